Context: an optimization exercise on an open-source flow, tuned for small area. The choices shown serve that exercise and are no tape-out recipe. At most, simulation tests tie the RTL to the original design; equivalence was not proved. The runs stand in the order in which they began. Some may have run side by side, so a run need not build on the results above it, and the first need not be the original design. Not every run is shown, and edits may drop behaviour that the tests do not exercise. Only the layout flow was run in run 3; the RTL was not checked for function there.

===== flow/constraint.sdc =====
create_clock -name core_clock -period 12.0 [get_ports {clk}]
set_input_delay 2.4000 -clock core_clock [delete_from_list [all_inputs] [get_ports {clk}]]
set_output_delay 2.4000 -clock core_clock [all_outputs]
set_load 0.01 [all_outputs]

===== flow/design.v =====
package cpu_pkg;
    localparam int DATA_W    = 16;
    localparam int NUM_REGS  = 8;
    localparam int REG_IDX_W = $clog2(NUM_REGS);
    localparam logic [6:0] op_mov = 7'd1;
    localparam logic [6:0] op_ldd = 7'd2;
    localparam logic [6:0] op_ldo = 7'd3;
    localparam logic [6:0] op_ldi = 7'd4;
    localparam logic [6:0] op_std = 7'd5;
    localparam logic [6:0] op_sto = 7'd6;
    localparam logic [6:0] op_add = 7'd7;
    localparam logic [6:0] op_adi = 7'd8;
    localparam logic [6:0] op_adc = 7'd9;
    localparam logic [6:0] op_sub = 7'd10;
    localparam logic [6:0] op_suc = 7'd11;
    localparam logic [6:0] op_cmp = 7'd12;
    localparam logic [6:0] op_cmi = 7'd13;
    localparam logic [6:0] op_jmp = 7'd14;
    localparam logic [3:0] alu_add    = 4'b0000;
    localparam logic [3:0] alu_sub    = 4'b0001;
    localparam logic [3:0] alu_pass_l = 4'b1001;
    localparam logic [3:0] alu_pass_r = 4'b1010;
    typedef struct packed {
        logic [REG_IDX_W-1:0] so_reg;
        logic [REG_IDX_W-1:0] fo_reg;
        logic [REG_IDX_W-1:0] tg_reg;
        logic [6:0]           opcode;
    } instr_reg_t;
    typedef struct packed {
        logic [4:0] unused;
        logic [3:0] cond;
        logic [6:0] opcode;
    } instr_jmp_t;
    typedef union packed {
        instr_reg_t rtype;
        instr_jmp_t jtype;
    } instr_u;
    typedef struct packed {
        logic [DATA_W-1:0] imm;      
        instr_u            instr;
    } prog_word_t;
    typedef struct packed {
        logic [3:0] spare;
        logic       ovf;
        logic       lt;
        logic       carry;
        logic       eq;
    } flags_t;
    typedef struct packed {
        logic                 pc_inc;
        logic                 pc_ie;
        logic                 reg_in_mux_ctl;
        logic                 alu_r_mux_ctl;
        logic                 alu_cin;
        logic                 ram_write;
        logic                 ram_read;
        logic                 flag_we;
        logic [3:0]           alu_mode;
        logic [REG_IDX_W-1:0] reg_l_ctl;
        logic [REG_IDX_W-1:0] reg_r_ctl;
        logic [NUM_REGS-1:0]  gp_reg_ie;
    } ctrl_t;
    typedef struct packed {
        logic              write;
        logic              read;
        logic [DATA_W-1:0] addr;
        logic [DATA_W-1:0] wdata;
    } mem_req_t;
endpackage
module instr_decoder (
    input  logic            clk,
    input  logic            rst_n,
    input  logic            run,
    input  cpu_pkg::instr_u instr,
    input  cpu_pkg::flags_t flags,
    output cpu_pkg::ctrl_t  ctrl
);
    logic jmp_en;
    always_comb begin
        ctrl        = '0;
        ctrl.pc_inc = 1'b1;
        case (instr.rtype.opcode)
            cpu_pkg::op_mov: begin
                ctrl.alu_mode                        = cpu_pkg::alu_pass_l;
                ctrl.reg_l_ctl                       = instr.rtype.fo_reg;
                ctrl.gp_reg_ie[instr.rtype.tg_reg]   = 1'b1;
            end
            cpu_pkg::op_ldd: begin                           
                ctrl.alu_mode                        = cpu_pkg::alu_pass_r;
                ctrl.alu_r_mux_ctl                   = 1'b1;
                ctrl.reg_in_mux_ctl                  = 1'b1;
                ctrl.ram_read                        = 1'b1;
                ctrl.gp_reg_ie[instr.rtype.tg_reg]   = 1'b1;
            end
            cpu_pkg::op_ldo: begin                           
                ctrl.alu_mode                        = cpu_pkg::alu_add;
                ctrl.reg_l_ctl                       = instr.rtype.fo_reg;
                ctrl.alu_r_mux_ctl                   = 1'b1;
                ctrl.reg_in_mux_ctl                  = 1'b1;
                ctrl.ram_read                        = 1'b1;
                ctrl.gp_reg_ie[instr.rtype.tg_reg]   = 1'b1;
            end
            cpu_pkg::op_ldi: begin
                ctrl.alu_mode                        = cpu_pkg::alu_pass_r;
                ctrl.alu_r_mux_ctl                   = 1'b1;
                ctrl.gp_reg_ie[instr.rtype.tg_reg]   = 1'b1;
            end
            cpu_pkg::op_std: begin
                ctrl.alu_mode                        = cpu_pkg::alu_pass_r;
                ctrl.alu_r_mux_ctl                   = 1'b1;
                ctrl.reg_r_ctl                       = instr.rtype.fo_reg;
                ctrl.ram_write                       = 1'b1;
            end
            cpu_pkg::op_sto: begin
                ctrl.alu_mode                        = cpu_pkg::alu_add;
                ctrl.alu_r_mux_ctl                   = 1'b1;
                ctrl.reg_r_ctl                       = instr.rtype.fo_reg;    
                ctrl.reg_l_ctl                       = instr.rtype.so_reg;    
                ctrl.ram_write                       = 1'b1;
            end
            cpu_pkg::op_add, cpu_pkg::op_adc: begin
                ctrl.alu_mode                        = cpu_pkg::alu_add;
                ctrl.reg_l_ctl                       = instr.rtype.fo_reg;
                ctrl.reg_r_ctl                       = instr.rtype.so_reg;
                ctrl.alu_cin                         = (instr.rtype.opcode == cpu_pkg::op_adc)
                                                       & flags.carry;
                ctrl.flag_we                         = 1'b1;
                ctrl.gp_reg_ie[instr.rtype.tg_reg]   = 1'b1;
            end
            cpu_pkg::op_adi: begin
                ctrl.alu_mode                        = cpu_pkg::alu_add;
                ctrl.reg_l_ctl                       = instr.rtype.fo_reg;
                ctrl.alu_r_mux_ctl                   = 1'b1;
                ctrl.flag_we                         = 1'b1;
                ctrl.gp_reg_ie[instr.rtype.tg_reg]   = 1'b1;
            end
            cpu_pkg::op_sub, cpu_pkg::op_suc: begin
                ctrl.alu_mode                        = cpu_pkg::alu_sub;
                ctrl.reg_l_ctl                       = instr.rtype.fo_reg;
                ctrl.reg_r_ctl                       = instr.rtype.so_reg;
                ctrl.alu_cin                         = (instr.rtype.opcode == cpu_pkg::op_suc)
                                                       & flags.carry;
                ctrl.flag_we                         = 1'b1;
                ctrl.gp_reg_ie[instr.rtype.tg_reg]   = 1'b1;
            end
            cpu_pkg::op_cmp: begin                           
                ctrl.alu_mode                        = cpu_pkg::alu_sub;
                ctrl.reg_l_ctl                       = instr.rtype.fo_reg;
                ctrl.reg_r_ctl                       = instr.rtype.so_reg;
                ctrl.flag_we                         = 1'b1;
            end
            cpu_pkg::op_cmi: begin
                ctrl.alu_mode                        = cpu_pkg::alu_sub;
                ctrl.reg_l_ctl                       = instr.rtype.fo_reg;
                ctrl.alu_r_mux_ctl                   = 1'b1;
                ctrl.flag_we                         = 1'b1;
            end
            cpu_pkg::op_jmp: begin                           
                ctrl.alu_mode                        = cpu_pkg::alu_pass_r;
                ctrl.alu_r_mux_ctl                   = 1'b1;
                ctrl.pc_ie                           = jmp_en;
                ctrl.pc_inc                          = ~jmp_en;
            end
            default: ctrl.pc_inc = 1'b1;                     
        endcase
        if (!run) begin
            ctrl.pc_inc    = 1'b0;
            ctrl.pc_ie     = 1'b0;
            ctrl.ram_write = 1'b0;
            ctrl.ram_read  = 1'b0;
            ctrl.flag_we   = 1'b0;
            ctrl.gp_reg_ie = '0;
        end
    end
    always_comb begin
        case (instr.jtype.cond)
            4'd1:    jmp_en = flags.carry;
            4'd2:    jmp_en = flags.eq;
            4'd3:    jmp_en = flags.lt;
            4'd4:    jmp_en = ~(flags.lt | flags.eq);    
            4'd5:    jmp_en = flags.lt | flags.eq;
            4'd6:    jmp_en = ~flags.lt;
            4'd7:    jmp_en = ~flags.eq;
            4'd8,
            4'd9:    jmp_en = flags.ovf;
            default: jmp_en = 1'b1;                      
        endcase
    end
endmodule
module fetch_unit #(
    parameter  int PROG_DEPTH = 64,
    localparam int PC_W       = $clog2(PROG_DEPTH)
) (
    input  logic                      clk,
    input  logic                      rst_n,
    input  logic                      run,
    input  logic                      prog_we,
    input  logic [PC_W-1:0]           prog_addr,
    input  cpu_pkg::prog_word_t       prog_wdata,
    input  logic                      pc_inc,
    input  logic                      pc_ie,
    input  logic [cpu_pkg::DATA_W-1:0] jump_target,
    output logic [PC_W-1:0]           pc,
    output cpu_pkg::prog_word_t       word
);
    logic [31:0] prog_mem [PROG_DEPTH];   
    always_ff @(posedge clk) begin
        if (prog_we && !run) begin        
            prog_mem[prog_addr] <= prog_wdata;
        end
    end
    assign word = prog_mem[pc];           
    always_ff @(posedge clk or negedge rst_n) begin
        if (!rst_n) begin
            pc <= '0;
        end else if (pc_ie) begin
            pc <= jump_target[PC_W-1:0];
        end else if (pc_inc) begin
            pc <= pc + 1'b1;
        end
    end
endmodule
module reg_file (
    input  logic                          clk,
    input  logic                          rst_n,
    input  logic [cpu_pkg::REG_IDX_W-1:0] l_sel,
    input  logic [cpu_pkg::REG_IDX_W-1:0] r_sel,
    input  logic [cpu_pkg::NUM_REGS-1:0]  we,
    input  logic [cpu_pkg::DATA_W-1:0]    wdata,
    output logic [cpu_pkg::DATA_W-1:0]    l_data,
    output logic [cpu_pkg::DATA_W-1:0]    r_data
);
    logic [cpu_pkg::DATA_W-1:0] regs [cpu_pkg::NUM_REGS];
    always_ff @(posedge clk or negedge rst_n) begin
        if (!rst_n) begin
            for (int i = 0; i < cpu_pkg::NUM_REGS; i++) begin
                regs[i] <= '0;
            end
        end else begin
            for (int i = 0; i < cpu_pkg::NUM_REGS; i++) begin
                if (we[i]) begin          
                    regs[i] <= wdata;
                end
            end
        end
    end
    assign l_data = regs[l_sel];
    assign r_data = regs[r_sel];
endmodule
module alu (
    input  logic                       clk,
    input  logic                       rst_n,
    input  logic [3:0]                 mode,
    input  logic [cpu_pkg::DATA_W-1:0] l,
    input  logic [cpu_pkg::DATA_W-1:0] r,
    input  logic                       cin,
    input  logic                       flag_we,
    output logic [cpu_pkg::DATA_W-1:0] result,
    output cpu_pkg::flags_t            flags
);
    localparam int MSB = cpu_pkg::DATA_W - 1;
    logic [cpu_pkg::DATA_W:0] wide;
    logic                     carry;
    logic                     ovf;
    cpu_pkg::flags_t          flags_next;
    always_comb begin
        wide   = '0;
        carry  = 1'b0;
        ovf    = 1'b0;
        result = '0;                      
        case (mode)
            cpu_pkg::alu_add: begin
                wide   = {1'b0, l} + {1'b0, r} + {{cpu_pkg::DATA_W{1'b0}}, cin};
                result = wide[MSB:0];
                carry  = wide[cpu_pkg::DATA_W];
                ovf    = (l[MSB] == r[MSB]) && (result[MSB] != l[MSB]);
            end
            cpu_pkg::alu_sub: begin
                wide   = {1'b0, l} - {1'b0, r} - {{cpu_pkg::DATA_W{1'b0}}, cin};
                result = wide[MSB:0];
                carry  = wide[cpu_pkg::DATA_W];    
                ovf    = (l[MSB] != r[MSB]) && (result[MSB] != l[MSB]);
            end
            cpu_pkg::alu_pass_l: result = l;
            cpu_pkg::alu_pass_r: result = r;
            default:             result = '0;
        endcase
        flags_next       = '0;
        flags_next.ovf   = ovf;
        flags_next.lt    = result[MSB] ^ ovf;      
        flags_next.carry = carry;
        flags_next.eq    = (result == '0);
    end
    always_ff @(posedge clk or negedge rst_n) begin
        if (!rst_n) begin
            flags <= '0;
        end else if (flag_we) begin
            flags <= flags_next;
        end
    end
endmodule
module cpu_core #(
    parameter  int PROG_DEPTH = 64,
    localparam int PC_W       = $clog2(PROG_DEPTH)
) (
    input  logic                       clk,
    input  logic                       rst_n,
    input  logic                       run,
    input  logic                       prog_we,
    input  logic [PC_W-1:0]            prog_addr,
    input  cpu_pkg::prog_word_t        prog_wdata,
    output cpu_pkg::mem_req_t          mem_req,
    input  logic [cpu_pkg::DATA_W-1:0] mem_rdata,
    output logic [PC_W-1:0]            pc
);
    cpu_pkg::prog_word_t        word;
    cpu_pkg::ctrl_t             ctrl;
    cpu_pkg::flags_t            flags;
    logic [cpu_pkg::DATA_W-1:0] l_data;
    logic [cpu_pkg::DATA_W-1:0] r_data;
    logic [cpu_pkg::DATA_W-1:0] alu_r;
    logic [cpu_pkg::DATA_W-1:0] alu_result;
    logic [cpu_pkg::DATA_W-1:0] reg_wdata;
    assign alu_r     = ctrl.alu_r_mux_ctl ? word.imm : r_data;
    assign reg_wdata = ctrl.reg_in_mux_ctl ? mem_rdata : alu_result;
    assign mem_req.write = ctrl.ram_write;
    assign mem_req.read  = ctrl.ram_read;
    assign mem_req.addr  = alu_result;
    assign mem_req.wdata = r_data;
    instr_decoder u_decoder (
        .clk   (clk),
        .rst_n (rst_n),
        .run   (run),
        .instr (word.instr),
        .flags (flags),
        .ctrl  (ctrl)
    );
    fetch_unit #(.PROG_DEPTH(PROG_DEPTH)) u_fetch (
        .clk         (clk),
        .rst_n       (rst_n),
        .run         (run),
        .prog_we     (prog_we),
        .prog_addr   (prog_addr),
        .prog_wdata  (prog_wdata),
        .pc_inc      (ctrl.pc_inc),
        .pc_ie       (ctrl.pc_ie),
        .jump_target (alu_result),    
        .pc          (pc),
        .word        (word)
    );
    reg_file u_regs (
        .clk    (clk),
        .rst_n  (rst_n),
        .l_sel  (ctrl.reg_l_ctl),
        .r_sel  (ctrl.reg_r_ctl),
        .we     (ctrl.gp_reg_ie),
        .wdata  (reg_wdata),
        .l_data (l_data),
        .r_data (r_data)
    );
    alu u_alu (
        .clk     (clk),
        .rst_n   (rst_n),
        .mode    (ctrl.alu_mode),
        .l       (l_data),
        .r       (alu_r),
        .cin     (ctrl.alu_cin),
        .flag_we (ctrl.flag_we),
        .result  (alu_result),
        .flags   (flags)
    );
endmodule
module cpu_top (
    input  logic        clk,
    input  logic        rst_n,
    input  logic        run,
    input  logic        prog_we,
    input  logic [5:0]  prog_addr,
    input  logic [31:0] prog_wdata,
    input  logic [15:0] mem_rdata,
    output logic        mem_write,
    output logic        mem_read,
    output logic [15:0] mem_addr,
    output logic [15:0] mem_wdata,
    output logic [5:0]  pc
);
    cpu_pkg::mem_req_t mem_req;
    cpu_core #(.PROG_DEPTH(64)) u_core (
        .clk        (clk),
        .rst_n      (rst_n),
        .run        (run),
        .prog_we    (prog_we),
        .prog_addr  (prog_addr),
        .prog_wdata (prog_wdata),
        .mem_req    (mem_req),
        .mem_rdata  (mem_rdata),
        .pc         (pc)
    );
    assign mem_write = mem_req.write;
    assign mem_read  = mem_req.read;
    assign mem_addr  = mem_req.addr;
    assign mem_wdata = mem_req.wdata;
endmodule

===== flow/run.sh =====
#!/bin/bash
# synth_recipe.tcl (not shown) runs the flow's synth.tcl, then flattens the netlist and writes it again
# the make line also repeats each setting of config.mk as NAME=value (left out here)
make -C /OpenROAD-flow-scripts/flow DESIGN_CONFIG=/design/flow/config.mk WORK_HOME=/design/flow/orfs CLKGATE_MAP_FILE= SYNTH_SCRIPT=/design/flow/synth_recipe.tcl finish

===== flow/config.mk =====
export PLATFORM = sky130hd
export DESIGN_NAME = cpu_top
export DESIGN_NICKNAME = cpu_top
export VERILOG_FILES = /design/flow/design.v
export SDC_FILE = /design/flow/constraint.sdc
export NUM_CORES = 4
export LEC_CHECK = 0
export CAP_MARGIN = 20
export CORE_MARGIN = 2
export CORE_UTILIZATION = 45
export PLACE_DENSITY = 0.6
export SLEW_MARGIN = 20

==> results.py, run 1 <==
metrics = {
    "status": {
        "status": "timing/DRC/antenna clean",
    },
    "synthesis": {
        "syn_inst": 4335,
        "ys_types": 111,
        "syn_area_sq_mm": 0.0888,
        "ys_warn_count": 5,
        "syn_area_per_cell_sq_um": 20.5,
        "ys_seq_elements": 2186,
        "ys.flop_type": "edfxtp_1",
        "synth_seq_area_share_pct": 73.1,
        "synthTopCellsByCount": "edfxtp_1 (2048), mux4_2 (565), nor2_1 (151)",
        "yosysMostFrequentCell": "edfxtp_1",
        "synth-async-reset-ratio_pct": 6.31,
        "synthTopCellsByArea": "edfxtp_1 (69%), mux4_2 (14%), dfrtp_1 (3.9%)",
        "netlist.area_leader.share_pct": 69.2,
        "synth_top_cell_by_area": "edfxtp_1",
        "synth_edf_count": 2048,
    },
    "setup_path": {
        "startpoint_type": "register",
        "cp_common_cell": "o21ai_0",
        "path_class": "register to primary output",
        "crit_slowest_cell": "mux4_2",
        "r2r_start": "u_core.u_fetch.pc[0]",
        "arrival_ps": 9270,
        "crit_start": "u_core.u_fetch.pc[0]",
        "end_kind": "primary output",
        "path_max_fanout": 25,
        "worst-r2r-cell-count": 31,
        "slowest_delay_ps": 560,
        "r2r-end": "u_core.u_alu.flags[0]",
        "reg2reg_setup_slack_ps": 2840,
        "cp_data_required_time_ps": 9600,
    },
    "sta": {
        "setup_viol": 0,
        "finalSetupTns_ps": 0,
        "worst_pin_slew_ps": 1080,
        "hold_violations": 0,
        "fmax_ghz": 0.0857,
        "rsz0062_at_grt": "no",
        "fin_crit_sh_pct": 97.2,
        "finalWorstSetupSlack_ps": 334,
        "fin_skew_ps": 70.8,
        "slew-limit-headroom_pct": 28.2,
        "period_needed_ps": 11670,
        "slew_viol_final": 0,
    },
    "floorplanning": {
        "pin_count": 98,
        "core-area_sq_mm": 0.197,
        "std_cell_rows": 163,
        "initial_utilization_pct": 45.1,
        "die_w_um": 448,
        "die_area_sq_mm": 0.201,
        "die_y_um": 448,
    },
    "clock_tree": {
        "cts_sinks": 2186,
        "htree_levels": 4,
        "clock_latency_ps": 880,
        "clockBufferDepth": 3,
        "hold_buffers": 0,
        "cts_tree": "built",
        "cts-root-buf": "clkbuf_16",
        "clk_transition_reported_paths_ps": 60,
        "cts_buffers": 214,
    },
    "detailed_routing": {
        "route.met2.wl_um": 119000,
        "drtIter0Drc": 5391,
        "vias_per_cell": 6.17,
        "wl_met3_um": 18700,
        "drc": 0,
        "final_antenna_net_count": 0,
        "wl_um": 247000,
        "dr_total_vias": 45900,
        "wl_per_cell_um": 33.2,
        "first_pass_iters": 7,
        "top_layer_used": "met5",
        "wl_met1_um": 103000,
    },
    "place": {
        "hpwl_um": 138000,
        "portBuffers": 97,
        "place_worst_setup_slack_ps": 683,
        "gp_congestion": 0.925,
    },
    "grt": {
        "track_usage_pct": 24.7,
        "grt_max_degree": 89,
        "overflow": 0,
        "grt_pass1_vias": 45500,
        "antenna_found_initial": 17,
        "grt_pass1_wl_um": 348000,
    },
    "cells_and_area": {
        "n_fill_cell": 15500,
        "syn_to_final_growth_pct": 13.7,
        "drive_gt1_share_pct": 29.2,
        "nets": 4743,
    },
    "worst_hold_path": {
        "hold_class": "register to register",
        "whs_endpoint": "u_core.u_regs.regs[4][6]",
        "worstHoldStart": "u_core.u_regs.regs[4][6]",
        "worstHoldPathCells": 2,
    },
    "flow_run": {
        "maxCapViolCount": 0,
    },
}
## worst max path at each step
stage / endpoint / slack [ps] / depth (start not counted)
CTS: mem_addr[14] / 20 / 29
detailed placement: mem_addr[14] / 680 / 27
finish: mem_addr[14] / 330 / 29
global route: mem_addr[14] / 60 / 29
global placement: mem_addr[14] / 220 / 33
floorplan: mem_addr[14] / 2040 / 35
## metrics by stage
step	util [%]	cell area (sq um)	std cells	hold slack [ps]
floorplan	-	88800	4335	462
global placement	47.7	93900	7044	498
detailed placement	47.7	93900	7044	498
CTS	51.2	101000	7435	519
global route	51.3	101000	7440	546
finish	51.3	101000	7442	520
## flip-flops by register name, indices dropped and copies added (netlist names)
| register | flops |
|---|---|
| u_core.u_alu.flags | 4 |
| u_core.u_fetch.pc | 6 |
| u_core.u_fetch.prog_mem | 2048 |
| u_core.u_regs.regs | 128 |
## cells by family after synthesis
logic type	synth area share, %
muxes	17.6
DFF	73.1
adders and majority gates	0.795
buffers and inverters	1.84
xor gates and xnor gates	0.237
and+or+nand+nor	2.99
AOI/OAI and AO/OA	3.43
## layout by cell type, fill, tap and decap left out, types with 79 or more instances in the layout
cell       instances
buf_4            204
mux2_2           146
edfxtp_1        2048
inv_1             79
dfrtp_1          133
mux4_2           565
nand2_1          125
clkbuf_16        215
nor2_1            86
mux2i_1           88
## critical path: cells and delay by family, from the launching register on
family          cells  cell delay [ps]
flops               1              500
fa+ha+maj           2              750
xor+xnor            1              140
simple gates        3              810
mux                 2             1100
buf+inv             5             1310
compound gates     16             3780
## cell type report
type	instances	area (sq um)	share of cell area, %
Antenna cell	3	7.51	0.00743
Clock buffer	272	5650	5.60
Clock inverter	112	1100	1.09
Inverter	85	327	0.323
Multi-Input combinational cell	1836	22900	22.7
Sequential cell	2186	65000	64.3
Tap cell	2640	3300	3.27
Timing Repair Buffer	308	2730	2.70
## per-layer routing
layer / vias to the layer above / track usage, %
met4: 6 / 6.75
li1: 18600 / -
met3: 345 / 4.04
met2: 1984 / 39.5
met1: 24900 / 35.4
met5: - / 0
## repair_timing
item,4_1_cts,5_1_grt
setup endpoints to repair,3,7
setup buffers,7,2
endpoints found under the hold margin,0,0
pin swaps,0,4
gates resized for setup,10,23
Power of run 1 is not shown: the default activity estimate is doubtful for this run.
==> run 2: changes to the inputs <==
==> flow/design.v (replaced) <==
package cpu_pkg;
    localparam int DATA_W    = 16;
    localparam int NUM_REGS  = 8;
    localparam int REG_IDX_W = $clog2(NUM_REGS);
    localparam int ENC_W     = 24;      
    localparam logic [6:0] op_mov = 7'd1;
    localparam logic [6:0] op_ldd = 7'd2;
    localparam logic [6:0] op_ldo = 7'd3;
    localparam logic [6:0] op_ldi = 7'd4;
    localparam logic [6:0] op_std = 7'd5;
    localparam logic [6:0] op_sto = 7'd6;
    localparam logic [6:0] op_add = 7'd7;
    localparam logic [6:0] op_adi = 7'd8;
    localparam logic [6:0] op_adc = 7'd9;
    localparam logic [6:0] op_sub = 7'd10;
    localparam logic [6:0] op_suc = 7'd11;
    localparam logic [6:0] op_cmp = 7'd12;
    localparam logic [6:0] op_cmi = 7'd13;
    localparam logic [6:0] op_jmp = 7'd14;
    localparam logic [2:0] jc_always = 3'd0;
    localparam logic [2:0] jc_carry  = 3'd1;
    localparam logic [2:0] jc_eq     = 3'd2;
    localparam logic [2:0] jc_lt     = 3'd3;
    localparam logic [2:0] jc_le     = 3'd4;
    localparam logic [2:0] jc_ovf    = 3'd5;
    function automatic logic [ENC_W-1:0] encode(input logic [31:0] w);
        logic [15:0] imm;
        logic [2:0]  so, fo, tg;
        logic [3:0]  cond;
        logic [2:0]  src;
        logic        inv;
        imm  = w[31:16];
        so   = w[15:13];
        fo   = w[12:10];
        tg   = w[9:7];
        cond = w[10:7];
        src  = jc_always;
        inv  = 1'b0;
        case (cond)
            4'd1:       begin src = jc_carry; inv = 1'b0; end
            4'd2:       begin src = jc_eq;    inv = 1'b0; end
            4'd3:       begin src = jc_lt;    inv = 1'b0; end
            4'd4:       begin src = jc_le;    inv = 1'b1; end
            4'd5:       begin src = jc_le;    inv = 1'b0; end
            4'd6:       begin src = jc_lt;    inv = 1'b1; end
            4'd7:       begin src = jc_eq;    inv = 1'b1; end
            4'd8, 4'd9: begin src = jc_ovf;   inv = 1'b0; end
            default:    begin src = jc_always; inv = 1'b0; end
        endcase
        case (w[6:0])
            op_ldo:  encode = {2'b00, tg, fo, imm};
            op_sto:  encode = {2'b01, fo, so, imm};
            op_adi:  encode = {2'b10, tg, fo, imm};
            op_ldd:  encode = {2'b11, tg, 3'b000, imm};
            op_ldi:  encode = {2'b11, tg, 3'b001, imm};
            op_std:  encode = {2'b11, fo, 3'b010, imm};
            op_cmi:  encode = {2'b11, fo, 3'b011, imm};
            op_add:  encode = {2'b11, tg, 3'b100, 7'd0, 3'b100, so, fo};
            op_adc:  encode = {2'b11, tg, 3'b100, 7'd0, 3'b110, so, fo};
            op_sub:  encode = {2'b11, tg, 3'b100, 7'd0, 3'b101, so, fo};
            op_suc:  encode = {2'b11, tg, 3'b100, 7'd0, 3'b111, so, fo};
            op_cmp:  encode = {2'b11, tg, 3'b100, 7'd0, 3'b001, so, fo};
            op_mov:  encode = {2'b11, tg, 3'b101, 10'd0, fo, 3'd0};
            op_jmp:  encode = {2'b11, 3'd0, 3'b110, 6'd0, inv, src, imm[5:0]};
            default: encode = {2'b11, 3'd0, 3'b111, 16'd0};
        endcase
    endfunction
endpackage
module instr_decoder (
    input  logic                      run,
    input  logic [cpu_pkg::ENC_W-1:0] w,
    input  logic [3:0]                flags,      
    output logic [2:0]                x_sel,
    output logic [2:0]                y_sel,
    output logic [2:0]                w_sel,
    output logic                      use_x,
    output logic                      use_imm,
    output logic                      sub,
    output logic                      use_carry,
    output logic                      reg_we,
    output logic                      flag_we,
    output logic                      load,
    output logic                      mem_read,
    output logic                      mem_write,
    output logic                      jump
);
    logic c3, single, rest;
    logic is_ldo, is_sto, is_adi, is_ldd, is_ldi, is_std, is_cmi, is_alu, is_mov, is_jmp;
    logic cond;
    assign c3     = w[23] & w[22];
    assign single = c3 & ~w[18];
    assign rest   = c3 & w[18];
    assign is_ldo = ~w[23] & ~w[22];
    assign is_sto = ~w[23] & w[22];
    assign is_adi = w[23] & ~w[22];
    assign is_ldd = single & (w[17:16] == 2'd0);
    assign is_ldi = single & (w[17:16] == 2'd1);
    assign is_std = single & (w[17:16] == 2'd2);
    assign is_cmi = single & (w[17:16] == 2'd3);
    assign is_alu = rest & (w[17:16] == 2'd0);
    assign is_mov = rest & (w[17:16] == 2'd1);
    assign is_jmp = rest & (w[17:16] == 2'd2);
    assign x_sel     = ~c3 ? w[18:16] : (w[18] ? w[2:0] : w[21:19]);
    assign y_sel     = rest ? w[5:3] : w[21:19];
    assign w_sel     = w[21:19];
    assign use_x     = ~(is_ldd | is_ldi | is_std | is_mov);
    assign use_imm   = ~rest;
    assign sub       = is_cmi | (is_alu & w[6]);
    assign use_carry = is_alu & w[7];
    assign load      = is_ldo | is_ldd;
    always_comb begin
        case (w[8:6])
            cpu_pkg::jc_carry: cond = flags[1];
            cpu_pkg::jc_eq:    cond = flags[0];
            cpu_pkg::jc_lt:    cond = flags[2];
            cpu_pkg::jc_le:    cond = flags[2] | flags[0];
            cpu_pkg::jc_ovf:   cond = flags[3];
            default:           cond = 1'b1;
        endcase
    end
    assign reg_we    = run & (is_ldo | is_adi | is_ldd | is_ldi | is_mov | (is_alu & w[8]));
    assign flag_we   = run & (is_adi | is_cmi | is_alu);
    assign mem_read  = run & load;
    assign mem_write = run & (is_sto | is_std);
    assign jump      = run & is_jmp & (cond ^ w[9]);
endmodule
module fetch_unit #(
    parameter  int PROG_DEPTH = 64,
    localparam int PC_W       = $clog2(PROG_DEPTH)
) (
    input  logic                     clk,
    input  logic                     run,
    input  logic                     prog_we,
    input  logic [PC_W-1:0]          prog_addr,
    input  logic [31:0]              prog_wdata,
    input  logic [PC_W-1:0]          pc,
    output logic [cpu_pkg::ENC_W-1:0] word
);
    logic [cpu_pkg::ENC_W-1:0] prog_mem [PROG_DEPTH];
    logic [cpu_pkg::ENC_W-1:0] enc;
    logic [PROG_DEPTH-1:0]     sel;
    assign enc = cpu_pkg::encode(prog_wdata);
    always_ff @(posedge clk) begin
        if (prog_we && !run) begin
            prog_mem[prog_addr] <= enc;
        end
    end
    always_comb begin
        for (int i = 0; i < PROG_DEPTH; i++) sel[i] = (pc == PC_W'(i));
    end
    for (genvar b = 0; b < cpu_pkg::ENC_W; b++) begin : g_bit
        logic [PROG_DEPTH-1:0] col;
        for (genvar i = 0; i < PROG_DEPTH; i++) begin : g_w
            assign col[i] = prog_mem[i][b];
        end
        onehot_mux64 u_mux (.sel(sel), .d(col), .y(word[b]));
    end
endmodule
module onehot_mux64 (
    input  logic [63:0] sel,
    input  logic [63:0] d,
    output logic        y
);
    logic [21:0] n;
    for (genvar g = 0; g < 21; g++) begin : g_aoi3
        aoi222 u (.a0(d[3*g]), .s0(sel[3*g]), .a1(d[3*g+1]), .s1(sel[3*g+1]),
                  .a2(d[3*g+2]), .s2(sel[3*g+2]), .y(n[g]));
    end
    assign n[21] = ~(d[63] & sel[63]);
    assign y = ~&n;
endmodule
module aoi222 (
    input  logic a0, s0, a1, s1, a2, s2,
    output logic y
);
    assign y = ~((a0 & s0) | (a1 & s1) | (a2 & s2));
endmodule
module onehot_mux8 (
    input  logic [7:0] sel,
    input  logic [7:0] d,
    output logic       y
);
    logic [2:0] n;
    aoi222 u0 (.a0(d[0]), .s0(sel[0]), .a1(d[1]), .s1(sel[1]), .a2(d[2]), .s2(sel[2]), .y(n[0]));
    aoi222 u1 (.a0(d[3]), .s0(sel[3]), .a1(d[4]), .s1(sel[4]), .a2(d[5]), .s2(sel[5]), .y(n[1]));
    assign n[2] = ~((d[6] & sel[6]) | (d[7] & sel[7]));
    assign y = ~&n;
endmodule
module reg_file (
    input  logic                          clk,
    input  logic                          rst_n,
    input  logic [cpu_pkg::REG_IDX_W-1:0] x_sel,
    input  logic                          x_en,      
    input  logic [cpu_pkg::REG_IDX_W-1:0] y_sel,
    input  logic [cpu_pkg::REG_IDX_W-1:0] w_sel,
    input  logic                          we,
    input  logic [cpu_pkg::DATA_W-1:0]    wdata,
    output logic [cpu_pkg::DATA_W-1:0]    x_data,
    output logic [cpu_pkg::DATA_W-1:0]    y_data
);
    logic [cpu_pkg::DATA_W-1:0]   regs [cpu_pkg::NUM_REGS];
    logic [cpu_pkg::NUM_REGS-1:0] valid;
    logic [cpu_pkg::NUM_REGS-1:0] xs, ys;
    always_ff @(posedge clk or negedge rst_n) begin
        if (!rst_n) begin
            valid <= '0;
        end else if (we) begin
            valid[w_sel] <= 1'b1;
        end
    end
    always_ff @(posedge clk) begin
        if (we) begin
            regs[w_sel] <= wdata;
        end
    end
    always_comb begin
        for (int i = 0; i < cpu_pkg::NUM_REGS; i++) begin
            xs[i] = x_en & valid[i] & (x_sel == 3'(i));
            ys[i] = valid[i] & (y_sel == 3'(i));
        end
    end
    for (genvar b = 0; b < cpu_pkg::DATA_W; b++) begin : g_bit
        logic [cpu_pkg::NUM_REGS-1:0] col;
        for (genvar i = 0; i < cpu_pkg::NUM_REGS; i++) begin : g_r
            assign col[i] = regs[i][b];
        end
        onehot_mux8 u_x (.sel(xs), .d(col), .y(x_data[b]));
        onehot_mux8 u_y (.sel(ys), .d(col), .y(y_data[b]));
    end
endmodule
module alu (
    input  logic                       clk,
    input  logic                       rst_n,
    input  logic [cpu_pkg::DATA_W-1:0] a,
    input  logic [cpu_pkg::DATA_W-1:0] b,
    input  logic                       sub,
    input  logic                       use_carry,
    input  logic                       flag_we,
    output logic [cpu_pkg::DATA_W-1:0] result,
    output logic [3:0]                 flags      
);
    localparam int MSB = cpu_pkg::DATA_W - 1;
    logic [cpu_pkg::DATA_W-1:0] bx;
    logic                       cin;
    logic                       cout;
    logic                       ovf;
    assign bx  = b ^ {cpu_pkg::DATA_W{sub}};
    assign cin = sub ^ (use_carry & flags[1]);
    assign {cout, result} = {1'b0, a} + {1'b0, bx} + {{cpu_pkg::DATA_W{1'b0}}, cin};
    assign ovf = (a[MSB] == bx[MSB]) && (result[MSB] != a[MSB]);
    always_ff @(posedge clk or negedge rst_n) begin
        if (!rst_n) begin
            flags <= '0;
        end else if (flag_we) begin
            flags <= {ovf, result[MSB] ^ ovf, cout ^ sub, result == '0};
        end
    end
endmodule
module cpu_core (
    input  logic        clk,
    input  logic        rst_n,
    input  logic        run,
    input  logic        prog_we,
    input  logic [5:0]  prog_addr,
    input  logic [31:0] prog_wdata,
    input  logic [15:0] mem_rdata,
    output logic        mem_write,
    output logic        mem_read,
    output logic [15:0] mem_addr,
    output logic [15:0] mem_wdata,
    output logic [5:0]  pc
);
    logic [cpu_pkg::ENC_W-1:0] w;
    logic [3:0]  flags;
    logic [2:0]  x_sel, y_sel, w_sel;
    logic        use_x, use_imm, sub, use_carry, reg_we, flag_we, load, jump;
    logic [15:0] x_data, y_data, a, b, result;
    fetch_unit #(.PROG_DEPTH(64)) u_fetch (
        .clk        (clk),
        .run        (run),
        .prog_we    (prog_we),
        .prog_addr  (prog_addr),
        .prog_wdata (prog_wdata),
        .pc         (pc),
        .word       (w)
    );
    instr_decoder u_dec (
        .run       (run),
        .w         (w),
        .flags     (flags),
        .x_sel     (x_sel),
        .y_sel     (y_sel),
        .w_sel     (w_sel),
        .use_x     (use_x),
        .use_imm   (use_imm),
        .sub       (sub),
        .use_carry (use_carry),
        .reg_we    (reg_we),
        .flag_we   (flag_we),
        .load      (load),
        .mem_read  (mem_read),
        .mem_write (mem_write),
        .jump      (jump)
    );
    reg_file u_regs (
        .clk    (clk),
        .rst_n  (rst_n),
        .x_sel  (x_sel),
        .x_en   (use_x),
        .y_sel  (y_sel),
        .w_sel  (w_sel),
        .we     (reg_we),
        .wdata  (load ? mem_rdata : result),
        .x_data (x_data),
        .y_data (y_data)
    );
    assign a = x_data;
    assign b = use_imm ? w[15:0] : y_data;
    alu u_alu (
        .clk       (clk),
        .rst_n     (rst_n),
        .a         (a),
        .b         (b),
        .sub       (sub),
        .use_carry (use_carry),
        .flag_we   (flag_we),
        .result    (result),
        .flags     (flags)
    );
    assign mem_addr  = result;
    assign mem_wdata = y_data;
    always_ff @(posedge clk or negedge rst_n) begin
        if (!rst_n) begin
            pc <= '0;
        end else if (jump) begin
            pc <= w[5:0];
        end else if (run) begin
            pc <= pc + 1'b1;
        end
    end
endmodule
module cpu_top (
    input  logic        clk,
    input  logic        rst_n,
    input  logic        run,
    input  logic        prog_we,
    input  logic [5:0]  prog_addr,
    input  logic [31:0] prog_wdata,
    input  logic [15:0] mem_rdata,
    output logic        mem_write,
    output logic        mem_read,
    output logic [15:0] mem_addr,
    output logic [15:0] mem_wdata,
    output logic [5:0]  pc
);
    cpu_core u_core (
        .clk        (clk),
        .rst_n      (rst_n),
        .run        (run),
        .prog_we    (prog_we),
        .prog_addr  (prog_addr),
        .prog_wdata (prog_wdata),
        .mem_rdata  (mem_rdata),
        .mem_write  (mem_write),
        .mem_read   (mem_read),
        .mem_addr   (mem_addr),
        .mem_wdata  (mem_wdata),
        .pc         (pc)
    );
endmodule
--- a/flow/config.mk
+++ b/flow/config.mk
@@ -12 +12,2 @@
 export SLEW_MARGIN = 20
+export SYNTH_HIERARCHICAL = 1
==> run 2 against run 1 <==
Compared with the run above: sequential share of layout area grew 5.7 points; via count shrank 21%; sequential cell count shrank 504; clock skew shrank 35 ps; global-route usage grew 0.43 points; routed wire length shrank 27%; critical path depth shrank 4; setup slack lost 120 ps; synthesized cell count shrank 27%; still clean; count of clock-buffer cells in the layout shrank 63; worst hold slack lost 18 ps.
==> results.py, run 2 <==
metrics = {
    "status": {
        "status": "timing/DRC/antenna clean",
    },
    "setup_path": {
        "reg2reg_setup_slack_ps": 3050,
        "crit_slowest_cell": "nor4_1",
        "slowest_delay_ps": 850,
        "startpoint_type": "register",
        "path_max_fanout": 24,
        "critical_path.top_delay_family": "simple AND/OR/NAND/NOR gates",
        "crit_buf_inv": 5,
        "arrival_ps": 9390,
        "end_kind": "primary output",
        "cp_data_required_time_ps": 9600,
        "path_class": "register to primary output",
    },
    "floorplanning": {
        "std_cell_rows": 135,
        "pin_count": 98,
        "core-area_sq_mm": 0.136,
        "die_y_um": 374,
        "die_w_um": 374,
        "initial_utilization_pct": 45.5,
        "die_area_sq_mm": 0.140,
    },
    "detailed_routing": {
        "final_antenna_net_count": 0,
        "vias_per_cell": 6.64,
        "wl_per_cell_um": 32.6,
        "dr_total_vias": 36400,
        "drtIter0Drc": 7309,
        "first_pass_iters": 13,
        "drc": 0,
        "wl_um": 179000,
    },
    "grt": {
        "overflow": 0,
        "antenna_found_initial": 2,
        "grt_pass1_wl_um": 254000,
        "grt_max_degree": 65,
        "track_usage_pct": 25.1,
        "grt_pass1_vias": 34500,
    },
    "cells_and_area": {
        "drive_gt1_share_pct": 17.6,
        "syn_to_final_growth_pct": 16.6,
        "utilization_pct": 53.0,
        "nets": 3652,
        "reg_top3": "u_core.u_fetch.prog_mem (1536), u_core.u_regs.regs (128), u_core.u_regs.valid (8)",
        "mostFrequentLayoutCells": "edfxtp_1 (1664), a222oi_1 (568), buf_4 (180), clkbuf_16 (168), nor2_2 (120)",
        "n_fill_cell": 10700,
        "top_register": "u_core.u_fetch.prog_mem",
        "seq_area_sq_mm": 0.0504,
        "largest_reg_flops": 1536,
        "final_common_cell": "edfxtp_1",
        "multi_input_area_sq_mm": 0.0116,
    },
    "sta": {
        "slew-limit-headroom_pct": 19.4,
        "fin_crit_sh_pct": 98.2,
        "hold_violations": 0,
        "period_needed_ps": 11790,
        "setup_viol": 0,
        "worst_pin_slew_ps": 1200,
        "finalSetupTns_ps": 0,
        "fin_skew_ps": 35.5,
        "fmax_ghz": 0.0848,
        "slew_viol_final": 0,
        "rsz0062_at_grt": "no",
    },
    "synthesis": {
        "ys_types": 88,
        "netlist.area_leader.share_pct": 80.9,
        "yosysMostFrequentCell": "edfxtp_1",
        "synth_seq_area_share_pct": 81.6,
        "syn_area_per_cell_sq_um": 19.5,
        "synth-async-reset-ratio_pct": 1.07,
        "synth_edf_count": 1664,
        "ys.flop_type": "edfxtp_1",
        "synth_top_cell_by_area": "edfxtp_1",
        "synthTopCellsByCount": "edfxtp_1 (1664), a222oi_1 (568), nor2_1 (154)",
        "syn_area_sq_mm": 0.0618,
        "ys_warn_count": 11,
        "ys_seq_elements": 1682,
        "synthTopCellsByArea": "edfxtp_1 (81%), a222oi_1 (9.2%), nand4_1 (1.0%)",
        "syn_inst": 3164,
    },
    "clock_tree": {
        "cts_buffers": 167,
        "clockBufferDepth": 3,
        "clk_transition_reported_paths_ps": 60,
        "cts_sinks": 1682,
        "htree_levels": 4,
        "cts_tree": "built",
        "clock_latency_ps": 790,
        "cts-root-buf": "clkbuf_16",
        "post-cts-setup-buffer-count": 0,
        "hold_buffers": 0,
    },
    "worst_hold_path": {
        "hold_class": "register to register",
    },
    "flow_run": {
        "maxCapViolCount": 0,
    },
    "place": {
        "portBuffers": 97,
        "hpwl_um": 108000,
        "gp_congestion": 0.891,
    },
}
-- run 2: cell count changes after synthesis, sizes merged, moves of 92 or more --
cell,before,now
mux4,574,0
a222oi,3,568
edfxtp,2048,1664
dfrtp,138,18
buf,138,22
mux2,152,36
nand4,10,102
-- run 2: final timing paths --
path / to / startpoint / depth (start not counted)
hold / removal: u_core.u_alu.flags[0] / u_core.u_alu.flags[0] / 2
max in group asynchronous: u_core.pc[4] / rst_n / 1
min in group asynchronous: u_core.u_alu.flags[0] / rst_n / 1
setup reg to reg: u_core.u_alu.flags[0] / u_core.pc[5] / 23
setup / recovery: mem_addr[14] / u_core.pc[5] / 25
hold reg to reg: u_core.u_alu.flags[0] / u_core.u_alu.flags[0] / 2
-- run 2: Yosys stat by module (local to each module, per instance), a selection --
module,cells inside,flip-flops and latches
reg_file,195,136
alu,159,4
cpu_core,68,6
instr_decoder,55,0
onehot_mux64,9,0
aoi222,1,0
-- run 2: cells by family after synthesis --
kind of cell	synth area share (%)
AO/OA/AOI/OAI	11.4
XOR/XNOR	0.482
adder cells (fa/ha/maj)	0.470
buffers and inverters	0.452
flip-flops	81.6
multiplexers	0.738
AND/OR/NAND/NOR	4.78
-- run 2: layout make-up --
| class | count | share of cell area [%] |
|---|---|---|
| diodes | 1 | 0.00347 |
| repair buffers | 277 | 3.22 |
| multi-input cells | 1424 | 16.1 |
| flip-flops and latches | 1682 | 70.0 |
| clock inverters | 97 | 1.42 |
| well taps | 1781 | 3.09 |
| clock buffers | 209 | 6.09 |
| inverters | 20 | 0.104 |
-- run 2: per-layer routing --
metal / GRT usage [%] / share of wire, % / vias up
met5: 0 / 0.0056 / -
met4: 8.45 / 3.1 / 2
met3: 4.69 / 10 / 263
met2: 39.3 / 47 / 2189
met1: 35.5 / 40 / 18800
li1: - / - / 15200
-- run 2: through the flow --
| step | hold WS [ps] | cell area [sq um] | setup WS (ps) | cells |
|---|---|---|---|---|
| 5_1_grt | 525 | 72000 | 7.77 | 5490 |
| 2_1_floorplan | 447 | 61800 | 2770 | 3164 |
| 4_1_cts | 506 | 72000 | 104 | 5490 |
| 3_5_place_dp | 491 | 66600 | 1010 | 5184 |
| 6_report | 502 | 72000 | 214 | 5491 |
| 3_3_place_gp | 487 | 66600 | 1080 | 5184 |
-- run 2: worst min-delay path, delay by kind of cell (launching register included) --
family / cells / cell delay (ps)
DFF: 1 / 350
and+or+nand+nor: 1 / 70
AOI/OAI and AO/OA: 1 / 50
-- run 2: timing repair --
action	in CTS	in global routing
setup endpoints to repair	0	8
hold endpoints to repair	0	0
resized for setup	0	8
Power of run 2 is not shown: the default activity estimate is doubtful for this run.
==> run 3: changes to the inputs <==
--- a/flow/design.v
+++ b/flow/design.v
@@ -243,9 +243,10 @@
     logic [cpu_pkg::DATA_W-1:0] bx;
-    logic                       cin;
-    logic                       cout;
+    logic [cpu_pkg::DATA_W:0]   c;
     logic                       ovf;
-    assign bx  = b ^ {cpu_pkg::DATA_W{sub}};
-    assign cin = sub ^ (use_carry & flags[1]);
-    assign {cout, result} = {1'b0, a} + {1'b0, bx} + {{cpu_pkg::DATA_W{1'b0}}, cin};
-    assign ovf = (a[MSB] == bx[MSB]) && (result[MSB] != a[MSB]);
+    assign bx   = b ^ {cpu_pkg::DATA_W{sub}};
+    assign c[0] = sub ^ (use_carry & flags[1]);
+    for (genvar i = 0; i < cpu_pkg::DATA_W; i++) begin : g_fa
+        full_adder u_fa (.a(a[i]), .b(bx[i]), .ci(c[i]), .s(result[i]), .co(c[i+1]));
+    end
+    assign ovf = c[cpu_pkg::DATA_W] ^ c[MSB];
     always_ff @(posedge clk or negedge rst_n) begin
@@ -254,3 +255,3 @@
         end else if (flag_we) begin
-            flags <= {ovf, result[MSB] ^ ovf, cout ^ sub, result == '0};
+            flags <= {ovf, result[MSB] ^ ovf, c[cpu_pkg::DATA_W] ^ sub, result == '0};
         end
@@ -258,2 +259,12 @@
 endmodule
+module full_adder (
+    input  logic a,
+    input  logic b,
+    input  logic ci,
+    output logic s,
+    output logic co
+);
+    assign s  = a ^ b ^ ci;
+    assign co = (a & b) | (a & ci) | (b & ci);
+endmodule
 module cpu_core (
--- a/flow/config.mk
+++ b/flow/config.mk
@@ -10,2 +10,4 @@
 export CORE_UTILIZATION = 45
+export CTS_CLUSTER_DIAMETER = 60
+export CTS_CLUSTER_SIZE = 30
 export PLACE_DENSITY = 0.6
==> run 3 against run 2 <==
Compared with the run above: now fails the layout checks on negative setup slack; maximum frequency fell by 11%; routed wire length rose by 0.89%; die area fell by 0.89%; critical path depth rose by 10; sequential cell count did not move; non-clock buffer count rose by 327; final area rose by 2.5%; count of clock-buffer cells in the layout fell by 95; sequential share of layout area fell by 1.7 points; setup slack got worse by 1500 ps; highest routed layer unchanged; cell count rose by 2.3%.
==> results.py, run 3 <==
metrics = {
    "setup_path": {
        "end_kind": "primary output",
        "startpoint_type": "register",
        "path_class": "register to primary output",
        "path_max_fanout": 9,
        "arrival_ps": 10900,
        "worst-r2r-cell-count": 36,
        "slowest_delay_ps": 590,
        "cp_common_cell": "fa_2",
        "cp_data_required_time_ps": 9600,
        "reg2reg_setup_slack_ps": 1310,
        "r2r_start": "u_core.pc[0]",
        "worstSetupEndpoint": "mem_addr[15]",
        "crit_start": "u_core.pc[0]",
        "crit_slowest_cell": "fa_2",
        "r2r-end": "u_core.u_regs.regs[1][15]",
    },
    "synthesis": {
        "ys_warn_count": 11,
        "synthTopCellsByCount": "edfxtp_1 (1664), a222oi_1 (568), nor2_1 (151)",
        "synth_top_cell_by_area": "edfxtp_1",
        "ys_types": 75,
        "synth_edf_count": 1664,
        "synthTopCellsByArea": "edfxtp_1 (82%), a222oi_1 (9.3%), nand4_1 (1.0%)",
        "syn_inst": 3060,
        "ys.flop_type": "edfxtp_1",
        "synth-async-reset-ratio_pct": 1.07,
        "synth_seq_area_share_pct": 82.4,
        "syn_area_per_cell_sq_um": 20.0,
        "netlist.area_leader.share_pct": 81.7,
        "syn_area_sq_mm": 0.0612,
        "yosysMostFrequentCell": "edfxtp_1",
        "ys_seq_elements": 1682,
    },
    "place": {
        "place_worst_setup_slack_ps": -1150,
        "hpwl_um": 115000,
        "gp_congestion": 0.964,
        "portBuffers": 97,
    },
    "clock_tree": {
        "htree_levels": 3,
        "cts_sinks": 1682,
        "cts_buffers": 107,
        "cts-root-buf": "clkbuf_16",
        "clk_transition_reported_paths_ps": 80,
        "clockBufferDepth": 3,
        "cts_tree": "built",
        "clock_latency_ps": 780,
    },
    "status": {
        "status": "failed layout checks",
        "failed_checks": "negative setup slack",
    },
    "detailed_routing": {
        "top_layer_used": "met5",
        "wl_met1_um": 68700,
        "final_antenna_net_count": 0,
        "wl_per_cell_um": 32.2,
        "drc": 0,
        "wl_met3_um": 18200,
        "first_pass_iters": 13,
        "drtIter0Drc": 7680,
        "wl_um": 181000,
        "route.met2.wl_um": 87400,
        "dr_total_vias": 37000,
        "vias_per_cell": 6.58,
    },
    "sta": {
        "hold_violations": 0,
        "slew_viol_final": 0,
        "worst_pin_slew_ps": 1110,
        "fin_skew_ps": 42.2,
        "slew-limit-headroom_pct": 25.9,
        "setup_viol": 4,
        "fmax_ghz": 0.0752,
        "fin_crit_sh_pct": 111,
        "finalSetupTns_ps": -3030,
        "rsz0062_at_grt": "yes",
        "period_needed_ps": 13300,
        "finalWorstSetupSlack_ps": -1300,
    },
    "floorplanning": {
        "die_w_um": 373,
        "initial_utilization_pct": 45.2,
        "pin_count": 98,
        "die_y_um": 373,
        "die_area_sq_mm": 0.139,
        "core-area_sq_mm": 0.135,
        "std_cell_rows": 135,
    },
    "cells_and_area": {
        "reg_top3": "u_core.u_fetch.prog_mem (1536), u_core.u_regs.regs (128), u_core.u_regs.valid (8)",
        "nets": 3817,
        "drive_gt1_share_pct": 26.2,
        "largest_reg_flops": 1536,
        "mostFrequentLayoutCells": "edfxtp_1 (1664), a222oi_1 (568), buf_4 (439), clkbuf_16 (108), nand4_1 (101)",
        "final_common_cell": "edfxtp_1",
        "top_register": "u_core.u_fetch.prog_mem",
        "syn_to_final_growth_pct": 20.6,
    },
    "worst_hold_path": {
        "hold_class": "register to register",
    },
    "grt": {
        "grt_pass1_vias": 36200,
        "overflow": 0,
        "grt_pass1_wl_um": 256000,
        "track_usage_pct": 25.3,
        "grt_max_degree": 65,
        "antenna_found_initial": 3,
    },
    "flow_run": {
        "maxCapViolCount": 0,
    },
}
==> run 3: changes by cell type after synthesis, sizes merged, moves of 6 or more <==
| cell | before | now |
|---|---|---|
| ha | 20 | 5 |
| inv | 20 | 9 |
| nand2 | 104 | 98 |
| fa | 2 | 16 |
| a21oi | 33 | 16 |
| o21ai | 26 | 19 |
==> run 3: through the flow <==
stage          hold slack (ps)  area, sq um  utilization, %  cells
5_1_grt                    537        73800            54.5   5611
3_3_place_gp               503        69100            51.0   5379
4_1_cts                    522        73200            54.1   5585
6_report                   523        73800            54.5   5616
3_5_place_dp               497        69100            51.0   5379
2_1_floorplan              448        62000               -   3060
==> run 3: repair_timing <==
| action | in CTS | in global routing |
|---|---|---|
| hold buffers | 0 | 0 |
| endpoints found under the setup margin | 6 | 7 |
| resized for setup | 30 | 92 |
| pin swaps | 15 | 49 |
| gates cloned | 0 | 2 |
| setup buffers | 5 | 25 |
==> run 3: how the worst min path moves through the flow <==
stage                                      start                      to  slack, ps  depth (start not counted)
after floorplan           u_core.u_regs.valid[3]  u_core.u_regs.valid[3]        450                          1
after CTS                 u_core.u_regs.valid[5]  u_core.u_regs.valid[5]        520                          1
after global placement    u_core.u_regs.valid[3]  u_core.u_regs.valid[3]        500                          1
after detailed placement  u_core.u_regs.valid[7]  u_core.u_regs.valid[7]        500                          1
after global routing      u_core.u_regs.valid[5]  u_core.u_regs.valid[5]        540                          1
final                     u_core.u_regs.valid[7]  u_core.u_regs.valid[7]        520                          1
==> run 3: routing by layer <==
layer  vias up  GRT usage (%)
met5         -              0
li1      15300              -
met2      2227           41.5
met3       308           4.38
met4         2           8.75
met1     19100           34.4
==> run 3: modules after synthesis (local to each module, per instance), excerpt <==
| module | flops+latches | cells inside | times used | cell area [sq um] |
|---|---|---|---|---|
| instr_decoder | 0 | 55 | 1 | 372 |
| alu | 4 | 39 | 1 | 383 |
| full_adder | 0 | 1 | 16 | 20.0 |
| reg_file | 136 | 195 | 1 | 4460 |
| cpu_core | 6 | 68 | 1 | 687 |
| onehot_mux8 | 0 | 2 | 32 | 12.5 |
| onehot_mux64 | 0 | 9 | 24 | 51.3 |
| aoi222 | 0 | 1 | 568 | 10.0 |
==> run 3: cells by family after synthesis <==
family / Yosys count / share of synthesized area [%]
AO/OA/AOI/OAI: 704 / 11.0
XOR/XNOR: 27 / 0.386
adder cells (fa/ha/maj): 21 / 0.626
buffers and inverters: 46 / 0.393
flip-flops: 1682 / 82.4
multiplexers: 40 / 0.728
AND/OR/NAND/NOR: 540 / 4.50
==> run 3: final cells by class <==
class / count / area [sq um]
fillers: 10300 / 61500
flip-flops and latches: 1682 / 50400
multi-input cells: 1334 / 11800
repair buffers: 604 / 5350
clock buffers: 114 / 2730
well taps: 1781 / 2230
clock inverters: 87 / 1230
inverters: 9 / 33.8
diodes: 5 / 12.5
==> run 3: critical path, delay by kind of cell (launching register included) <==
family,cells,cell delay [ps]
DFF,1,430
xor gates and xnor gates,1,160
and+or+nand+nor,8,1340
adders and majority gates,16,5970
muxes,2,600
buffers and inverters,6,840
AOI/OAI and AO/OA,2,760
Power of run 3 is not shown: the default activity estimate is doubtful for this run.
==> run 4: changes to the inputs <==
--- a/flow/design.v
+++ b/flow/design.v
@@ -53,14 +53,14 @@
             op_adi:  encode = {2'b10, tg, fo, imm};
-            op_ldd:  encode = {2'b11, tg, 3'b000, imm};
-            op_ldi:  encode = {2'b11, tg, 3'b001, imm};
-            op_std:  encode = {2'b11, fo, 3'b010, imm};
-            op_cmi:  encode = {2'b11, fo, 3'b011, imm};
-            op_add:  encode = {2'b11, tg, 3'b100, 7'd0, 3'b100, so, fo};
-            op_adc:  encode = {2'b11, tg, 3'b100, 7'd0, 3'b110, so, fo};
-            op_sub:  encode = {2'b11, tg, 3'b100, 7'd0, 3'b101, so, fo};
-            op_suc:  encode = {2'b11, tg, 3'b100, 7'd0, 3'b111, so, fo};
-            op_cmp:  encode = {2'b11, tg, 3'b100, 7'd0, 3'b001, so, fo};
-            op_mov:  encode = {2'b11, tg, 3'b101, 10'd0, fo, 3'd0};
-            op_jmp:  encode = {2'b11, 3'd0, 3'b110, 6'd0, inv, src, imm[5:0]};
-            default: encode = {2'b11, 3'd0, 3'b111, 16'd0};
+            op_ldd:  encode = {2'b11, 3'b000, tg, imm};
+            op_ldi:  encode = {2'b11, 3'b001, tg, imm};
+            op_std:  encode = {2'b11, 3'b010, fo, imm};
+            op_cmi:  encode = {2'b11, 3'b011, fo, imm};
+            op_add:  encode = {2'b11, 3'b100, fo, 7'd0, 3'b100, so, tg};
+            op_adc:  encode = {2'b11, 3'b100, fo, 7'd0, 3'b110, so, tg};
+            op_sub:  encode = {2'b11, 3'b100, fo, 7'd0, 3'b101, so, tg};
+            op_suc:  encode = {2'b11, 3'b100, fo, 7'd0, 3'b111, so, tg};
+            op_cmp:  encode = {2'b11, 3'b100, fo, 7'd0, 3'b001, so, tg};
+            op_mov:  encode = {2'b11, 3'b101, 3'd0, 10'd0, fo, tg};
+            op_jmp:  encode = {2'b11, 3'b110, 3'd0, 6'd0, inv, src, imm[5:0]};
+            default: encode = {2'b11, 3'b111, 19'd0};
         endcase
@@ -90,4 +90,4 @@
     assign c3     = w[23] & w[22];
-    assign single = c3 & ~w[18];
-    assign rest   = c3 & w[18];
+    assign single = c3 & ~w[21];
+    assign rest   = c3 & w[21];
     assign is_ldo = ~w[23] & ~w[22];
@@ -95,12 +95,12 @@
     assign is_adi = w[23] & ~w[22];
-    assign is_ldd = single & (w[17:16] == 2'd0);
-    assign is_ldi = single & (w[17:16] == 2'd1);
-    assign is_std = single & (w[17:16] == 2'd2);
-    assign is_cmi = single & (w[17:16] == 2'd3);
-    assign is_alu = rest & (w[17:16] == 2'd0);
-    assign is_mov = rest & (w[17:16] == 2'd1);
-    assign is_jmp = rest & (w[17:16] == 2'd2);
-    assign x_sel     = ~c3 ? w[18:16] : (w[18] ? w[2:0] : w[21:19]);
-    assign y_sel     = rest ? w[5:3] : w[21:19];
-    assign w_sel     = w[21:19];
+    assign is_ldd = single & (w[20:19] == 2'd0);
+    assign is_ldi = single & (w[20:19] == 2'd1);
+    assign is_std = single & (w[20:19] == 2'd2);
+    assign is_cmi = single & (w[20:19] == 2'd3);
+    assign is_alu = rest & (w[20:19] == 2'd0);
+    assign is_mov = rest & (w[20:19] == 2'd1);
+    assign is_jmp = rest & (w[20:19] == 2'd2);
+    assign x_sel     = w[18:16];
+    assign y_sel     = ~c3 ? w[21:19] : (w[21] ? w[5:3] : w[18:16]);
+    assign w_sel     = ~c3 ? w[21:19] : (w[21] ? w[2:0] : w[18:16]);
     assign use_x     = ~(is_ldd | is_ldi | is_std | is_mov);
@@ -140,11 +140,22 @@
     logic [cpu_pkg::ENC_W-1:0] enc;
-    logic [PROG_DEPTH-1:0]     sel;
+    logic [PROG_DEPTH-1:0]     sel;        
+    logic [PROG_DEPTH-1:0]     row_we;     
+    logic [7:0]                rd_lo, rd_hi, wr_lo, wr_hi;
     assign enc = cpu_pkg::encode(prog_wdata);
-    always_ff @(posedge clk) begin
-        if (prog_we && !run) begin
-            prog_mem[prog_addr] <= enc;
+    always_comb begin
+        for (int i = 0; i < 8; i++) begin
+            rd_lo[i] = (pc[2:0] == 3'(i));
+            rd_hi[i] = (pc[5:3] == 3'(i));
+            wr_lo[i] = prog_we & ~run & (prog_addr[2:0] == 3'(i));
+            wr_hi[i] = (prog_addr[5:3] == 3'(i));
         end
     end
-    always_comb begin
-        for (int i = 0; i < PROG_DEPTH; i++) sel[i] = (pc == PC_W'(i));
+    for (genvar i = 0; i < PROG_DEPTH; i++) begin : g_row
+        and2_drv u_rd (.a(rd_lo[i % 8]), .b(rd_hi[i / 8]), .y(sel[i]));
+        and2_drv u_wr (.a(wr_lo[i % 8]), .b(wr_hi[i / 8]), .y(row_we[i]));
+        always_ff @(posedge clk) begin
+            if (row_we[i]) begin
+                prog_mem[i] <= enc;
+            end
+        end
     end
@@ -188,2 +199,9 @@
 endmodule
+module and2_drv (
+    input  logic a,
+    input  logic b,
+    output logic y
+);
+    assign y = a & b;
+endmodule
 module reg_file (
@@ -243,10 +261,16 @@
     logic [cpu_pkg::DATA_W-1:0] bx;
-    logic [cpu_pkg::DATA_W:0]   c;
+    logic [4:0]                 bc;       
     logic                       ovf;
-    assign bx   = b ^ {cpu_pkg::DATA_W{sub}};
-    assign c[0] = sub ^ (use_carry & flags[1]);
-    for (genvar i = 0; i < cpu_pkg::DATA_W; i++) begin : g_fa
-        full_adder u_fa (.a(a[i]), .b(bx[i]), .ci(c[i]), .s(result[i]), .co(c[i+1]));
+    assign bx    = b ^ {cpu_pkg::DATA_W{sub}};
+    assign bc[0] = sub ^ (use_carry & flags[1]);
+    rca4 u_b0 (.a(a[3:0]), .b(bx[3:0]), .ci(bc[0]), .s(result[3:0]), .co(bc[1]));
+    for (genvar k = 1; k < 4; k++) begin : g_blk
+        logic [3:0] s0, s1;
+        logic       c0, c1;
+        rca4 u_0 (.a(a[4*k+3:4*k]), .b(bx[4*k+3:4*k]), .ci(1'b0), .s(s0), .co(c0));
+        rca4 u_1 (.a(a[4*k+3:4*k]), .b(bx[4*k+3:4*k]), .ci(1'b1), .s(s1), .co(c1));
+        assign result[4*k+3:4*k] = bc[k] ? s1 : s0;
+        assign bc[k+1]           = bc[k] ? c1 : c0;
     end
-    assign ovf = c[cpu_pkg::DATA_W] ^ c[MSB];
+    assign ovf = (a[MSB] == bx[MSB]) && (result[MSB] != a[MSB]);
     always_ff @(posedge clk or negedge rst_n) begin
@@ -255,3 +279,3 @@
         end else if (flag_we) begin
-            flags <= {ovf, result[MSB] ^ ovf, c[cpu_pkg::DATA_W] ^ sub, result == '0};
+            flags <= {ovf, result[MSB] ^ ovf, bc[4] ^ sub, result == '0};
         end
@@ -259,2 +283,16 @@
 endmodule
+module rca4 (
+    input  logic [3:0] a,
+    input  logic [3:0] b,
+    input  logic       ci,
+    output logic [3:0] s,
+    output logic       co
+);
+    logic [4:0] c;
+    assign c[0] = ci;
+    for (genvar i = 0; i < 4; i++) begin : g_fa
+        full_adder u_fa (.a(a[i]), .b(b[i]), .ci(c[i]), .s(s[i]), .co(c[i+1]));
+    end
+    assign co = c[4];
+endmodule
 module full_adder (
==> run 4 against run 3 <==
Compared with the run above: the run now finishes clean; largest cell class unchanged; global-route usage decreased by 1.2 points; first-iteration DRC count is 6.4% lower; register-to-register slack improved by 1900 ps; via count decreased by 3.5%; synthesized cell count grew 1.5%; die area increased by 1.3%; sequential share of layout area up 2.8 points; area after synthesis increased by 1.4%; routed wire length decreased by 3.7%.
==> results.py, run 4 <==
metrics = {
    "status": {
        "status": "timing/DRC/antenna clean",
    },
    "clock_tree": {
        "clockBufferDepth": 3,
        "cts_sinks": 1682,
        "cts_tree": "built",
        "cts-root-buf": "clkbuf_16",
        "htree_levels": 3,
        "cts_buffers": 109,
        "clk_transition_reported_paths_ps": 80,
        "clock_latency_ps": 770,
        "hold_buffers": 0,
    },
    "synthesis": {
        "synth_comb_area_leader": "compound AO/OA/AOI/OAI gates",
        "netlist.area_leader.share_pct": 80.6,
        "syn_area_sq_mm": 0.0620,
        "ys_types": 77,
        "yosysMostFrequentCell": "edfxtp_1",
        "synth-async-reset-ratio_pct": 1.07,
        "synth_compound_area_share_pct": 10.9,
        "synth_top_cell_by_area": "edfxtp_1",
        "synth_seq_area_share_pct": 81.3,
        "muxShareOfSynthArea_pct": 0.898,
        "syn_area_per_cell_sq_um": 20.0,
        "synthAdderAreaFrac_pct": 1.00,
        "synth_edf_count": 1664,
        "synthTopCellsByCount": "edfxtp_1 (1664), a222oi_1 (568), and2_1 (140)",
        "synth_xor_area_share_pct": 0.367,
        "synthTopCellsByArea": "edfxtp_1 (81%), a222oi_1 (9.2%), and2_1 (1.4%)",
        "yosys.area_share.simple_pct": 5.19,
        "ys_seq_elements": 1682,
        "ys.flop_type": "edfxtp_1",
        "ys_warn_count": 12,
        "syn_inst": 3105,
    },
    "floorplanning": {
        "die_y_um": 375,
        "initial_utilization_pct": 45.2,
        "die_area_sq_mm": 0.141,
        "pin_count": 98,
        "core-area_sq_mm": 0.137,
        "std_cell_rows": 136,
        "die_w_um": 375,
    },
    "grt": {
        "grt_max_degree": 65,
        "grt_pass1_wl_um": 246000,
        "grt_pass1_vias": 33600,
        "antenna_found_initial": 4,
        "track_usage_pct": 24.1,
        "overflow": 0,
    },
    "cells_and_area": {
        "mostFrequentLayoutCells": "edfxtp_1 (1664), a222oi_1 (568), buf_4 (204), and2_1 (134), clkbuf_16 (109)",
        "utilization_pct": 51.7,
        "top_register": "u_core.u_fetch.prog_mem",
        "final_common_cell": "edfxtp_1",
        "nets": 3583,
        "n_fill_cell": 10900,
        "drive_gt1_share_pct": 14.2,
        "reg_top3": "u_core.u_fetch.prog_mem (1536), u_core.u_regs.regs (128), u_core.u_regs.valid (8)",
        "syn_to_final_growth_pct": 14.3,
        "largest_reg_flops": 1536,
        "final_cell_area_sq_mm": 0.0709,
    },
    "detailed_routing": {
        "wl_per_cell_um": 32.3,
        "final_antenna_net_count": 0,
        "wl_um": 174000,
        "vias_per_cell": 6.62,
        "drc": 0,
        "first_pass_iters": 13,
        "dr_total_vias": 35700,
        "drtIter0Drc": 7187,
    },
    "place": {
        "portBuffers": 97,
        "placed_cell_area_sq_mm": 0.0667,
        "gp_congestion": 0.864,
        "hpwl_um": 109000,
    },
    "sta": {
        "worst_pin_slew_ps": 1170,
        "slew_viol_final": 0,
        "period_needed_ps": 11720,
        "fmax_ghz": 0.0853,
        "finalSetupTns_ps": 0,
        "hold_violations": 0,
        "fin_crit_sh_pct": 97.7,
        "rsz0062_at_grt": "no",
        "setup_viol": 0,
        "fin_skew_ps": 65.8,
        "slew-limit-headroom_pct": 21.5,
    },
    "flow_run": {
        "maxCapViolCount": 0,
    },
    "setup_path": {
        "path_max_fanout": 21,
        "end_kind": "primary output",
        "cp_data_required_time_ps": 9600,
        "arrival_ps": 9320,
        "startpoint_type": "register",
        "path_class": "register to primary output",
    },
    "worst_hold_path": {
        "hold_class": "register to register",
    },
}
run 4: cell types whose count changed in the layout (fill, tap and decap cells not counted), sizes merged, moves of 6 or more:
cell / delta
fa: +12
nand2b: +8
and2: +131
nor2b: -7
nand3: -12
nor2: -115
mux2: +7
conb: +6
a21oi: +7
buf: -307
nor3b: +10
bufinv: +9
nor3: +8
nand2: -7
run 4: layer usage:
layer / track usage, % / routed length (um)
met1: 34.5 / 69100
met2: 38.3 / 82200
met3: 4.18 / 17800
met4: 7.07 / 4740
met5: 0 / 13
run 4: kinds of logic after synthesis:
| group | after synthesis |
|---|---|
| AO/OA/AOI/OAI | 712 |
| XOR/XNOR | 26 |
| adder cells (fa/ha/maj) | 33 |
| buffers and inverters | 39 |
| flip-flops | 1682 |
| multiplexers | 49 |
| other | 2 |
| AND/OR/NAND/NOR | 562 |
run 4: worst paths after layout:
kind / from / to / slack (ps) / depth (start not counted)
setup / recovery: u_core.pc[0] / mem_addr[14] / 280 / 23
hold / removal: u_core.u_regs.valid[6] / u_core.u_regs.valid[6] / 510 / 1
setup reg to reg: u_core.pc[0] / u_core.u_regs.regs[1][12] / 3260 / 23
hold reg to reg: u_core.u_regs.valid[6] / u_core.u_regs.valid[6] / 510 / 1
max in group asynchronous: rst_n / u_core.u_regs.valid[3] / 9950 / 1
min in group asynchronous: rst_n / u_core.pc[0] / 1630 / 1
run 4: per-stage QoR:
step | setup slack, ps | hold WS (ps) | instances
finish | 278 | 507 | 5384
floorplan | 2170 | 444 | 3109
CTS | 47.6 | 504 | 5380
detailed placement | 529 | 482 | 5173
global route | 6.67 | 520 | 5382
global placement | 655 | 494 | 5173
run 4: worst max-delay path, cell delays in order, from the launching register on:
cell and delay (ps):
dfrtp_1 570, and3b_1 390, and2_1 310, buf_4 260
a222oi_1 590, nand4_1 440, nor4_1 410, buf_4 180
nand2_1 70, a21oi_1 350, a21oi_4 160, and4b_1 370
a222oi_1 370, nand3_1 190, mux2_2 310, xor2_1 160
fa_1 410, fa_1 390, fa_1 400, fa_1 580
mux2i_4 340, mux2i_2 380, mux2_2 390, clkdlybuf4s50_1 480
run 4: area by class of cell:
cell class / count / area [sq um] / area share (%)
diodes: 2 / 5.00 / 0.00706
repair buffers: 301 / 2500 / 3.52
well taps: 1794 / 2240 / 3.17
flip-flops and latches: 1682 / 50400 / 71.1
clock inverters: 91 / 1330 / 1.88
clock buffers: 116 / 2770 / 3.91
inverters: 10 / 37.5 / 0.0529
multi-input cells: 1388 / 11600 / 16.3
run 4: per-module statistics from Yosys, one instance, submodules excluded, a selection:
| module | flops+latches | cell area, sq um | times used | cells |
|---|---|---|---|---|
| cpu_core | 6 | 687 | 1 | 68 |
| aoi222 | 0 | 10.0 | 568 | 1 |
| and2_drv | 0 | 6.26 | 128 | 1 |
| full_adder | 0 | 20.0 | 28 | 1 |
| instr_decoder | 0 | 330 | 1 | 60 |
| onehot_mux8 | 0 | 12.5 | 32 | 2 |
run 4: timing repair:
action,CTS,global route
setup endpoints to repair,4,6
gates resized for setup,6,6
setup buffers,0,2
Power of run 4 is not shown: the default activity estimate is doubtful for this run.
==> run 5: changes to the inputs <==
==> flow/flow/run.sh (new file) <==
#!/bin/bash
set -euo pipefail
export CTS_ARGS="-sink_clustering_enable -repair_clock_nets -dont_use_dummy_load -sink_clustering_size 30 -sink_clustering_max_diameter 60"
export BUFFER_PORTS_ARGS="-buffer_cell sky130_fd_sc_hd__buf_2"
bash standard.sh > standard.log 2>&1
==> flow/standard.sh (new file) <==
#!/bin/bash
# synth_recipe.tcl (not shown) runs the flow's synth.tcl, then flattens the netlist and writes it again
# the make line also repeats each setting of config.mk as NAME=value (left out here)
make -C /OpenROAD-flow-scripts/flow DESIGN_CONFIG=/design/flow/config.mk WORK_HOME=/design/flow/orfs CLKGATE_MAP_FILE= SYNTH_SCRIPT=/design/flow/synth_recipe.tcl "${@:-finish}"
removed: flow/run.sh
==> run 5 against run 4 <==
Compared with the run above: global-route usage grew 0.38 points; first-iteration DRC count shrank 1.6%; count of clock-buffer cells in the layout shrank 8; non-clock buffer count shrank 6; via count shrank 0.52%; critical path depth grew 1; worst hold slack lost 4.3 ps; die area is the same; critical endpoint unchanged; sequential cell count is the same; cell count shrank 1.9%; synthesized cell count is the same.
==> results.py, run 5 <==
metrics = {
    "cells_and_area": {
        "largest_reg_flops": 1536,
        "syn_to_final_growth_pct": 11.1,
        "nets": 3576,
        "n_fill_cell": 11000,
        "seq_area_sq_mm": 0.0504,
        "top_register": "u_core.u_fetch.prog_mem",
        "mostFrequentLayoutCells": "edfxtp_1 (1664), a222oi_1 (568), buf_4 (198), and2_1 (134), clkbuf_16 (108)",
        "drive_gt1_share_pct": 14.3,
        "multi_input_area_sq_mm": 0.0115,
        "final_common_cell": "edfxtp_1",
        "reg_top3": "u_core.u_fetch.prog_mem (1536), u_core.u_regs.regs (128), u_core.u_regs.valid (8)",
    },
    "setup_path": {
        "cp_data_required_time_ps": 9600,
        "worst-r2r-cell-count": 24,
        "path_max_fanout": 17,
        "startpoint_type": "register",
        "r2r-end": "u_core.u_regs.regs[7][13]",
        "end_kind": "primary output",
        "path_class": "register to primary output",
        "r2r_start": "u_core.pc[3]",
        "reg2reg_setup_slack_ps": 3010,
        "arrival_ps": 9210,
    },
    "grt": {
        "grt_max_degree": 65,
        "track_usage_pct": 24.5,
        "grt_pass1_vias": 33400,
        "overflow": 0,
        "antenna_found_initial": 12,
        "grt_pass1_wl_um": 248000,
    },
    "synthesis": {
        "synth_edf_count": 1664,
        "ys_seq_elements": 1682,
        "synthTopCellsByCount": "edfxtp_1 (1664), a222oi_1 (568), and2_1 (140)",
        "ys.flop_type": "edfxtp_1",
        "synth_seq_area_share_pct": 81.3,
        "ys_types": 77,
        "synthTopCellsByArea": "edfxtp_1 (81%), a222oi_1 (9.2%), and2_1 (1.4%)",
        "netlist.area_leader.share_pct": 80.6,
        "yosysMostFrequentCell": "edfxtp_1",
        "syn_area_per_cell_sq_um": 20.0,
        "synth_top_cell_by_area": "edfxtp_1",
        "ys_warn_count": 12,
        "syn_inst": 3105,
        "syn_area_sq_mm": 0.0620,
        "synth-async-reset-ratio_pct": 1.07,
    },
    "clock_tree": {
        "cts_buffers": 108,
        "cts-root-buf": "clkbuf_16",
        "htree_levels": 3,
        "cts_sinks": 1682,
        "clock_latency_ps": 760,
        "clockBufferDepth": 3,
        "clk_transition_reported_paths_ps": 70,
        "cts_tree": "built",
    },
    "floorplanning": {
        "std_cell_rows": 136,
        "die_w_um": 375,
        "die_area_sq_mm": 0.141,
        "die_y_um": 375,
        "core-area_sq_mm": 0.137,
        "initial_utilization_pct": 45.2,
        "pin_count": 98,
    },
    "place": {
        "portBuffers": 97,
        "hpwl_um": 110000,
        "gp_congestion": 0.908,
    },
    "sta": {
        "worst_pin_slew_ps": 1280,
        "fmax_ghz": 0.0861,
        "fin_skew_ps": 78.3,
        "setup_viol": 0,
        "period_needed_ps": 11610,
        "slew_viol_final": 0,
        "rsz0062_at_grt": "no",
        "fin_crit_sh_pct": 96.7,
        "slew-limit-headroom_pct": 14.2,
        "finalSetupTns_ps": 0,
        "hold_violations": 0,
    },
    "status": {
        "status": "timing/DRC/antenna clean",
    },
    "detailed_routing": {
        "wl_per_cell_um": 33.3,
        "wl_um": 176000,
        "dr_total_vias": 35500,
        "first_pass_iters": 15,
        "drc": 0,
        "final_antenna_net_count": 0,
        "vias_per_cell": 6.72,
        "drtIter0Drc": 7071,
    },
    "worst_hold_path": {
        "whs_endpoint": "u_core.u_regs.valid[7]",
        "worstHoldPathCells": 1,
        "hold_class": "register to register",
        "worstHoldStart": "u_core.u_regs.valid[7]",
    },
    "flow_run": {
        "maxCapViolCount": 0,
    },
}
## run 5: cell counts after synthesis
No cell type changed its count.
## run 5: how the worst max path moves through the flow
stage	start	to	slack, ps	depth (start not counted)
CTS	u_core.pc[2]	mem_addr[14]	100	24
finish	u_core.pc[3]	mem_addr[14]	390	24
global placement	u_core.pc[1]	mem_addr[14]	850	23
detailed placement	u_core.pc[2]	mem_addr[14]	880	24
floorplan	u_core.pc[2]	mem_addr[12]	2170	23
global route	u_core.pc[2]	mem_addr[14]	140	24
## run 5: cell type report
class | count | area share [%]
Tap cell | 1794 | 3.26
Timing Repair Buffer | 295 | 2.86
Multi-Input combinational cell | 1388 | 16.7
Antenna cell | 3 | 0.0109
Inverter | 10 | 0.0545
Sequential cell | 1682 | 73.2
Clock buffer | 108 | 3.92
## run 5: cells by family (layout without fill, tap and decap cells)
kind of cell / after synthesis / in the layout / share of synthesized area [%]
compound gates: 712 / 712 / 10.9
xor+xnor: 26 / 26 / 0.367
fa+ha+maj: 33 / 33 / 1.00
buf+inv: 39 / 413 / 0.393
flops: 1682 / 1682 / 81.3
mux: 49 / 49 / 0.898
other cells: 2 / 9 / 0.0121
simple gates: 562 / 562 / 5.19
## run 5: per-stage QoR
step | setup slack, ps | instance area [sq um] | hold slack [ps] | utilization, % | cells
finish | 392 | 68900 | 503 | 50.2 | 5280
CTS | 96.4 | 68900 | 503 | 50.2 | 5274
global placement | 853 | 66100 | 491 | 48.2 | 5166
global route | 138 | 68900 | 523 | 50.2 | 5277
detailed placement | 877 | 66200 | 487 | 48.2 | 5166
floorplan | 2170 | 62000 | 444 | - | 3109
## run 5: worst max-delay path: stages, from the launching register on
cell,delay [ps]
dfrtp_1,590
and3b_1,320
and2_1,460
buf_4,320
a222oi_1,400
nand4_1,480
nor4_1,620
nand2_1,350
nand2_1,150
a21oi_1,90
buf_4,180
and4b_1,170
buf_4,200
a222oi_1,340
nand3_1,210
mux2_2,320
xor2_1,160
fa_1,430
fa_1,390
fa_1,390
fa_1,570
mux2i_4,340
mux2i_1,440
mux2_2,400
buf_2,140
## run 5: Yosys stat by module (local to each module, per instance), a selection
module         cell area [sq um]  cells  flops+latches  times used
and2_drv                    6.26      1              0         128
alu                          692     84              4           1
onehot_mux64                51.3      9              0          24
onehot_mux8                 12.5      2              0          32
instr_decoder                330     60              0           1
cpu_core                     687     68              6           1
reg_file                    4450    194            136           1
full_adder                  20.0      1              0          28
aoi222                      10.0      1              0         568
## run 5: per-layer routing
metal	routed length, um	global-route usage [%]	part of all wire (%)	vias to the layer above
li1	-	-	-	14800
met1	69500	34.6	39	18400
met2	82600	39.0	47	1989
met3	18700	4.67	11	258
met4	5230	7.38	3.0	10
met5	63	0	0.036	-
## run 5: repair_timing
item	in CTS	in global routing
gates resized for setup	0	4
setup buffers	0	3
hold buffers	0	0
endpoints found under the setup margin	0	4
Power of run 5 is not shown: the default activity estimate is doubtful for this run.
==> run 6: changes to the inputs <==
--- a/flow/design.v
+++ b/flow/design.v
@@ -138,6 +138,6 @@
 );
-    logic [cpu_pkg::ENC_W-1:0] prog_mem [PROG_DEPTH];
     logic [cpu_pkg::ENC_W-1:0] enc;
     logic [PROG_DEPTH-1:0]     sel;        
-    logic [PROG_DEPTH-1:0]     row_we;     
+    logic [PROG_DEPTH-1:0]     row_set;    
+    logic [PROG_DEPTH-1:0]     row_keep;   
     logic [7:0]                rd_lo, rd_hi, wr_lo, wr_hi;
@@ -153,8 +153,11 @@
     for (genvar i = 0; i < PROG_DEPTH; i++) begin : g_row
-        and2_drv u_rd (.a(rd_lo[i % 8]), .b(rd_hi[i / 8]), .y(sel[i]));
-        and2_drv u_wr (.a(wr_lo[i % 8]), .b(wr_hi[i / 8]), .y(row_we[i]));
+        logic [cpu_pkg::ENC_W-1:0] q, d;
+        and2_drv  u_rd  (.a(rd_lo[i % 8]), .b(rd_hi[i / 8]), .y(sel[i]));
+        and2_drv  u_set (.a(wr_lo[i % 8]), .b(wr_hi[i / 8]), .y(row_set[i]));
+        nand2_drv u_kp  (.a(wr_lo[i % 8]), .b(wr_hi[i / 8]), .y(row_keep[i]));
+        for (genvar b = 0; b < cpu_pkg::ENC_W; b++) begin : g_b
+            hold_next u_h (.q(q[b]), .keep(row_keep[i]), .set(row_set[i]), .d(enc[b]), .y(d[b]));
+        end
         always_ff @(posedge clk) begin
-            if (row_we[i]) begin
-                prog_mem[i] <= enc;
-            end
+            q <= d;
         end
@@ -164,3 +167,3 @@
         for (genvar i = 0; i < PROG_DEPTH; i++) begin : g_w
-            assign col[i] = prog_mem[i][b];
+            assign col[i] = g_row[i].q[b];
         end
@@ -206,2 +209,18 @@
 endmodule
+module nand2_drv (
+    input  logic a,
+    input  logic b,
+    output logic y
+);
+    assign y = ~(a & b);
+endmodule
+module hold_next (
+    input  logic q,
+    input  logic keep,
+    input  logic set,
+    input  logic d,
+    output logic y
+);
+    assign y = (q & keep) | (set & d);
+endmodule
 module reg_file (
@@ -218,5 +237,5 @@
 );
-    logic [cpu_pkg::DATA_W-1:0]   regs [cpu_pkg::NUM_REGS];
     logic [cpu_pkg::NUM_REGS-1:0] valid;
     logic [cpu_pkg::NUM_REGS-1:0] xs, ys;
+    logic [cpu_pkg::NUM_REGS-1:0] wsel;
     always_ff @(posedge clk or negedge rst_n) begin
@@ -228,5 +247,10 @@
     end
-    always_ff @(posedge clk) begin
-        if (we) begin
-            regs[w_sel] <= wdata;
+    for (genvar i = 0; i < cpu_pkg::NUM_REGS; i++) begin : g_reg
+        logic [cpu_pkg::DATA_W-1:0] q, d;
+        assign wsel[i] = we & (w_sel == 3'(i));
+        for (genvar b = 0; b < cpu_pkg::DATA_W; b++) begin : g_b
+            hold_next u_h (.q(q[b]), .keep(~wsel[i]), .set(wsel[i]), .d(wdata[b]), .y(d[b]));
+        end
+        always_ff @(posedge clk) begin
+            q <= d;
         end
@@ -242,3 +266,3 @@
         for (genvar i = 0; i < cpu_pkg::NUM_REGS; i++) begin : g_r
-            assign col[i] = regs[i][b];
+            assign col[i] = g_reg[i].q[b];
         end
==> flow/flow/run.sh (replaced) <==
#!/bin/bash
set -euo pipefail
export CTS_ARGS="-sink_clustering_enable -repair_clock_nets -dont_use_dummy_load -sink_clustering_size 20 -sink_clustering_max_diameter 50 -root_buf sky130_fd_sc_hd__clkbuf_16 -buf_list sky130_fd_sc_hd__clkbuf_8 -sink_clustering_buffer sky130_fd_sc_hd__clkbuf_8"
export BUFFER_PORTS_ARGS="-buffer_cell sky130_fd_sc_hd__buf_1"
bash standard.sh > standard.log 2>&1
==> run 6 against run 5 <==
Compared with the run above: cell count is 32% higher; still clean on timing, DRC and antenna; first-iteration DRC count is 21% higher; via count grew 42%; synthesized cell count grew 56%; area after synthesis shrank 3.0%.
==> results.py, run 6 <==
metrics = {
    "synthesis": {
        "synth-async-reset-ratio_pct": 1.07,
        "synthTopCellsByCount": "a22o_1 (1669), dfxtp_1 (1664), a222oi_1 (568)",
        "ys_warn_count": 11,
        "ys_types": 69,
        "netlist.area_leader.share_pct": 55.4,
        "syn_area_per_cell_sq_um": 12.4,
        "synth_top_cell_by_area": "dfxtp_1",
        "syn_inst": 4838,
        "ys_seq_elements": 1682,
        "synthTopCellsByArea": "dfxtp_1 (55%), a22o_1 (24%), a222oi_1 (9.4%)",
        "ys.flop_type": "dfxtp_1",
        "syn_area_sq_mm": 0.0602,
        "synth_edf_count": 0,
        "yosysMostFrequentCell": "a22o_1",
        "synth_seq_area_share_pct": 56.1,
    },
    "setup_path": {
        "path_class": "register to primary output",
        "r2r-end": "u_core.u_regs.g_reg[6].q[13]",
        "path_max_fanout": 23,
        "r2r_start": "u_core.pc[2]",
        "cp_common_cell": "fa_1",
        "end_kind": "primary output",
        "crit_slowest_cell": "nor4_1",
        "slowest_delay_ps": 980,
        "crit_chain": "and3b_1 > and2_1 > buf_4 > a222oi_1 > nand4_1 > nor4_1 > nand2_1 > nand2_1 > a21oi_2 > nor4bb_4 > buf_4 > a222oi_1 > nand3_1 > mux2_2 > xor2_1 > fa_1 > fa_1 > fa_1 > fa_1 > nand2b_1 > a21boi_0 > or2_2 > buf_1",
        "startpoint_type": "register",
        "reg2reg_setup_slack_ps": 2970,
        "arrival_ps": 9190,
        "cp_data_required_time_ps": 9600,
        "worst-r2r-cell-count": 23,
    },
    "grt": {
        "grt_pass1_wl_um": 330000,
        "track_usage_pct": 31.7,
        "grt_pass1_vias": 46900,
        "use_met1_pct": 45.8,
        "overflow": 0,
        "grt_max_degree": 66,
        "grt_most_used_layer": "met1",
        "use_met2_pct": 45.7,
        "antenna_found_initial": 3,
        "use_met3_pct": 7.52,
    },
    "clock_tree": {
        "htree_levels": 4,
        "cts_tree": "built",
        "cts_buffers": 147,
        "clock_latency_ps": 780,
        "clk_transition_reported_paths_ps": 50,
        "cts_sinks": 1682,
        "cts-root-buf": "clkbuf_16",
        "clockBufferDepth": 3,
    },
    "place": {
        "portBuffers": 97,
        "hpwl_um": 142000,
        "dp_cells": 6823,
        "place_worst_setup_slack_ps": 641,
        "gp_congestion": 0.950,
    },
    "sta": {
        "slew-limit-headroom_pct": 17.0,
        "worst_pin_slew_ps": 1250,
        "period_needed_ps": 11590,
        "fmax_ghz": 0.0863,
        "finalWorstSetupSlack_ps": 413,
        "finalSetupTns_ps": 0,
        "hold_violations": 0,
        "slew_viol_final": 0,
        "fin_skew_ps": 88.9,
        "fin_crit_sh_pct": 96.6,
        "rsz0062_at_grt": "no",
        "setup_viol": 0,
    },
    "cells_and_area": {
        "top_register": "u_core.u_fetch.g_row.q",
        "syn_to_final_growth_pct": 9.92,
        "n_fill_cell": 11900,
        "multi_input_area_sq_mm": 0.0266,
        "nets": 5304,
        "drive_gt1_share_pct": 7.99,
        "final_common_cell": "a22o_1",
        "utilization_pct": 49.7,
        "reg_top3": "u_core.u_fetch.g_row.q (1536), u_core.u_regs.g.q (128), u_core.u_regs.valid (8)",
        "mostFrequentLayoutCells": "a22o_1 (1665), dfxtp_1 (1664), a222oi_1 (568), nand2_1 (154), clkbuf_8 (146)",
        "fin_cells": 6980,
        "seq_area_sq_mm": 0.0338,
        "largest_reg_flops": 1536,
    },
    "detailed_routing": {
        "final_antenna_net_count": 0,
        "vias_per_cell": 7.22,
        "first_pass_iters": 13,
        "wl_um": 226000,
        "drc": 0,
        "dr_total_vias": 50400,
        "wl_per_cell_um": 32.4,
        "drtIter0Drc": 8562,
    },
    "flow_run": {
        "maxCapViolCount": 0,
    },
    "floorplanning": {
        "core-area_sq_mm": 0.133,
        "die_y_um": 370,
        "die_w_um": 370,
        "pin_count": 98,
        "die_area_sq_mm": 0.137,
        "initial_utilization_pct": 45.2,
        "std_cell_rows": 134,
    },
    "worst_hold_path": {
        "worstHoldStart": "u_core.u_regs.valid[5]",
        "whs_endpoint": "u_core.u_regs.valid[5]",
        "hold_class": "register to register",
        "worstHoldPathCells": 1,
    },
    "status": {
        "status": "timing/DRC/antenna clean",
    },
}
==> run 6: changes by cell type in the layout (fill, tap and decap cells not counted), moves of 8 or more <==
cell,before,now
inv_1,10,18
nor2_1,36,26
clkbuf_16,108,1
a22o_1,0,1665
buf_1,0,97
clkbuf_8,0,146
edfxtp_1,1664,0
buf_2,97,0
dfxtp_1,0,1664
buf_4,198,142
nand2_1,89,154
==> run 6: Yosys stat by module, one instance, submodules excluded, excerpt <==
module	copies in the design	flip-flops and latches
cpu_core	1	6
instr_decoder	1	0
onehot_mux64	24	0
onehot_mux8	32	0
aoi222	568	0
hold_next	1664	0
and2_drv	128	0
nand2_drv	64	0
==> run 6: cell families (layout without fill, tap and decap cells) <==
logic type	Yosys count	after routing	share of synthesized area, %
adders and majority gates	36	36	1.10
other	2	10	0.0125
AOI/OAI and AO/OA	2383	2383	35.5
muxes	54	54	1.01
xor gates and xnor gates	23	23	0.335
buffers and inverters	43	409	0.360
DFF	1682	1682	56.1
and+or+nand+nor	615	615	5.61
==> run 6: stage by stage <==
step / cell area, sq um / hold slack (ps)
2_1_floorplan: 60200 / 434
3_5_place_dp: 64000 / 470
6_report: 66200 / 479
3_3_place_gp: 63900 / 465
4_1_cts: 66000 / 481
5_1_grt: 66100 / 488
==> run 6: final cells by class <==
cell class	count	area share, %
inverters	18	0.102
multi-input cells	3117	40.2
clock buffers	147	3.08
flip-flops and latches	1682	51.0
diodes	4	0.0151
repair buffers	244	2.26
well taps	1768	3.34
==> run 6: metal layers <==
metal  up-vias  routed length [um]
met4         2                8310
met3       453               23000
met5         -                  10
met2      2885               95800
met1     25400               99100
li1      21700                   -
==> run 6: worst max-delay path: cells and delay by family, from the launching register on <==
kind	cells	cell delay (ps)
flops	1	560
compound gates	4	1510
xor+xnor	1	180
mux	1	390
buf+inv	3	590
simple gates	10	3340
fa+ha+maj	4	1840
==> run 6: worst max path at each step <==
stage                            start            to  slack [ps]  cells past startpoint
final                     u_core.pc[2]  mem_addr[15]         410                     23
after floorplan           u_core.pc[2]  mem_addr[12]        2170                     23
after global routing      u_core.pc[2]  mem_addr[13]          60                     25
after global placement    u_core.pc[3]  mem_addr[12]         850                     22
after detailed placement  u_core.pc[3]  mem_addr[12]         640                     22
after CTS                 u_core.pc[0]  mem_addr[12]           2                     23
==> run 6: what timing repair did <==
| item | 4_1_cts | 5_1_grt |
|---|---|---|
| gates resized for setup | 1 | 8 |
| pin swaps | 1 | 0 |
| hold buffers | 0 | 0 |
| setup buffers | 2 | 0 |
| setup endpoints to repair | 3 | 4 |
Power of run 6 is not shown: the default activity estimate is doubtful for this run.
==> run 7: changes to the inputs <==
==> flow/flow/run.sh (replaced) <==
#!/bin/bash
set -euo pipefail
export CTS_ARGS="-sink_clustering_enable -repair_clock_nets -dont_use_dummy_load -sink_clustering_size 30 -sink_clustering_max_diameter 60"
export BUFFER_PORTS_ARGS="-buffer_cell sky130_fd_sc_hd__buf_2"
bash standard.sh > standard.log 2>&1
==> run 7 against run 6 <==
Compared with the run above: setup slack got worse by 230 ps; routed wire length fell by 0.29%; core utilization rose by 0.79 points; non-clock buffer count fell by 3; sequential cell count did not move; register-to-register slack got worse by 270 ps; critical path type unchanged; still clean; synthesized cell count did not move; global-route usage fell by 0.24 points; die area did not move; area after synthesis did not move; worst hold slack improved by 4.8 ps; first-iteration DRC count fell by 1.4%.
==> results.py, run 7 <==
metrics = {
    "status": {
        "status": "timing/DRC/antenna clean",
    },
    "grt": {
        "use_met3_pct": 6.07,
        "antenna_found_initial": 1,
        "overflow": 0,
        "use_met1_pct": 46.2,
        "grt_pass1_vias": 46400,
        "use_met2_pct": 45.8,
        "grt_most_used_layer": "met1",
        "track_usage_pct": 31.5,
        "grt_pass1_wl_um": 328000,
        "grt_max_degree": 66,
    },
    "floorplanning": {
        "pin_count": 98,
        "core-area_sq_mm": 0.133,
        "die_w_um": 370,
        "die_area_sq_mm": 0.137,
        "die_y_um": 370,
        "initial_utilization_pct": 45.2,
        "std_cell_rows": 134,
    },
    "clock_tree": {
        "cts_buffers": 119,
        "clk_transition_reported_paths_ps": 60,
        "cts_tree": "built",
        "htree_levels": 3,
        "cts_sinks": 1682,
        "hold_buffers": 0,
        "clock_latency_ps": 780,
        "post-cts-setup-buffer-count": 0,
        "clockBufferDepth": 3,
        "cts-root-buf": "clkbuf_16",
    },
    "cells_and_area": {
        "nets": 5273,
        "drive_gt1_share_pct": 9.29,
        "largest_reg_flops": 1536,
        "n_fill_cell": 11800,
        "syn_to_final_growth_pct": 11.7,
        "top_register": "u_core.u_fetch.g_row.q",
        "final_common_cell": "a22o_1",
        "reg_top3": "u_core.u_fetch.g_row.q (1536), u_core.u_regs.g.q (128), u_core.u_regs.valid (8)",
        "mostFrequentLayoutCells": "a22o_1 (1665), dfxtp_1 (1664), a222oi_1 (568), nand2_1 (156), buf_4 (138)",
    },
    "place": {
        "hpwl_um": 145000,
        "place_worst_setup_slack_ps": 758,
        "portBuffers": 97,
        "gp_congestion": 0.923,
    },
    "synthesis": {
        "syn_area_sq_mm": 0.0602,
        "synth-async-reset-ratio_pct": 1.07,
        "ys_types": 69,
        "synth_seq_area_share_pct": 56.1,
        "yosysMostFrequentCell": "a22o_1",
        "synthTopCellsByArea": "dfxtp_1 (55%), a22o_1 (24%), a222oi_1 (9.4%)",
        "ys_warn_count": 11,
        "ys.flop_type": "dfxtp_1",
        "netlist.area_leader.share_pct": 55.4,
        "ys_seq_elements": 1682,
        "syn_inst": 4838,
        "syn_area_per_cell_sq_um": 12.4,
        "synth_top_cell_by_area": "dfxtp_1",
        "synth_edf_count": 0,
        "synthTopCellsByCount": "a22o_1 (1669), dfxtp_1 (1664), a222oi_1 (568)",
    },
    "detailed_routing": {
        "drc": 0,
        "first_pass_iters": 12,
        "final_antenna_net_count": 0,
        "dr_total_vias": 50300,
        "drtIter0Drc": 8445,
        "wl_per_cell_um": 32.5,
        "wl_um": 226000,
        "vias_per_cell": 7.24,
    },
    "sta": {
        "setup_viol": 0,
        "slew-limit-headroom_pct": 19.0,
        "finalSetupTns_ps": 0,
        "fin_crit_sh_pct": 98.5,
        "worst_pin_slew_ps": 1220,
        "fin_skew_ps": 99.6,
        "slew_viol_final": 0,
        "hold_violations": 0,
        "rsz0062_at_grt": "no",
        "finalWorstSetupSlack_ps": 182,
        "fmax_ghz": 0.0846,
        "period_needed_ps": 11820,
    },
    "setup_path": {
        "cp_common_cell": "fa_1",
        "crit_start": "u_core.pc[1]",
        "cp_data_required_time_ps": 9600,
        "crit_slowest_cell": "a222oi_1",
        "path_class": "register to primary output",
        "r2r_start": "u_core.pc[1]",
        "startpoint_type": "register",
        "arrival_ps": 9420,
        "slowest_delay_ps": 590,
        "path_max_fanout": 16,
        "end_kind": "primary output",
    },
    "flow_run": {
        "maxCapViolCount": 0,
    },
    "worst_hold_path": {
        "worstHoldStart": "u_core.u_fetch.g_row[63].q[23]",
        "hold_class": "register to register",
    },
}
run 7: changes by cell type in the layout (fill, tap and decap cells not counted), sizes merged:
cell,previous run,this run
diode,4,3
buf,243,241
clkbuf,148,119
run 7: final timing paths:
path | to | slack, ps | depth (start not counted)
max in group asynchronous | u_core.u_alu.flags[2] | 9890 | 1
min reg2reg | u_core.u_fetch.g_row[63].q[23] | 480 | 1
min | u_core.u_fetch.g_row[63].q[23] | 480 | 1
max | mem_addr[14] | 180 | 25
min in group asynchronous | u_core.u_alu.flags[3] | 1650 | 1
max reg2reg | u_core.u_regs.g_reg[1].q[12] | 2700 | 26
run 7: per-stage QoR:
step                      utilization, %  instance area (sq um)  std cells  hold slack (ps)
final                               50.5                  67200       6948              484
after global routing                50.5                  67200       6945              495
after CTS                           50.4                  67100       6941              473
after detailed placement            48.1                  64100       6822              457
after global placement              48.1                  64000       6820              465
after floorplan                        -                  60200       4842              434
run 7: cells by family (layout without fill, tap and decap cells):
group | after synthesis | count (layout) | share of synthesized area (%)
AND/OR/NAND/NOR | 615 | 615 | 5.61
AO/OA/AOI/OAI | 2383 | 2383 | 35.5
flip-flops | 1682 | 1682 | 56.1
XOR/XNOR | 23 | 23 | 0.335
other | 2 | 9 | 0.0125
adder cells (fa/ha/maj) | 36 | 36 | 1.10
multiplexers | 54 | 54 | 1.01
buffers and inverters | 43 | 378 | 0.360
run 7: worst max-delay path, delay by kind of cell (launching register included):
family	cells	cell delay [ps]
simple gates	11	3060
fa+ha+maj	4	1790
mux	4	1400
compound gates	2	1000
buf+inv	3	640
flops	1	580
xor+xnor	1	160
run 7: modules after synthesis, one instance, submodules excluded, a selection:
module,area [sq um],times used
onehot_mux64,51.3,24
cpu_core,687,1
aoi222,10.0,568
nand2_drv,3.75,64
alu,692,1
instr_decoder,330,1
and2_drv,6.26,128
onehot_mux8,12.5,32
full_adder,20.0,28
hold_next,8.76,1664
reg_file,3190,1
run 7: layout make-up:
cell class	instances	area (sq um)	area share, %
sequential	1682	33800	50.2
multi-input combinational	3117	26600	39.5
clock buffer	119	2980	4.43
tap	1768	2210	3.29
timing repair buffer	241	1620	2.42
inverter	18	67.6	0.101
antenna	3	7.51	0.0112
run 7: what timing repair did:
item,CTS,global route
endpoints found under the setup margin,3,8
pin swaps,0,1
hold endpoints to repair,0,0
gates resized for setup,3,3
gates cloned,0,0
run 7: layer usage:
metal  up-vias  part of all wire (%)
met5         -                0.0049
met4         2                   3.4
met3       337                    10
met2      2724                    43
met1     25600                    44
li1      21600                     -
Power of run 7 is not shown: the default activity estimate is doubtful for this run.
==> run 8: changes to the inputs <==
==> flow/flow/run.sh (replaced) <==
#!/bin/bash
set -euo pipefail
export CTS_ARGS="-sink_clustering_enable -repair_clock_nets -dont_use_dummy_load -sink_clustering_size 16 -sink_clustering_max_diameter 45 -root_buf sky130_fd_sc_hd__clkbuf_16 -buf_list sky130_fd_sc_hd__clkbuf_8 -sink_clustering_buffer sky130_fd_sc_hd__clkbuf_8"
export BUFFER_PORTS_ARGS="-buffer_cell sky130_fd_sc_hd__buf_1"
bash standard.sh > standard.log 2>&1
==> run 8 against run 7 <==
Compared with the run above: still clean; cell count increased by 0.72%; worst hold slack improved by 1.7 ps; sequential share of layout area increased by 0.61 points; synthesized cell count unchanged; non-clock buffer count increased by 3; die area unchanged; via count increased by 0.64%; routed wire length increased by 0.45%; area after synthesis unchanged; critical path type unchanged; highest routed layer unchanged.
==> results.py, run 8 <==
metrics = {
    "status": {
        "status": "timing/DRC/antenna clean",
    },
    "detailed_routing": {
        "drc": 0,
        "wl_per_cell_um": 32.4,
        "drtIter0Drc": 8555,
        "dr_total_vias": 50600,
        "vias_per_cell": 7.23,
        "first_pass_iters": 14,
        "wl_um": 227000,
        "final_antenna_net_count": 0,
    },
    "setup_path": {
        "crit_chain": "nor3b_1 > and2_1 > buf_4 > a222oi_1 > nand4_1 > a211oi_1 > nand2_1 > nor2_1 > a21oi_1 > buf_4 > nor4b_2 > buf_4 > a222oi_1 > nand3_1 > mux2_2 > xor2_1 > fa_1 > fa_1 > fa_1 > fa_1 > mux2i_4 > mux2i_2 > mux2_2 > buf_1",
        "path_class": "register to primary output",
        "arrival_ps": 9370,
        "slowest_delay_ps": 1040,
        "cp_common_cell": "fa_1",
        "r2r-end": "u_core.u_regs.g_reg[6].q[14]",
        "path_depth": 24,
        "startpoint_type": "register",
        "worstSetupEndpoint": "mem_addr[14]",
        "reg2reg_setup_slack_ps": 2770,
        "end_kind": "primary output",
        "crit_slowest_cell": "nor3b_1",
        "path_max_fanout": 16,
        "critical_path.top_delay_family": "simple AND/OR/NAND/NOR gates",
        "crit_buf_inv": 4,
        "worst-r2r-cell-count": 25,
        "cp_data_required_time_ps": 9600,
        "r2r_start": "u_core.pc[4]",
        "crit_start": "u_core.pc[4]",
    },
    "grt": {
        "overflow": 0,
        "track_usage_pct": 31.8,
        "grt_pass1_wl_um": 330000,
        "antenna_found_initial": 2,
        "grt_max_degree": 66,
        "grt_pass1_vias": 46900,
    },
    "synthesis": {
        "synthTopCellsByArea": "dfxtp_1 (55%), a22o_1 (24%), a222oi_1 (9.4%)",
        "ys_warn_count": 11,
        "netlist.area_leader.share_pct": 55.4,
        "synth_edf_count": 0,
        "ys.flop_type": "dfxtp_1",
        "ys_seq_elements": 1682,
        "yosysMostFrequentCell": "a22o_1",
        "synth-async-reset-ratio_pct": 1.07,
        "synthTopCellsByCount": "a22o_1 (1669), dfxtp_1 (1664), a222oi_1 (568)",
        "syn_inst": 4838,
        "synth_seq_area_share_pct": 56.1,
        "syn_area_per_cell_sq_um": 12.4,
        "ys_types": 69,
        "syn_area_sq_mm": 0.0602,
        "synth_top_cell_by_area": "dfxtp_1",
    },
    "sta": {
        "hold_violations": 0,
        "slew-limit-headroom_pct": 16.3,
        "period_needed_ps": 11770,
        "hold_ws_ps": 485,
        "fmax_ghz": 0.0849,
        "fin_crit_sh_pct": 98.1,
        "finalWorstSetupSlack_ps": 228,
        "setup_viol": 0,
        "slew_viol_final": 0,
        "fin_skew_ps": 82.2,
        "rsz0062_at_grt": "no",
        "worst_pin_slew_ps": 1250,
        "finalSetupTns_ps": 0,
    },
    "place": {
        "hpwl_um": 142000,
        "place_worst_setup_slack_ps": 641,
        "gp_congestion": 0.950,
        "portBuffers": 97,
        "dp_cells": 6823,
    },
    "floorplanning": {
        "die_w_um": 370,
        "initial_utilization_pct": 45.2,
        "die_area_sq_mm": 0.137,
        "die_y_um": 370,
        "pin_count": 98,
        "core-area_sq_mm": 0.133,
        "std_cell_rows": 134,
    },
    "cells_and_area": {
        "nets": 5322,
        "multi_input_area_sq_mm": 0.0266,
        "largest_reg_flops": 1536,
        "final_common_cell": "a22o_1",
        "drive_gt1_share_pct": 8.27,
        "syn_to_final_growth_pct": 10.3,
        "top_register": "u_core.u_fetch.g_row.q",
        "seq_area_sq_mm": 0.0338,
        "reg_top3": "u_core.u_fetch.g_row.q (1536), u_core.u_regs.g.q (128), u_core.u_regs.valid (8)",
        "fin_cells": 6998,
        "n_fill_cell": 11900,
        "mostFrequentLayoutCells": "a22o_1 (1665), dfxtp_1 (1664), a222oi_1 (568), clkbuf_8 (164), nand2_1 (154)",
    },
    "clock_tree": {
        "clk_transition_reported_paths_ps": 70,
        "clock_latency_ps": 820,
        "cts_buffers": 165,
        "clockBufferDepth": 3,
        "cts-root-buf": "clkbuf_16",
        "cts_sinks": 1682,
        "hold_buffers": 0,
        "htree_levels": 4,
        "cts_tree": "built",
    },
    "worst_hold_path": {
        "worstHoldPathCells": 1,
        "hold_class": "register to register",
    },
    "flow_run": {
        "maxCapViolCount": 0,
    },
}
## run 8: cell count changes in the layout (fill, tap and decap cells not counted), sizes merged
cell,change
buf,+3
clkbuf,+46
diode,+1
## run 8: cell families after synthesis
| kind of cell | after synthesis | share of synthesized area, % |
|---|---|---|
| other cells | 2 | 0.0125 |
| compound gates | 2383 | 35.5 |
| buf+inv | 43 | 0.360 |
| simple gates | 615 | 5.61 |
| fa+ha+maj | 36 | 1.10 |
| xor+xnor | 23 | 0.335 |
| mux | 54 | 1.01 |
| flops | 1682 | 56.1 |
## run 8: worst min-delay path by stage
stage | to | from
global placement | u_core.u_fetch.g_row[36].q[8] | u_core.u_fetch.g_row[36].q[8]
global route | u_core.u_fetch.g_row[25].q[9] | u_core.u_fetch.g_row[25].q[9]
finish | u_core.u_fetch.g_row[3].q[11] | u_core.u_fetch.g_row[3].q[11]
floorplan | u_core.u_regs.valid[5] | u_core.u_regs.valid[5]
detailed placement | u_core.u_fetch.g_row[33].q[5] | u_core.u_fetch.g_row[33].q[5]
CTS | u_core.u_fetch.g_row[40].q[0] | u_core.u_fetch.g_row[40].q[0]
## run 8: timing repair
action                                  in CTS  in global routing
pin swaps                                    1                  0
resized for setup                            3                  4
endpoints found under the setup margin       3                  4
setup buffers                                2                  0
## run 8: modules after synthesis, one instance, submodules excluded, excerpt
module | area [sq um] | cells inside | flip-flops and latches | times used
reg_file | 3190 | 198 | 136 | 1
instr_decoder | 330 | 60 | 0 | 1
alu | 692 | 84 | 4 | 1
cpu_core | 687 | 68 | 6 | 1
full_adder | 20.0 | 1 | 0 | 28
hold_next | 8.76 | 1 | 0 | 1664
nand2_drv | 3.75 | 1 | 0 | 64
onehot_mux8 | 12.5 | 2 | 0 | 32
onehot_mux64 | 51.3 | 9 | 0 | 24
aoi222 | 10.0 | 1 | 0 | 568
## run 8: layout make-up
type / instances / area share, %
diodes: 4 / 0.0151
clock buffers: 165 / 3.44
inverters: 18 / 0.102
multi-input cells: 3117 / 40.0
flip-flops and latches: 1682 / 50.9
well taps: 1768 / 3.33
repair buffers: 244 / 2.26
## run 8: through the flow
| stage | cell area [sq um] | utilization [%] |
|---|---|---|
| after detailed placement | 64000 | 48.1 |
| after global routing | 66400 | 49.9 |
| after floorplan | 60200 | - |
| after CTS | 66300 | 49.8 |
| after global placement | 63900 | 48.0 |
| final | 66400 | 49.9 |
## run 8: layer usage
metal	routed length (um)	part of all wire [%]	GRT usage, %	vias up
met5	10	0.0044	0	-
met4	8350	3.7	11.9	2
met3	22600	10	6.94	439
met2	96300	42	45.8	2909
met1	99300	44	46.2	25500
li1	-	-	-	21700
Power of run 8 is not shown: the default activity estimate is doubtful for this run.
==> run 9: changes to the inputs <==
==> flow/flow/run.sh (replaced) <==
#!/bin/bash
set -euo pipefail
export CTS_ARGS="-sink_clustering_enable -repair_clock_nets -dont_use_dummy_load -sink_clustering_size 10 -sink_clustering_max_diameter 35 -root_buf sky130_fd_sc_hd__clkbuf_16 -buf_list sky130_fd_sc_hd__clkbuf_8 -sink_clustering_buffer sky130_fd_sc_hd__clkbuf_4"
export BUFFER_PORTS_ARGS="-buffer_cell sky130_fd_sc_hd__buf_1"
bash standard.sh > standard.log 2>&1
--- a/flow/config.mk
+++ b/flow/config.mk
@@ -9,6 +9,4 @@
 export CORE_MARGIN = 2
-export CORE_UTILIZATION = 45
-export CTS_CLUSTER_DIAMETER = 60
-export CTS_CLUSTER_SIZE = 30
-export PLACE_DENSITY = 0.6
+export CORE_UTILIZATION = 55
+export PLACE_DENSITY = 0.7
 export SLEW_MARGIN = 20
==> run 9 against run 8 <==
Compared with the run above: first-iteration DRC count increased by 7.8%; still clean; core utilization increased by 10 points; critical path type unchanged; die area decreased by 18%; non-clock buffer count increased by 10; critical endpoint is now mem_addr[12]; setup slack got worse by 43 ps; routed wire length decreased by 3.6%.
==> results.py, run 9 <==
metrics = {
    "synthesis": {
        "synth_comb_area_leader": "compound AO/OA/AOI/OAI gates",
        "ys_warn_count": 11,
        "synthTopCellsByCount": "a22o_1 (1669), dfxtp_1 (1664), a222oi_1 (568)",
        "synthTopCellsByArea": "dfxtp_1 (55%), a22o_1 (24%), a222oi_1 (9.4%)",
        "muxShareOfSynthArea_pct": 1.01,
        "syn_area_per_cell_sq_um": 12.4,
        "synth_top_cell_by_area": "dfxtp_1",
        "ys_types": 69,
        "yosysMostFrequentCell": "a22o_1",
        "yosys.area_share.simple_pct": 5.61,
        "ys_seq_elements": 1682,
        "synth_edf_count": 0,
        "syn_inst": 4838,
        "synthAdderAreaFrac_pct": 1.10,
        "synth_compound_area_share_pct": 35.5,
        "synth_seq_area_share_pct": 56.1,
        "synth-async-reset-ratio_pct": 1.07,
        "ys.flop_type": "dfxtp_1",
        "synth_xor_area_share_pct": 0.335,
        "syn_area_sq_mm": 0.0602,
        "netlist.area_leader.share_pct": 55.4,
    },
    "grt": {
        "antenna_found_initial": 3,
        "overflow": 0,
        "track_usage_pct": 37.4,
        "grt_pass1_vias": 48000,
        "grt_pass1_wl_um": 320000,
        "grt_max_degree": 66,
    },
    "floorplanning": {
        "core-area_sq_mm": 0.109,
        "pin_count": 98,
        "die_w_um": 335,
        "initial_utilization_pct": 55.4,
        "die_y_um": 335,
        "die_area_sq_mm": 0.112,
        "std_cell_rows": 121,
    },
    "detailed_routing": {
        "vias_per_cell": 7.64,
        "wl_per_cell_um": 32.5,
        "drc": 0,
        "drtIter0Drc": 9224,
        "dr_total_vias": 51300,
        "wl_um": 218000,
        "final_antenna_net_count": 0,
        "first_pass_iters": 15,
    },
    "cells_and_area": {
        "n_fill_cell": 8922,
        "drive_gt1_share_pct": 9.57,
        "largest_reg_flops": 1536,
        "syn_to_final_growth_pct": 8.99,
        "mostFrequentLayoutCells": "a22o_1 (1665), dfxtp_1 (1664), a222oi_1 (568), clkbuf_4 (219), nand2_1 (154)",
        "top_register": "u_core.u_fetch.g_row.q",
        "fin_cells": 6722,
        "final_cell_area_sq_mm": 0.0656,
        "reg_top3": "u_core.u_fetch.g_row.q (1536), u_core.u_regs.g.q (128), u_core.u_regs.valid (8)",
        "final_common_cell": "a22o_1",
        "nets": 5402,
    },
    "status": {
        "status": "timing/DRC/antenna clean",
    },
    "sta": {
        "fmax_ghz": 0.0846,
        "rsz0062_at_grt": "no",
        "fin_crit_sh_pct": 98.5,
        "worst_pin_slew_ps": 1210,
        "finalWorstSetupSlack_ps": 186,
        "finalSetupTns_ps": 0,
        "setup_viol": 0,
        "hold_violations": 0,
        "period_needed_ps": 11810,
        "fin_skew_ps": 89.0,
        "slew-limit-headroom_pct": 19.2,
        "slew_viol_final": 0,
    },
    "worst_hold_path": {
        "worstHoldPathCells": 1,
        "hold_class": "register to register",
        "whs_endpoint": "u_core.u_fetch.g_row[63].q[10]",
        "worstHoldStart": "u_core.u_fetch.g_row[63].q[10]",
    },
    "clock_tree": {
        "clk_transition_reported_paths_ps": 80,
        "htree_levels": 4,
        "cts_sinks": 1682,
        "cts_tree": "built",
        "clockBufferDepth": 3,
        "cts_buffers": 235,
        "clock_latency_ps": 760,
        "hold_buffers": 0,
        "cts-root-buf": "clkbuf_16",
    },
    "setup_path": {
        "path_max_fanout": 16,
        "r2r-end": "u_core.u_regs.g_reg[5].q[13]",
        "worst-r2r-cell-count": 24,
        "path_class": "register to primary output",
        "r2r_start": "u_core.pc[0]",
        "cp_data_required_time_ps": 9600,
        "arrival_ps": 9410,
        "startpoint_type": "register",
        "end_kind": "primary output",
        "reg2reg_setup_slack_ps": 2720,
    },
    "place": {
        "place_worst_setup_slack_ps": 664,
        "placed_cell_area_sq_mm": 0.0636,
        "hpwl_um": 135000,
        "portBuffers": 97,
        "gp_congestion": 0.996,
        "dp_cells": 6475,
    },
    "flow_run": {
        "maxCapViolCount": 0,
    },
}
==> run 9: cell counts after synthesis <==
Identical to the previous run, type by type.
==> run 9: per-layer routing <==
| layer | part of all wire, % | track usage (%) |
|---|---|---|
| met2 | 42 | 53.2 |
| met3 | 12 | 10.9 |
| met4 | 5.1 | 18.2 |
| met1 | 41 | 51.8 |
| met5 | 0.011 | 0 |
==> run 9: what timing repair did <==
action                                  CTS  global route
resized for setup                         0             6
pin swaps                                 1             1
endpoints found under the setup margin    3             4
setup buffers                             3             3
==> run 9: worst max-delay path by stage <==
stage / from / end / cells after the start
3_5_place_dp: u_core.pc[0] / mem_addr[12] / 22
3_3_place_gp: u_core.pc[0] / mem_addr[12] / 22
6_report: u_core.pc[0] / mem_addr[12] / 23
4_1_cts: u_core.pc[0] / mem_addr[12] / 23
5_1_grt: u_core.pc[1] / mem_addr[12] / 24
2_1_floorplan: u_core.pc[2] / mem_addr[12] / 23
==> run 9: cell type report <==
type,instances,area [sq um],area share [%]
antenna,2,5.00,0.00763
clock buffer,235,1880,2.87
inverter,18,67.6,0.103
multi-input combinational,3117,26500,40.5
sequential,1682,33800,51.5
tap,1414,1770,2.70
timing repair buffer,254,1560,2.38
==> run 9: through the flow <==
stage | hold slack [ps] | util [%]
final | 482 | 60.3
after global routing | 495 | 60.3
after CTS | 485 | 60.2
after detailed placement | 470 | 58.5
after global placement | 465 | 58.5
after floorplan | 434 | -
==> run 9: critical path: stages, from the launching register on <==
cell	delay (ps)
dfrtp_1	600
and3b_1	500
and2_1	350
a222oi_1	520
nand4_1	370
nor4_1	710
nand2_1	360
nand2_1	300
a21oi_1	110
a21oi_2	390
nor3_2	100
buf_4	230
a222oi_1	330
nand3_1	170
mux2_2	300
xor2_1	160
fa_1	420
fa_1	400
fa_1	400
fa_1	580
mux2i_4	340
mux2i_1	440
mux2_2	400
buf_1	140
==> run 9: modules after synthesis (local to each module, per instance), excerpt <==
module / area (sq um) / times used / cells / flip-flops and latches
alu: 692 / 1 / 84 / 4
and2_drv: 6.26 / 128 / 1 / 0
cpu_core: 687 / 1 / 68 / 6
full_adder: 20.0 / 28 / 1 / 0
instr_decoder: 330 / 1 / 60 / 0
nand2_drv: 3.75 / 64 / 1 / 0
onehot_mux8: 12.5 / 32 / 2 / 0
reg_file: 3190 / 1 / 198 / 136
==> run 9: cells by family (layout without fill, tap and decap cells) <==
group / Yosys count / count (layout)
other: 2 / 8
adder cells (fa/ha/maj): 36 / 36
multiplexers: 54 / 54
XOR/XNOR: 23 / 23
buffers and inverters: 43 / 507
AND/OR/NAND/NOR: 615 / 615
AO/OA/AOI/OAI: 2383 / 2383
flip-flops: 1682 / 1682
Power of run 9 is not shown: the default activity estimate is doubtful for this run.
==> run 10: changes to the inputs <==
--- a/flow/config.mk
+++ b/flow/config.mk
@@ -9,4 +9,4 @@
 export CORE_MARGIN = 2
-export CORE_UTILIZATION = 55
-export PLACE_DENSITY = 0.7
+export CORE_UTILIZATION = 68
+export PLACE_DENSITY = 0.85
 export SLEW_MARGIN = 20
==> run 10 against run 9 <==
Compared with the run above: largest cell class unchanged; area after synthesis unchanged; count of clock-buffer cells in the layout decreased by 25; routed wire length decreased by 3.0%; global-route usage increased by 7.5 points; maximum frequency about the same; sequential cell count unchanged; first-iteration DRC count increased by 15%; die area decreased by 19%; register-to-register slack about the same; worst hold slack improved by 2.1 ps; critical path type unchanged; synthesized cell count unchanged.
==> results.py, run 10 <==
metrics = {
    "status": {
        "status": "timing/DRC/antenna clean",
    },
    "detailed_routing": {
        "dr_total_vias": 52200,
        "wl_met3_um": 29700,
        "wl_met1_um": 80100,
        "wl_um": 212000,
        "drtIter0Drc": 10600,
        "top_layer_used": "met5",
        "wl_per_cell_um": 33.1,
        "vias_per_cell": 8.15,
        "first_pass_iters": 14,
        "route.met2.wl_um": 88600,
        "drc": 0,
        "final_antenna_net_count": 0,
    },
    "synthesis": {
        "syn_inst": 4838,
        "ys_types": 69,
        "synth_edf_count": 0,
        "syn_area_sq_mm": 0.0602,
        "netlist.area_leader.share_pct": 55.4,
        "synthTopCellsByCount": "a22o_1 (1669), dfxtp_1 (1664), a222oi_1 (568)",
        "synth_seq_area_share_pct": 56.1,
        "ys_warn_count": 11,
        "synth_top_cell_by_area": "dfxtp_1",
        "yosysMostFrequentCell": "a22o_1",
        "syn_area_per_cell_sq_um": 12.4,
        "synth-async-reset-ratio_pct": 1.07,
        "ys_seq_elements": 1682,
        "synthTopCellsByArea": "dfxtp_1 (55%), a22o_1 (24%), a222oi_1 (9.4%)",
        "ys.flop_type": "dfxtp_1",
    },
    "worst_hold_path": {
        "hold_class": "register to register",
    },
    "cells_and_area": {
        "mostFrequentLayoutCells": "a22o_1 (1665), dfxtp_1 (1664), a222oi_1 (568), clkbuf_4 (193), nand2_1 (157)",
        "largest_reg_flops": 1536,
        "nets": 5331,
        "top_register": "u_core.u_fetch.g_row.q",
        "syn_to_final_growth_pct": 7.64,
        "reg_top3": "u_core.u_fetch.g_row.q (1536), u_core.u_regs.g.q (128), u_core.u_regs.valid (8)",
        "drive_gt1_share_pct": 8.54,
        "multi_input_area_sq_mm": 0.0266,
        "seq_area_sq_mm": 0.0338,
        "final_common_cell": "a22o_1",
        "n_fill_cell": 6278,
    },
    "place": {
        "gp_congestion": 1.02,
        "portBuffers": 97,
        "hpwl_um": 131000,
    },
    "clock_tree": {
        "clock_latency_ps": 780,
        "clk_transition_reported_paths_ps": 100,
        "htree_levels": 4,
        "cts_sinks": 1682,
        "cts_tree": "built",
        "post-cts-setup-buffer-count": 0,
        "cts-root-buf": "clkbuf_16",
        "clockBufferDepth": 3,
        "cts_buffers": 210,
    },
    "sta": {
        "fin_crit_sh_pct": 98.4,
        "worst_pin_slew_ps": 1200,
        "fin_skew_ps": 103,
        "finalSetupTns_ps": 0,
        "slew_viol_final": 0,
        "fmax_ghz": 0.0847,
        "slew-limit-headroom_pct": 19.1,
        "setup_viol": 0,
        "hold_violations": 0,
        "period_needed_ps": 11800,
    },
    "floorplanning": {
        "die_area_sq_mm": 0.0909,
        "core-area_sq_mm": 0.0881,
        "die_y_um": 301,
        "std_cell_rows": 109,
        "pin_count": 98,
        "initial_utilization_pct": 68.3,
        "die_w_um": 301,
    },
    "setup_path": {
        "startpoint_type": "register",
        "path_class": "register to primary output",
        "path_max_fanout": 24,
        "arrival_ps": 9400,
        "cp_data_required_time_ps": 9600,
        "end_kind": "primary output",
    },
    "grt": {
        "antenna_found_initial": 7,
        "grt_max_degree": 66,
        "grt_pass1_vias": 48500,
        "grt_pass1_wl_um": 312000,
        "overflow": 0,
        "track_usage_pct": 44.9,
    },
    "flow_run": {
        "maxCapViolCount": 0,
    },
}
run 10: cell counts after synthesis:
No cell type changed its count.
run 10: path summary, 6_finish.rpt:
path,start,end,slack [ps],cells past startpoint
worst max-delay path,u_core.pc[2],mem_addr[12],200,23
worst min-delay path,u_core.u_fetch.g_row[49].q[14],u_core.u_fetch.g_row[49].q[14],480,1
worst max register to register,u_core.pc[2],u_core.u_regs.g_reg[3].q[12],2720,24
worst min register to register,u_core.u_fetch.g_row[49].q[14],u_core.u_fetch.g_row[49].q[14],480,1
max in group asynchronous,rst_n,u_core.u_regs.valid[6],10100,2
min in group asynchronous,rst_n,u_core.pc[3],1590,2
run 10: critical path: stages, from the launching register on:
cell and delay (ps):
dfrtp_1 530, nor3b_1 210, buf_4 210, and2_1 470, a222oi_1 630, nand4_1 350, nor4_1 990, nand2_1 240
nand2_1 160, a21oi_2 140, and4b_2 400, a222oi_1 380, nand3_1 170, mux2_2 300, xor2_1 160, fa_1 450
fa_1 410, fa_1 390, fa_1 570, mux2i_4 210, buf_4 230, mux2i_1 430, mux2_2 410, buf_1 130
run 10: area by class of cell:
cell class                 instances  area share, %
antenna                            3         0.0116
clock buffer                     210           2.62
inverter                          18          0.104
multi-input combinational       3117           41.0
sequential                      1682           52.1
tap                             1165           2.25
timing repair buffer             208           1.86
run 10: repair_timing:
item	in CTS	in global routing
hold buffers	0	0
gates resized for setup	1	20
setup endpoints to repair	3	12
run 10: routing by layer:
| layer | GRT usage [%] | up-vias |
|---|---|---|
| li1 | - | 21800 |
| met1 | 61.2 | 25400 |
| met2 | 63.3 | 4263 |
| met3 | 13.2 | 691 |
| met4 | 26.0 | 6 |
| met5 | 0.847 | - |
run 10: modules after synthesis (local to each module, per instance), a selection:
module	copies in the design	area, sq um	flops+latches	cells inside
and2_drv	128	6.26	0	1
cpu_core	1	687	6	68
reg_file	1	3190	136	198
nand2_drv	64	3.75	0	1
onehot_mux64	24	51.3	0	9
onehot_mux8	32	12.5	0	2
run 10: cell families (layout without fill, tap and decap cells):
family                   after synthesis  count (layout)  synth area share (%)
other                                  2               9                0.0125
adder cells (fa/ha/maj)               36              36                  1.10
flip-flops                          1682            1682                  56.1
buffers and inverters                 43             436                 0.360
XOR/XNOR                              23              23                 0.335
AO/OA/AOI/OAI                       2383            2383                  35.5
AND/OR/NAND/NOR                      615             615                  5.61
multiplexers                          54              54                  1.01
run 10: through the flow:
stage | utilization (%) | cells | worst slack (ps) | hold WS (ps) | instance area (sq um)
floorplan | - | 4842 | 2170 | 434 | 60200
global placement | 71.4 | 6188 | 963 | 465 | 62900
detailed placement | 71.5 | 6188 | 866 | 470 | 63000
CTS | 73.4 | 6398 | 18.0 | 485 | 64700
global route | 73.5 | 6401 | -28.8 | 502 | 64800
finish | 73.5 | 6403 | 197 | 484 | 64800
Power of run 10 is not shown: the default activity estimate is doubtful for this run.

separate check: timing with driven ports:
The results above use ideal ports. As a check the final layouts listed here were re-extracted and re-timed, cells and wires unchanged. Step 1 (the two cells are an assumption about what drives the block):
set clk [get_ports {clk}]
set_driving_cell -lib_cell sky130_fd_sc_hd__clkbuf_16 $clk
set_driving_cell -lib_cell sky130_fd_sc_hd__buf_2 [delete_from_list [all_inputs] $clk]
Step 2 moves the port delays by t, midway between the first and last clock arrival at a register: inputs arrive t later, outputs are due t later. That takes back most of the time a late clock gives input paths. Three values: ideal, step 1, step 2; two values: the first two.
run	shift t [ns]	setup slack, ns	worst setup path after step 2	clock arrival spread, ns	worst register clock-pin slew, ns
run 1	0.939	0.334 / 0.242 / 1.181	register to output	0.070 / 0.071	0.07 / 0.07
run 2	0.849	0.214 / 0.141 / 0.990	register to output	0.036 / 0.035	0.07 / 0.07
run 3	0.837	-1.300 / -1.377 / -0.541	register to output	0.048 / 0.049	0.11 / 0.11
run 4	0.809	0.278 / 0.206 / 1.015	register to output	0.066 / 0.066	0.10 / 0.10
run 5	0.800	0.392 / 0.309 / 1.109	register to output	0.094 / 0.095	0.11 / 0.11
run 6	0.820	0.413 / 0.331 / 1.151	register to output	0.098 / 0.098	0.12 / 0.12
run 7	0.814	0.182 / 0.094 / 0.908	register to output	0.101 / 0.100	0.11 / 0.11
run 8	0.849	0.228 / 0.148 / 0.997	register to output	0.100 / 0.100	0.10 / 0.10
run 9	0.799	0.186 / 0.110 / 0.910	register to output	0.098 / 0.099	0.11 / 0.11
run 10	0.806	0.197 / 0.126 / 0.932	register to output	0.113 / 0.113	0.12 / 0.12
